Background: an optimization exercise with open tools, aiming at small area. Do not read the settings as production practice. At most, simulation tests tie the RTL to the original design; equivalence was not proved. Order is by start time. A run may have started before the one above it ended, and the first run may already hold edits. Some runs may be left out. An edit can pass the tests and still lose a function that they never use. The RTL of run 14 was laid out without a check of its function.

==> design/flow/design.v <==
package img_inv_pkg;
   localparam int FRAME_BYTES_DEF = 158;
   typedef logic [7:0] byte_t;
   typedef enum logic [2:0] {
      IDLE,
      RX_FILL,
      TX_LOAD,
      TX_SEND,
      TX_WAIT,
      DONE,
      CK_SEND,
      CK_WAIT
   } state_t;
endpackage
import img_inv_pkg::*;
module img_frame_buf
#(
   parameter int ADDR_W = 8
) (
   input  logic              clock,
   input  logic              we,
   input  logic [ADDR_W-1:0] waddr,
   input  logic [7:0]           wdata,
   input  logic              re,
   input  logic [ADDR_W-1:0] raddr,
   output logic [7:0]           rdata
);
   logic [7:0] mem [0:(1<<ADDR_W)-1];
   always_ff @(posedge clock) begin
      if (we) mem[waddr] <= wdata;
      if (re) rdata <= mem[raddr];
   end
endmodule
import img_inv_pkg::*;
module img_inv_stream_ctrl
#(
   parameter int FRAME_BYTES = FRAME_BYTES_DEF,
   parameter int ADDR_W      = 8,
   parameter int CNT_W       = 12
) (
   input  logic             clock,
   input  logic             reset_rtl,
   input  logic [7:0]       i_rx_data,
   input  logic             i_rx_data_valid,
   input  logic             i_invert_en,
   output logic [7:0]       o_tx_data,
   output logic             o_tx_data_valid,
   input  logic             i_tx_done,
   output logic             o_busy,
   output logic             o_frame_done,
   output logic             o_overrun,
   output logic [CNT_W-1:0] o_frame_count,
   output logic [2:0]       o_dbg_state
);
   localparam logic [ADDR_W-1:0] LAST = ADDR_W'(FRAME_BYTES - 1);
   img_inv_pkg::state_t state, state_next;
   logic [ADDR_W-1:0] wr_ptr, rd_ptr;
   logic              inv_q;
   logic [7:0]         rdata, tx_byte;
   logic              buf_we, buf_re, frame_start;
   logic [ADDR_W-1:0] buf_waddr;
   img_frame_buf #(.ADDR_W(ADDR_W)) u_buf (
      .clock (clock),
      .we    (buf_we),
      .waddr (buf_waddr),
      .wdata (i_rx_data),
      .re    (buf_re),
      .raddr (rd_ptr),
      .rdata (rdata)
   );
   assign tx_byte     = inv_q ? ~rdata : rdata;
   assign o_busy      = (state != IDLE);
   assign o_dbg_state = state;
   always_comb begin
      state_next  = state;
      buf_we      = 1'b0;
      buf_waddr   = wr_ptr;
      buf_re      = 1'b0;
      frame_start = 1'b0;
      case (state)
         IDLE: if (i_rx_data_valid) begin
            buf_we      = 1'b1;
            buf_waddr   = '0;
            frame_start = 1'b1;
            state_next  = RX_FILL;
         end
         RX_FILL: if (i_rx_data_valid) begin
            buf_we = 1'b1;
            if (wr_ptr == LAST) state_next = TX_LOAD;
         end
         TX_LOAD: begin
            buf_re     = 1'b1;
            state_next = TX_SEND;
         end
         TX_SEND: state_next = TX_WAIT;
         TX_WAIT: if (i_tx_done) begin
            state_next = (rd_ptr == LAST) ? DONE : TX_LOAD;
         end
         DONE:    state_next = IDLE;
         default: state_next = IDLE;
      endcase
   end
   always_ff @(posedge clock) begin
      if (reset_rtl) begin
         state           <= IDLE;
         wr_ptr          <= '0;
         rd_ptr          <= '0;
         inv_q           <= 1'b0;
         o_tx_data       <= '0;
         o_tx_data_valid <= 1'b0;
         o_frame_done    <= 1'b0;
         o_overrun       <= 1'b0;
         o_frame_count   <= '0;
      end else begin
         state           <= state_next;
         o_tx_data_valid <= 1'b0;
         o_frame_done    <= 1'b0;
         if (frame_start) begin
            inv_q  <= i_invert_en;
            wr_ptr <= ADDR_W'(1);
         end else if (state == RX_FILL && i_rx_data_valid) begin
            wr_ptr <= wr_ptr + ADDR_W'(1);
         end
         if (state == RX_FILL && state_next == TX_LOAD) rd_ptr <= '0;
         if (state == TX_WAIT && state_next == TX_LOAD) rd_ptr <= rd_ptr + ADDR_W'(1);
         if (state == TX_SEND) begin
            o_tx_data       <= tx_byte;
            o_tx_data_valid <= 1'b1;
         end
         if (state_next == DONE) begin
            o_frame_done  <= 1'b1;
            o_frame_count <= o_frame_count + CNT_W'(1);
         end
         if (i_rx_data_valid && state != IDLE && state != RX_FILL) o_overrun <= 1'b1;
      end
   end
endmodule
==> design/flow/run.sh <==
#!/bin/bash
# synth_recipe.tcl (not shown) runs the flow's synth.tcl, then flattens the netlist and writes it again
# the make line also repeats each setting of config.mk as NAME=value (left out here)
make -C /OpenROAD-flow-scripts/flow DESIGN_CONFIG=/design/flow/config.mk WORK_HOME=/design/flow/orfs CLKGATE_MAP_FILE= SYNTH_SCRIPT=/design/flow/synth_recipe.tcl finish
==> design/flow/config.mk <==
export PLATFORM = sky130hd
export DESIGN_NAME = img_inv_stream_ctrl
export DESIGN_NICKNAME = img_inv_stream_ctrl
export VERILOG_FILES = /design/flow/design.v
export SDC_FILE = /design/flow/constraint.sdc
export NUM_CORES = 4
export LEC_CHECK = 0
export CAP_MARGIN = 20
export CORE_MARGIN = 2
export CORE_UTILIZATION = 40
export SLEW_MARGIN = 20
==> design/flow/constraint.sdc <==
create_clock -name core_clock -period 5.0 [get_ports {clock}]
set_input_delay 1.0000 -clock core_clock [delete_from_list [all_inputs] [get_ports {clock}]]
set_output_delay 1.0000 -clock core_clock [all_outputs]
set_load 0.01 [all_outputs]
==> metrics.csv, run 1 <==
stage,metric,value,unit
run_status,outcome,timing/DRC/antenna clean,
timing,clock.fmax,0.2426,GHz
logic_synthesis,synth_compound_area_share,3.711,%
logic_synthesis,ys_ff_latch,2099,
finish,post-route-cell-area,93830,um^2
timing,fin_skew,0.06253,ns
logic_synthesis,synthAdderAreaFrac,0.07618,%
cts,clk_latency,0.85,ns
timing,min_period,4.123,ns
finish,area_growth,14.26,%
setup_path,cp_slowest_cell,dfxtp_4,
detailed_routing,avgViaCountPerCell,5.896,
setup_path,r2r_slack,0.88,ns
detailed_routing,wl_per_cell,31.34,um
grt,gr-usage-all-layers,21.32,%
setup_path,crit_end,u_buf.rdata[6]$_DFFE_PP_,
logic_synthesis,synth.cell_area,82120,um^2
timing,rsz0062_at_grt,no,
detailed_routing,ant_nets,0,
die,coreArea,204400,um^2
cts,cts_setup_buffers,0,
finish,nets,4345,
die,rows,166,
logic_synthesis,synth_flop_cell,edfxtp_1,
grt,antenna_found_initial,3,
setup_path,required,5.59,ns
placement,gp_congestion,0.8691,
logic_synthesis,yosys.cell_types.count,74,
timing,tightest_slew,1.123,ns
cts,path_clk_slew,0.06,ns
die,pin_count,40,
detailed_routing,vias,42404,
placement,pre_cts_ws,0.3459,ns
logic_synthesis,synth_xor_area_share,0.2346,%
cts,cts_hold_buf,0,
cts,cts_tree,built,
logic_synthesis,synth_nets,4056,
detailed_routing,drc,0,
cts,cts.root.buffer_cell,clkbuf_16,
finish,drive_gt1_share,22.94,%
detailed_routing,drt_iter0_drc,5333,
die,die_area,208900,um^2
grt,grt_pass1_wl,319600,um
die,dieWidth,457.1,um
logic_synthesis,async_reset_ff_share,0,%
logic_synthesis,avgSynthCellArea,20.34,um^2
placement,port_buffers,39,
cts,numCtsBuffers,211,
timing,timing.final.ws_setup,0.8773,ns
cts,htree_levels,4,
timing,setup_violations,0,
cts,clkSinkCount,2099,
timing,hold_violations,0,
timing,slew_headroom,24.83,%
placement,dp_hpwl,138700,um
logic_synthesis,postSynthCellCount,4038,
finish,nFillCells,17066,
detailed_routing,route.final.wire_length,225400,um
logic_synthesis,yosysMostFrequentCell,edfxtp_1,
setup_path,r2r_cells,9,
logic_synthesis,ys_seq_area_share,76.23,%
setup_path,r2r_end,u_buf.rdata[6]$_DFFE_PP_,
logic_synthesis,synth_top_area_cell,edfxtp_1,
setup_path,worst_setup_path_start_kind,register,
setup_path,worstPathArrival,4.71,ns
logic_synthesis,synth_comb_area_leader,multiplexers,
logic_synthesis,synthMuxAreaShare,14.75,%
placement,dpl.cell_count,6802,
timing,finalSetupTns,0,ns
grt,grt_max_degree,119,
logic_synthesis,synth_top_area_share,75.18,%
setup_path,regToRegStartpoint,rd_ptr[0]$_SDFFE_PP0P_,
hold_path,min_path_type,register to register,
finish,finalNonFillerCells,7192,
setup_path,crit_type,register to register,
timing,finalMaxSlewViolations,0,
hold_path,hold_depth,2,
placement,place_area,86840,um^2
logic_synthesis,synth_edf_count,2056,
logic_synthesis,yosys.area_share.simple,2.877,%
die,die_y,457.1,um
grt,grt_pass1_vias,42081,
cts,ctsResizeCount,0,
die,start_util,40.18,%
setup_path,path_cells,"buf_4, buf_4, mux4_2, a22o_1, a211oi_1, a21oi_1, a21oi_1, o21ai_0, a22o_1",
setup_path,critPathCaptureType,register,
logic_synthesis,synth_area_leaders,"edfxtp_1 75%, mux4_2 11%, mux2i_1 2.7%",
setup_path,critical_path.max_stage_delay,0.97,ns
detailed_routing,dr.pass1.iters,8,
setup_path,startpoint,rd_ptr[0]$_SDFFE_PP0P_,
run,drv_cap,0,
timing,period_share,82.45,%
grt,grt_overflow,0,
setup_path,cp_max_fo,33,
cts,clock_tree.buffer_depth,3,
logic_synthesis,ys_top_cells_by_count,"2,056 x edfxtp_1, 384 x mux4_2, 346 x nor2_1",
logic_synthesis,ys_warn_count,2,
[state kept, by name, summed over array words and instances (netlist names)]
register / flops
o_frame_done: 1
u_buf.rdata: 8
o_overrun: 1
o_frame_count: 12
rd_ptr: 8
wr_ptr: 8
u_buf.mem: 2048
inv_q: 1
o_tx_data_valid: 1
state: 3
o_tx_data: 8
[area by class of cell]
type / instances / area [um^2] / area share (%)
sequential: 2099 / 62620 / 66.73
multi-input combinational: 1677 / 17870 / 19.05
clock buffer: 252 / 5545 / 5.910
tap: 2688 / 3363 / 3.584
timing repair buffer: 324 / 2935 / 3.128
clock inverter: 137 / 1443 / 1.537
inverter: 14 / 52.55 / 0.05601
antenna: 1 / 2.502 / 0.002667
[per-layer routing]
layer | vias up | share of wire, % | wire length (um) | global-route usage (%)
met1 | 22585 | 41 | 93060 | 30.29
met4 | 2 | 3.3 | 7535 | 6.943
li1 | 17307 | - | - | -
met2 | 2137 | 47 | 105200 | 33.06
met5 | - | 0.0027 | 6 | 0
met3 | 373 | 8.7 | 19520 | 4.314
[how the worst min path moves through the flow]
stage / from / to / slack, ns
3_5_place_dp: o_overrun$_SDFFE_PP0P_ / o_overrun$_SDFFE_PP0P_ / 0.46
2_1_floorplan: o_overrun$_SDFFE_PP0P_ / o_overrun$_SDFFE_PP0P_ / 0.47
3_3_place_gp: o_overrun$_SDFFE_PP0P_ / o_overrun$_SDFFE_PP0P_ / 0.45
4_1_cts: o_overrun$_SDFFE_PP0P_ / o_overrun$_SDFFE_PP0P_ / 0.47
5_1_grt: o_overrun$_SDFFE_PP0P_ / o_overrun$_SDFFE_PP0P_ / 0.48
6_report: o_overrun$_SDFFE_PP0P_ / o_overrun$_SDFFE_PP0P_ / 0.47
[layout by cell type (no fill, tap or decap), types with 37 or more instances in the layout]
cell type,synthesis,layout
clkinv_2,0,42
o21ai_0,44,44
o221ai_1,40,40
a211oi_1,37,37
nand2_1,91,87
mux4_2,384,384
a21oi_1,100,100
nor2_1,346,344
dfxtp_1,43,37
clkinv_1,0,49
edfxtp_1,2056,2056
buf_4,47,255
mux2i_1,223,223
mux4_1,43,43
clkbuf_16,0,212
a22oi_1,73,73
[critical path: cells and delay by family, from the launching register on]
family | cells | cell delay [ns]
flops | 1 | 0.97
buf+inv | 2 | 0.62
compound gates | 6 | 1.73
mux | 1 | 0.53
[kinds of logic (layout without fill, tap and decap cells)]
group	count (synthesis)	after routing
AND/OR/NAND/NOR	554	554
multiplexers	659	659
AO/OA/AOI/OAI	437	437
adder cells (fa/ha/maj)	5	5
flip-flops	2099	2099
buffers and inverters	262	727
other	0	1
XOR/XNOR	22	22
[per-stage QoR]
step	utilization [%]	hold slack [ns]
floorplan	-	0.4696
global placement	42.49	0.4498
detailed placement	42.49	0.4598
CTS	45.91	0.4673
global route	45.91	0.4824
finish	45.91	0.4680
Power of run 1 is not shown: the default activity estimate is doubtful for this run.
==> run 2: changes to the inputs <==
==> design/flow/design.v (replaced) <==
package img_inv_pkg;
   localparam int FRAME_BYTES_DEF = 158;
   typedef logic [7:0] byte_t;
   typedef enum logic [2:0] {
      IDLE,
      RX_FILL,
      TX_LOAD,
      TX_SEND,
      TX_WAIT,
      DONE,
      CK_SEND,
      CK_WAIT
   } state_t;
endpackage
module img_frame_buf
#(
   parameter int LANES = 8,
   parameter int RINGS = 20,
   parameter int LW    = 3
) (
   input  logic          clock,
   input  logic          we,
   input  logic [LW-1:0] wcell,
   input  logic [7:0]    wdata,
   input  logic          shift,
   input  logic [LW-1:0] rcell,
   output logic [7:0]    rdata
);
   logic [7:0] ring [0:RINGS-1][0:LANES-1];
   always_ff @(posedge clock) begin
      for (int i = 0; i < LANES; i++) begin
         if (we && wcell == LW'(i)) ring[0][i] <= wdata;
         else                       ring[0][i] <= ring[0][(i+LANES-1)%LANES];
      end
      for (int j = 1; j < RINGS; j++) begin
         ring[j][0] <= shift ? ring[j-1][LANES-1] : ring[j][LANES-1];
         for (int i = 1; i < LANES; i++) ring[j][i] <= ring[j][i-1];
      end
   end
   assign rdata = ring[RINGS-1][rcell];
endmodule
import img_inv_pkg::*;
module img_inv_stream_ctrl
#(
   parameter int FRAME_BYTES = FRAME_BYTES_DEF,
   parameter int ADDR_W      = 8,
   parameter int CNT_W       = 12
) (
   input  logic             clock,
   input  logic             reset_rtl,
   input  logic [7:0]       i_rx_data,
   input  logic             i_rx_data_valid,
   input  logic             i_invert_en,
   output logic [7:0]       o_tx_data,
   output logic             o_tx_data_valid,
   input  logic             i_tx_done,
   output logic             o_busy,
   output logic             o_frame_done,
   output logic             o_overrun,
   output logic [CNT_W-1:0] o_frame_count,
   output logic [2:0]       o_dbg_state
);
   localparam int LANES = 8;
   localparam int LW    = 3;    
   localparam int RINGS = (FRAME_BYTES + LANES - 1) / LANES;
   localparam int FINAL = LANES * (RINGS - 1);
   localparam logic [ADDR_W-1:0] LAST = ADDR_W'(FRAME_BYTES - 1);
   img_inv_pkg::state_t state, state_next;
   logic [ADDR_W-1:0] cnt;
   logic              inv_q;
   logic [7:0]        rdata;
   logic [LW-1:0]     ph, lane, diff;
   logic [LANES-1:0]  pend;
   logic              idle, we, rd, shift, last;
   assign idle  = (state == IDLE);
   assign we    = (idle || state == RX_FILL) && i_rx_data_valid;
   assign rd    = (state == TX_SEND);
   assign lane  = idle ? '0 : cnt[LW-1:0];
   assign diff  = ph - lane;
   assign shift = pend[ph];
   assign last  = (cnt == LAST);
   img_frame_buf #(.LANES(LANES), .RINGS(RINGS)) u_buf (
      .clock (clock),
      .we    (we),
      .wcell (diff),
      .wdata (i_rx_data),
      .shift (shift),
      .rcell (diff - LW'(1)),
      .rdata (rdata)
   );
   assign o_busy       = !idle;
   assign o_dbg_state  = state;
   assign o_frame_done = (state == DONE);
   always_comb begin
      state_next = state;
      case (state)
         IDLE:    if (i_rx_data_valid) state_next = RX_FILL;
         RX_FILL: if (i_rx_data_valid && last) state_next = TX_LOAD;
         TX_LOAD: state_next = TX_SEND;
         TX_SEND: state_next = TX_WAIT;
         TX_WAIT: if (i_tx_done) state_next = last ? DONE : TX_LOAD;
         default: state_next = IDLE;
      endcase
   end
   always_ff @(posedge clock) begin
      if (idle) begin
         cnt   <= ADDR_W'(1);
         inv_q <= i_invert_en;
      end else if (state == RX_FILL && i_rx_data_valid) begin
         cnt <= last ? '0 : cnt + ADDR_W'(1);
      end else if (state == TX_WAIT && i_tx_done) begin
         cnt <= cnt + ADDR_W'(1);
      end
   end
   always_ff @(posedge clock) begin
      if (reset_rtl) begin
         ph   <= '0;
         pend <= '0;
      end else begin
         ph <= ph + LW'(1);
         for (int l = 0; l < LANES; l++) begin
            if (lane == LW'(l) && ((we && (idle || int'(cnt) < FINAL)) || rd)) pend[l] <= 1'b1;
            else if (ph == LW'(l)) pend[l] <= 1'b0;
         end
      end
   end
   always_ff @(posedge clock) begin
      if (reset_rtl) begin
         state           <= IDLE;
         o_tx_data       <= '0;
         o_tx_data_valid <= 1'b0;
         o_overrun       <= 1'b0;
         o_frame_count   <= '0;
      end else begin
         state           <= state_next;
         o_tx_data_valid <= rd;
         if (rd) o_tx_data <= inv_q ? ~rdata : rdata;
         if (state == TX_WAIT && i_tx_done && last) o_frame_count <= o_frame_count + CNT_W'(1);
         if (i_rx_data_valid && !idle && state != RX_FILL) o_overrun <= 1'b1;
      end
   end
endmodule
==> metrics.csv, run 2 <==
stage,metric,value,unit
grt,gr-usage-all-layers,10.44,%
grt,grt_max_degree,108,
finish,layout_common_cells,"1,324 x dfxtp_1, 138 x mux2_2, 115 x clkbuf_16",
finish,area_growth,16.70,%
logic_synthesis,ys_ff_latch,1325,
timing,fin_skew,0.02001,ns
timing,clock.fmax,0.2811,GHz
grt,grt_overflow,0,
die,rows,102,
placement,gp_congestion,0.7673,
setup_path,required,5.53,ns
detailed_routing,vias,12535,
hold_path,min_path_type,register to register,
cts,cts_setup_buffers,0,
die,die_area,79920,um^2
timing,finalMaxSlewViolations,0,
finish,drive_gt1_share,16.92,%
finish,nets,1977,
logic_synthesis,synth.cell_area,31070,um^2
logic_synthesis,yosysMostFrequentCell,dfxtp_1,
logic_synthesis,avgSynthCellArea,17.01,um^2
logic_synthesis,yosys.cell_types.count,53,
setup_path,worst_setup_path_start_kind,register,
die,start_util,40.24,%
detailed_routing,route.final.wire_length,40320,um
timing,min_period,3.558,ns
die,die_y,282.7,um
setup_path,cp_max_fo,16,
setup_path,critPathBufInv,2,
timing,period_share,71.16,%
run_status,outcome,timing/DRC/antenna clean,
finish,final_common_cell,dfxtp_1,
detailed_routing,drt_iter0_drc,602,
detailed_routing,drc,0,
grt,grt_pass1_vias,13289,
finish,top_register,u_buf.ring,
finish,nFillCells,6517,
cts,clkSinkCount,1325,
run,drv_cap,0,
logic_synthesis,synth_compound_area_share,0.8618,%
grt,grt_pass1_wl,67700,um
timing,finalSetupTns,0,ns
setup_path,critPathCaptureType,register,
detailed_routing,avgViaCountPerCell,4.079,
die,pin_count,40,
logic_synthesis,postSynthCellCount,1827,
setup_path,worstPathArrival,4.09,ns
cts,cts_hold_buf,0,
logic_synthesis,synth_comb_area_leader,multiplexers,
logic_synthesis,ys_top_cells_by_count,"1,324 x dfxtp_1, 138 x mux2_2, 80 x mux2_1",
setup_path,cp_slowest_cell,xnor2_1,
finish,largest_reg_flops,1280,
logic_synthesis,synthAdderAreaFrac,0.4671,%
placement,port_buffers,39,
timing,hold_violations,0,
placement,dp_hpwl,22400,um
cts,cts.root.buffer_cell,clkbuf_16,
cts,htree_levels,3,
logic_synthesis,synth_area_leaders,"dfxtp_1 85%, mux2_2 5.0%, mux2_1 2.9%",
setup_path,critical_path.max_stage_delay,0.59,ns
logic_synthesis,synth_edf_count,1,
logic_synthesis,synth_top_area_share,85.31,%
cts,clock_tree.buffer_depth,3,
logic_synthesis,synth_nets,1851,
finish,largestRegisters,"u_buf.ring (1280), o_frame_count (12)",
cts,path_clk_slew,0.06,ns
timing,slew_headroom,28.54,%
grt,antenna_found_initial,1,
logic_synthesis,synth_top_area_cell,dfxtp_1,
logic_synthesis,ys_warn_count,3,
die,coreArea,77210,um^2
cts,ctsResizeCount,0,
die,dieWidth,282.7,um
logic_synthesis,synth_xor_area_share,0.5316,%
logic_synthesis,synth_flop_cell,dfxtp_1,
detailed_routing,dr.pass1.iters,4,
setup_path,crit_type,register to register,
finish,diodes,0,
logic_synthesis,async_reset_ff_share,0,%
cts,cts_tree,built,
timing,rsz0062_at_grt,no,
timing,setup_violations,0,
cts,numCtsBuffers,112,
setup_path,critical_path.top_delay_family,XOR/XNOR gates,
cts,clk_latency,0.66,ns
timing,hold_ws,0.3119,ns
detailed_routing,ant_nets,0,
logic_synthesis,ys_seq_area_share,85.41,%
logic_synthesis,yosys.area_share.simple,2.183,%
detailed_routing,wl_per_cell,13.12,um
setup_path,path_cells,"or3_1, nand2_1, inv_1, ha_1, fa_1, xnor2_2, xnor2_1, buf_4, mux2i_1, mux2i_1, nand2_1",
timing,tightest_slew,1.064,ns
logic_synthesis,synthMuxAreaShare,9.822,%
## run 2: cell types whose count changed in the layout (fill, tap and decap cells not counted), sizes merged, moves of 56 or more
| cell | delta |
|---|---|
| buf | -279 |
| clkbuf | -95 |
| mux2i | -202 |
| mux4 | -410 |
| dfxtp | +1281 |
| a21oi | -88 |
| nor2 | -313 |
| clkinv | -83 |
| a22oi | -71 |
| edfxtp | -2055 |
| mux2 | +209 |
| nand2 | -56 |
## run 2: path summary, 6_finish.rpt
kind	startpoint	to	depth (start not counted)	slack (ns)
max reg2reg	state[2]$_SDFFE_PP0P_	o_tx_data[6]$_SDFFE_PP0P_	11	1.44
min	u_buf.ring[27][0]$_DFF_P_	u_buf.ring[28][0]$_DFF_P_	0	0.31
max	state[2]$_SDFFE_PP0P_	o_tx_data[6]$_SDFFE_PP0P_	11	1.44
min reg2reg	u_buf.ring[27][0]$_DFF_P_	u_buf.ring[28][0]$_DFF_P_	0	0.31
## run 2: cells by family after synthesis
family	Yosys count
flops	1325
mux	256
simple gates	131
buf+inv	47
compound gates	39
xor+xnor	18
fa+ha+maj	11
## run 2: layout make-up
class / count / area (um^2) / share of cell area, %
clock buffers: 165 / 3336 / 9.200
clock inverters: 29 / 262.8 / 0.7247
inverters: 14 / 52.55 / 0.1449
multi-input cells: 455 / 4322 / 11.92
flip-flops and latches: 1325 / 26540 / 73.19
well taps: 1040 / 1301 / 3.589
repair buffers: 45 / 447.9 / 1.235
## run 2: through the flow
stage	std cells	setup WS (ns)	utilization (%)	cell area, um^2
after floorplan	1827	1.901	-	31070
after global placement	2879	1.560	42.29	32650
after detailed placement	2879	1.460	42.29	32650
after CTS	3073	1.447	46.95	36250
after global routing	3073	1.206	46.96	36260
final	3073	1.442	46.96	36260
## run 2: per-layer routing
metal	up-vias	GRT usage, %	routed length, um
met4	0	4.653	1225
met5	-	0	0
li1	6253	-	-
met1	6015	14.52	20450
met2	169	15.45	17130
met3	98	2.544	1515
Power of run 2 is not shown: the default activity estimate is doubtful for this run.
==> run 3: changes to the inputs <==
--- a/design/flow/config.mk
+++ b/design/flow/config.mk
@@ -8,4 +8,7 @@
 export CAP_MARGIN = 20
 export CORE_MARGIN = 2
 export CORE_UTILIZATION = 40
+export CTS_BUF_LIST = sky130_fd_sc_hd__clkbuf_8
+export CTS_CLUSTER_DIAMETER = 60
+export CTS_CLUSTER_SIZE = 22
 export SLEW_MARGIN = 20
==> metrics.csv, run 3 <==
stage,metric,value,unit
run_status,outcome,timing/DRC/antenna clean,
timing,period_share,71.51,%
detailed_routing,ant_nets,0,
finish,layout_common_cells,"1,324 x dfxtp_1, 138 x mux2_2, 80 x mux2_1",
placement,dp_hpwl,22400,um
setup_path,required,5.55,ns
setup_path,path_cells,"or3_1, nand2_1, inv_1, ha_1, fa_1, xnor2_2, xnor2_1, buf_4, mux2i_1, mux2i_1, nand2_1",
timing,rsz0062_at_grt,no,
setup_path,worst_setup_path_start_kind,register,
grt,gr-usage-all-layers,10.02,%
die,die_area,79920,um^2
die,start_util,40.24,%
detailed_routing,avgViaCountPerCell,4.106,
finish,largestRegisters,"u_buf.ring (1280), o_frame_count (12)",
cts,cts_setup_buffers,0,
die,die_y,282.7,um
die,coreArea,77210,um^2
finish,final_common_cell,dfxtp_1,
finish,nets,1937,
cts,clk_latency,0.68,ns
die,dieWidth,282.7,um
setup_path,r2r_cells,11,
cts,ctsResizeCount,0,
finish,area_growth,8.815,%
logic_synthesis,async_reset_ff_share,0,%
setup_path,cp_slowest_cell,xnor2_1,
logic_synthesis,yosysMostFrequentCell,dfxtp_1,
timing,clock.fmax,0.2797,GHz
timing,slew_headroom,29.10,%
logic_synthesis,ys_ff_latch,1325,
logic_synthesis,synth_flop_cell,dfxtp_1,
finish,drive_gt1_share,13.35,%
logic_synthesis,synth_top_area_share,85.31,%
cts,cts.root.buffer_cell,clkbuf_8,
cts,htree_levels,3,
logic_synthesis,synth.cell_area,31070,um^2
logic_synthesis,avgSynthCellArea,17.01,um^2
run,drv_cap,0,
cts,cts_tree,built,
setup_path,crit_type,register to register,
timing,fin_skew,0.02499,ns
finish,top_register,u_buf.ring,
timing,setup_violations,0,
timing,min_period,3.576,ns
logic_synthesis,synth_edf_count,1,
grt,grt_pass1_vias,12739,
grt,grt_overflow,0,
die,pin_count,40,
logic_synthesis,ys_seq_area_share,85.41,%
cts,cts_hold_buf,0,
timing,finalMaxSlewViolations,0,
timing,tightest_slew,1.055,ns
hold_path,min_path_type,register to register,
timing,finalSetupTns,0,ns
setup_path,critPathCaptureType,register,
finish,largest_reg_flops,1280,
placement,gp_congestion,0.7673,
logic_synthesis,synth_top_area_cell,dfxtp_1,
placement,port_buffers,39,
setup_path,worstPathArrival,4.13,ns
detailed_routing,drc,0,
cts,numCtsBuffers,72,
logic_synthesis,synth_area_leaders,"dfxtp_1 85%, mux2_2 5.0%, mux2_1 2.9%",
detailed_routing,vias,12177,
die,rows,102,
detailed_routing,wl_per_cell,13.06,um
setup_path,critical_path.max_stage_delay,0.59,ns
logic_synthesis,ys_warn_count,3,
logic_synthesis,yosys.cell_types.count,53,
detailed_routing,dr.pass1.iters,4,
detailed_routing,drt_iter0_drc,609,
grt,grt_max_degree,108,
logic_synthesis,ys_top_cells_by_count,"1,324 x dfxtp_1, 138 x mux2_2, 80 x mux2_1",
grt,grt_pass1_wl,65170,um
grt,antenna_found_initial,2,
cts,path_clk_slew,0.12,ns
cts,clock_tree.buffer_depth,3,
cts,clkSinkCount,1325,
detailed_routing,route.final.wire_length,38750,um
setup_path,cp_max_fo,16,
hold_path,hold_depth,0,
logic_synthesis,synth_nets,1851,
timing,hold_violations,0,
logic_synthesis,postSynthCellCount,1827,
## run 3: cell counts after synthesis
Identical to the previous run, type by type.
## run 3: cell families (layout without fill, tap and decap cells)
group	after synthesis	count (layout)	share of synthesized area (%)
flip-flops	1325	1325	85.41
multiplexers	256	256	9.822
AND/OR/NAND/NOR	131	131	2.183
buffers and inverters	47	145	0.7289
AO/OA/AOI/OAI	39	39	0.8618
XOR/XNOR	18	18	0.5316
adder cells (fa/ha/maj)	11	11	0.4671
other	0	1	0
## run 3: area by class of cell
class	count	area, um^2
inverters	14	52.55
fillers	6720	43400
clock buffers	74	1018
repair buffers	45	447.9
clock inverters	12	128.9
well taps	1040	1301
flip-flops and latches	1325	26540
diodes	1	2.502
multi-input cells	455	4322
## run 3: through the flow
step / std cells / setup WS [ns] / utilization (%) / area [um^2] / hold WS [ns]
3_3_place_gp: 2879 / 1.560 / 42.29 / 32650 / 0.3099
5_1_grt: 2966 / 1.200 / 43.79 / 33810 / 0.3183
3_5_place_dp: 2879 / 1.460 / 42.29 / 32650 / 0.3121
6_report: 2966 / 1.424 / 43.79 / 33810 / 0.3172
4_1_cts: 2965 / 1.436 / 43.78 / 33800 / 0.3140
2_1_floorplan: 1827 / 1.901 / - / 31070 / 0.3096
## run 3: critical path, delay by kind of cell, from the launching register on
kind | cells | cell delay [ns]
muxes | 2 | 0.49
and+or+nand+nor | 3 | 0.72
xor gates and xnor gates | 2 | 0.81
adders and majority gates | 2 | 0.58
buffers and inverters | 2 | 0.39
DFF | 1 | 0.47
## run 3: path summary, 6_finish.rpt
| check | startpoint | to | slack, ns |
|---|---|---|---|
| setup / recovery | state[2]$_SDFFE_PP0P_ | o_tx_data[6]$_SDFFE_PP0P_ | 1.42 |
| hold / removal | u_buf.ring[33][0]$_DFF_P_ | u_buf.ring[34][0]$_DFF_P_ | 0.32 |
| setup reg to reg | state[2]$_SDFFE_PP0P_ | o_tx_data[6]$_SDFFE_PP0P_ | 1.42 |
| hold reg to reg | u_buf.ring[33][0]$_DFF_P_ | u_buf.ring[34][0]$_DFF_P_ | 0.32 |
## run 3: layer usage
| layer | up-vias | global-route usage (%) | part of all wire (%) |
|---|---|---|---|
| li1 | 6087 | - | - |
| met1 | 5861 | 14.27 | 51 |
| met2 | 147 | 14.87 | 43 |
| met3 | 82 | 2.412 | 3.4 |
| met4 | 0 | 3.541 | 2.7 |
| met5 | - | 0 | 0 |
Power of run 3 is not shown: the default activity estimate is doubtful for this run.
==> run 4: changes to the inputs <==
--- a/design/flow/config.mk
+++ b/design/flow/config.mk
@@ -8,7 +8,7 @@
 export CAP_MARGIN = 20
 export CORE_MARGIN = 2
 export CORE_UTILIZATION = 40
-export CTS_BUF_LIST = sky130_fd_sc_hd__clkbuf_8
-export CTS_CLUSTER_DIAMETER = 60
-export CTS_CLUSTER_SIZE = 22
+export CTS_BUF_LIST = sky130_fd_sc_hd__clkbuf_4
+export CTS_CLUSTER_DIAMETER = 40
+export CTS_CLUSTER_SIZE = 10
 export SLEW_MARGIN = 20
==> metrics.csv, run 4 <==
stage,metric,value,unit
setup_path,crit_type,register to register,
logic_synthesis,synth_nets,1851,
finish,regArea,26540,um^2
detailed_routing,drc,0,
cts,path_clk_slew,0.11,ns
die,die_y,282.7,um
cts,clkSinkCount,1325,
setup_path,r2r_cells,11,
detailed_routing,ant_nets,0,
finish,top_register,u_buf.ring,
hold_path,min_path_type,register to register,
setup_path,worst_setup_path_start_kind,register,
detailed_routing,drt_iter0_drc,494,
detailed_routing,vias,12651,
timing,min_period,3.541,ns
logic_synthesis,postSynthCellCount,1827,
grt,grt_pass1_wl,67680,um
grt,grt_overflow,0,
logic_synthesis,synth_area_leaders,"dfxtp_1 85%, mux2_2 5.0%, mux2_1 2.9%",
placement,dp_hpwl,22400,um
logic_synthesis,synth.cell_area,31070,um^2
placement,dpl.cell_count,2879,
placement,pre_cts_ws,1.460,ns
finish,nFillCells,6767,
setup_path,cp_slowest_cell,xnor2_1,
logic_synthesis,ys_ff_latch,1325,
placement,port_buffers,39,
cts,clk_latency,0.96,ns
detailed_routing,avgViaCountPerCell,4.132,
die,die_area,79920,um^2
finish,area_growth,9.798,%
timing,timing.final.ws_setup,1.459,ns
finish,largestRegisters,"u_buf.ring (1280), o_frame_count (12)",
setup_path,cp_max_fo,16,
cts,ctsResizeCount,0,
logic_synthesis,avgSynthCellArea,17.01,um^2
logic_synthesis,async_reset_ff_share,0,%
timing,slew_headroom,28.26,%
logic_synthesis,yosys.cell_types.count,53,
die,dieWidth,282.7,um
finish,finalNonFillerCells,3062,
cts,cts_hold_buf,0,
grt,grt_max_degree,108,
timing,tightest_slew,1.068,ns
die,rows,102,
detailed_routing,dr.pass1.iters,4,
timing,period_share,70.81,%
logic_synthesis,synth_top_area_share,85.31,%
setup_path,startpoint,state[2]$_SDFFE_PP0P_,
setup_path,path_cells,"or3_1, nand2_1, inv_1, ha_1, fa_1, xnor2_2, xnor2_1, buf_4, mux2i_1, mux2i_1, nand2_1",
finish,largest_reg_flops,1280,
placement,gp_congestion,0.7673,
cts,cts_tree,built,
finish,nets,2019,
grt,gr-usage-all-layers,10.56,%
setup_path,r2r_end,o_tx_data[6]$_SDFFE_PP0P_,
finish,drive_gt1_share,17.43,%
setup_path,r2r_slack,1.46,ns
die,pin_count,40,
timing,hold_violations,0,
setup_path,crit_end,o_tx_data[6]$_SDFFE_PP0P_,
logic_synthesis,synth_top_area_cell,dfxtp_1,
timing,rsz0062_at_grt,no,
timing,hold_ws,0.2949,ns
cts,cts_setup_buffers,0,
logic_synthesis,synth_edf_count,1,
timing,finalSetupTns,0,ns
cts,htree_levels,4,
detailed_routing,route.final.wire_length,39990,um
run_status,outcome,timing/DRC/antenna clean,
timing,clock.fmax,0.2824,GHz
logic_synthesis,ys_warn_count,3,
setup_path,regToRegStartpoint,state[2]$_SDFFE_PP0P_,
setup_path,critPathCaptureType,register,
setup_path,worstPathArrival,4.40,ns
cts,cts.root.buffer_cell,clkbuf_4,
finish,multi_input_area,4322,um^2
cts,clock_tree.buffer_depth,3,
logic_synthesis,yosysMostFrequentCell,dfxtp_1,
grt,antenna_found_initial,3,
cts,numCtsBuffers,154,
logic_synthesis,synth_flop_cell,dfxtp_1,
timing,fin_skew,0.04644,ns
run,drv_cap,0,
finish,layout_common_cells,"1,324 x dfxtp_1, 164 x clkbuf_4, 138 x mux2_2",
timing,setup_violations,0,
timing,finalMaxSlewViolations,0,
detailed_routing,wl_per_cell,13.06,um
grt,grt_pass1_vias,13550,
logic_synthesis,ys_top_cells_by_count,"1,324 x dfxtp_1, 138 x mux2_2, 80 x mux2_1",
die,start_util,40.24,%
die,coreArea,77210,um^2
finish,final_common_cell,dfxtp_1,
logic_synthesis,ys_seq_area_share,85.41,%
setup_path,required,5.85,ns
setup_path,critical_path.max_stage_delay,0.57,ns
==> run 4: logic make-up (layout without fill, tap and decap cells) <==
logic type	Yosys count	count (layout)	share of synthesized area, %
adder cells (fa/ha/maj)	11	11	0.4671
other	0	3	0
XOR/XNOR	18	18	0.5316
flip-flops	1325	1325	85.41
AO/OA/AOI/OAI	39	39	0.8618
buffers and inverters	47	239	0.7289
AND/OR/NAND/NOR	131	131	2.183
multiplexers	256	256	9.822
==> run 4: critical path, delay by kind of cell, from the launching register on <==
family                     cells  cell delay [ns]
xor gates and xnor gates       2             0.78
adders and majority gates      2             0.58
muxes                          2             0.49
buffers and inverters          2             0.38
DFF                            1             0.47
and+or+nand+nor                3             0.72
==> run 4: metrics by stage <==
step           area, um^2  util, %
2_1_floorplan       31070        -
3_3_place_gp        32650    42.29
3_5_place_dp        32650    42.29
4_1_cts             34100    44.17
5_1_grt             34110    44.18
6_report            34110    44.18
==> run 4: final cells by class <==
| type | instances | share of cell area (%) |
|---|---|---|
| tap | 1040 | 3.814 |
| multi-input combinational | 455 | 12.67 |
| clock inverter | 16 | 0.6345 |
| timing repair buffer | 45 | 1.313 |
| sequential | 1325 | 77.78 |
| inverter | 14 | 0.1540 |
| antenna | 3 | 0.02201 |
| clock buffer | 164 | 3.609 |
==> run 4: worst min-delay path by stage <==
stage                     cells after the start                       start                         end
after floorplan                               0   u_buf.ring[99][0]$_DFF_P_  u_buf.ring[100][0]$_DFF_P_
after global placement                        0   u_buf.ring[61][0]$_DFF_P_   u_buf.ring[62][0]$_DFF_P_
after detailed placement                      0  u_buf.ring[120][0]$_DFF_P_  u_buf.ring[121][0]$_DFF_P_
after CTS                                     0  u_buf.ring[120][7]$_DFF_P_  u_buf.ring[121][7]$_DFF_P_
after global routing                          0  u_buf.ring[123][7]$_DFF_P_  u_buf.ring[124][7]$_DFF_P_
final                                         0  u_buf.ring[126][7]$_DFF_P_  u_buf.ring[127][7]$_DFF_P_
==> run 4: routing by layer <==
layer / vias up / global-route usage [%] / part of all wire [%]
met2: 194 / 15.25 / 43
met4: 0 / 5.522 / 2.7
met3: 100 / 3.285 / 4.0
met5: - / 0 / 0
met1: 6026 / 14.20 / 50
li1: 6331 / - / -
Power of run 4 is not shown: the default activity estimate is doubtful for this run.
==> run 5: changes to the inputs <==
--- a/design/flow/config.mk
+++ b/design/flow/config.mk
@@ -7,8 +7,9 @@
 export LEC_CHECK = 0
 export CAP_MARGIN = 20
 export CORE_MARGIN = 2
-export CORE_UTILIZATION = 40
-export CTS_BUF_LIST = sky130_fd_sc_hd__clkbuf_4
-export CTS_CLUSTER_DIAMETER = 40
-export CTS_CLUSTER_SIZE = 10
+export CORE_UTILIZATION = 65
+export CTS_BUF_LIST = sky130_fd_sc_hd__clkbuf_16
+export CTS_CLUSTER_DIAMETER = 50
+export CTS_CLUSTER_SIZE = 36
+export PLACE_DENSITY = 0.75
 export SLEW_MARGIN = 20
==> metrics.csv, run 5 <==
stage,metric,value,unit
detailed_routing,route.final.wire_length,39270,um
timing,min_period,3.632,ns
cts,cts.root.buffer_cell,clkbuf_16,
detailed_routing,dr.pass1.iters,4,
finish,largest_reg_flops,1280,
finish,finalNonFillerCells,2554,
timing,finalMaxSlewViolations,0,
finish,final_common_cell,dfxtp_1,
detailed_routing,avgViaCountPerCell,4.747,
die,coreArea,47450,um^2
detailed_routing,ant_nets,0,
die,pin_count,40,
logic_synthesis,yosysMostFrequentCell,dfxtp_1,
setup_path,required,5.53,ns
timing,period_share,72.64,%
die,dieWidth,222.6,um
setup_path,crit_type,register to register,
detailed_routing,drt_iter0_drc,515,
run,drv_cap,0,
placement,port_buffers,39,
timing,finalSetupTns,0,ns
logic_synthesis,ys_warn_count,3,
cts,clk_latency,0.65,ns
die,die_y,222.6,um
detailed_routing,drc,0,
logic_synthesis,synth_nets,1851,
cts,numCtsBuffers,56,
logic_synthesis,postSynthCellCount,1827,
die,rows,80,
placement,dpl.cell_count,2453,
finish,area_growth,10.06,%
timing,rsz0062_at_grt,no,
logic_synthesis,synth_flop_cell,dfxtp_1,
logic_synthesis,ys_seq_area_share,85.41,%
cts,cts_tree,built,
cts,path_clk_slew,0.12,ns
placement,gp_congestion,0.8026,
grt,grt_pass1_wl,65400,um
cts,clkSinkCount,1325,
finish,nets,1920,
timing,tightest_slew,1.257,ns
grt,grt_overflow,0,
cts,cts_setup_buffers,0,
die,die_area,49560,um^2
grt,grt_max_degree,153,
cts,cts_hold_buf,0,
run_status,outcome,timing/DRC/antenna clean,
detailed_routing,vias,12123,
hold_path,min_path_type,register to register,
cts,ctsResizeCount,0,
timing,hold_ws,0.3182,ns
finish,diodes,0,
finish,largestRegisters,"u_buf.ring (1280), o_frame_count (12)",
setup_path,critPathCaptureType,register,
finish,nFillCells,2934,
finish,multi_input_area,4317,um^2
setup_path,worstPathArrival,4.16,ns
detailed_routing,wl_per_cell,15.38,um
die,start_util,65.49,%
logic_synthesis,synth_top_area_share,85.31,%
logic_synthesis,synth_area_leaders,"dfxtp_1 85%, mux2_2 5.0%, mux2_1 2.9%",
finish,layout_common_cells,"1,324 x dfxtp_1, 138 x mux2_2, 80 x mux2_1",
logic_synthesis,synth_edf_count,1,
timing,fin_skew,0.03047,ns
cts,htree_levels,2,
logic_synthesis,yosys.cell_types.count,53,
grt,gr-usage-all-layers,16.30,%
logic_synthesis,synth.cell_area,31070,um^2
logic_synthesis,ys_top_cells_by_count,"1,324 x dfxtp_1, 138 x mux2_2, 80 x mux2_1",
grt,grt_pass1_vias,12615,
timing,setup_violations,0,
finish,drive_gt1_share,13.92,%
setup_path,cp_max_fo,16,
finish,regArea,26540,um^2
timing,hold_violations,0,
timing,clock.fmax,0.2753,GHz
logic_synthesis,ys_ff_latch,1325,
grt,antenna_found_initial,1,
finish,top_register,u_buf.ring,
logic_synthesis,synth_top_area_cell,dfxtp_1,
timing,slew_headroom,16.17,%
logic_synthesis,async_reset_ff_share,0,%
placement,dp_hpwl,22010,um
setup_path,worst_setup_path_start_kind,register,
logic_synthesis,avgSynthCellArea,17.01,um^2
cts,clock_tree.buffer_depth,3,
[run 5: cell counts after synthesis]
Identical to the previous run, type by type.
[run 5: final timing paths]
| check | start | end | slack (ns) | cells past startpoint |
|---|---|---|---|---|
| min | u_buf.ring[117][0]$_DFF_P_ | u_buf.ring[118][0]$_DFF_P_ | 0.32 | 0 |
| min reg2reg | u_buf.ring[117][0]$_DFF_P_ | u_buf.ring[118][0]$_DFF_P_ | 0.32 | 0 |
| max | state[2]$_SDFFE_PP0P_ | u_buf.ring[1][5]$_DFF_P_ | 1.37 | 9 |
| max reg2reg | state[2]$_SDFFE_PP0P_ | u_buf.ring[1][5]$_DFF_P_ | 1.37 | 9 |
[run 5: cell type report]
| class | count | area share (%) |
|---|---|---|
| multi-input combinational | 455 | 12.62 |
| timing repair buffer | 44 | 1.288 |
| inverter | 14 | 0.1537 |
| clock buffer | 57 | 4.171 |
| sequential | 1325 | 77.60 |
| tap | 615 | 2.250 |
| clock inverter | 44 | 1.910 |
[run 5: stage by stage]
step	cell area (um^2)	setup slack, ns	util [%]
after detailed placement	32110	1.419	67.69
after CTS	34190	1.396	72.07
final	34190	1.368	72.07
after floorplan	31070	1.901	-
after global placement	32110	1.567	67.69
after global routing	34190	1.109	72.07
[run 5: routing by layer]
metal	vias up	GRT usage, %	wire length, um
li1	6114	-	-
met1	5850	23.59	19720
met2	110	25.15	17510
met3	47	3.782	1420
met4	2	3.984	612
met5	-	0	13
[run 5: kinds of logic after synthesis]
group | Yosys count | share of synthesized area, %
compound gates | 39 | 0.8618
xor+xnor | 18 | 0.5316
fa+ha+maj | 11 | 0.4671
buf+inv | 47 | 0.7289
flops | 1325 | 85.41
mux | 256 | 9.822
simple gates | 131 | 2.183
[run 5: worst max-delay path: stages (launching register included)]
cell	delay [ns]
dfxtp_1	0.49
or3_1	0.54
nand2_1	0.13
inv_1	0.05
ha_1	0.18
fa_1	0.93
inv_1	0.19
nor3_1	0.33
nand2_1	0.32
mux2_2	0.38
Power of run 5 is not shown: the default activity estimate is doubtful for this run.
==> run 6: changes to the inputs <==
--- a/design/flow/design.v
+++ b/design/flow/design.v
@@ -69,23 +69,22 @@
    logic [ADDR_W-1:0] cnt;
    logic              inv_q;
    logic [7:0]        rdata;
-   logic [LW-1:0]     ph, lane, diff;
+   logic [LW-1:0]     pos;
    logic [LANES-1:0]  pend;
-   logic              idle, we, rd, shift, last;
+   logic              idle, we, rd, adv, mark, last;
    assign idle  = (state == IDLE);
    assign we    = (idle || state == RX_FILL) && i_rx_data_valid;
    assign rd    = (state == TX_SEND);
-   assign lane  = idle ? '0 : cnt[LW-1:0];
-   assign diff  = ph - lane;
-   assign shift = pend[ph];
    assign last  = (cnt == LAST);
-   img_frame_buf #(.LANES(LANES), .RINGS(RINGS)) u_buf (
+   assign adv   = we || (state == TX_WAIT && i_tx_done);
+   assign mark  = (we && (idle || int'(cnt) < FINAL)) || rd;
+   img_frame_buf #(.LANES(LANES), .RINGS(RINGS), .LW(LW)) u_buf (
       .clock (clock),
       .we    (we),
-      .wcell (diff),
+      .wcell (pos),
       .wdata (i_rx_data),
-      .shift (shift),
-      .rcell (diff - LW'(1)),
+      .shift (pend[LANES-1]),
+      .rcell (pos - LW'(1)),
       .rdata (rdata)
    );
    assign o_busy       = !idle;
@@ -114,14 +113,13 @@
    end
    always_ff @(posedge clock) begin
       if (reset_rtl) begin
-         ph   <= '0;
+         pos  <= '0;
          pend <= '0;
       end else begin
-         ph <= ph + LW'(1);
-         for (int l = 0; l < LANES; l++) begin
-            if (lane == LW'(l) && ((we && (idle || int'(cnt) < FINAL)) || rd)) pend[l] <= 1'b1;
-            else if (ph == LW'(l)) pend[l] <= 1'b0;
-         end
+         if (state == RX_FILL && i_rx_data_valid && last) pos <= pos + LW'(FRAME_BYTES);
+         else if (!adv)                                    pos <= pos + LW'(1);
+         for (int i = 0; i < LANES; i++)
+            pend[i] <= (mark && pos == LW'(i)) || (i > 0 && pend[(i+LANES-1)%LANES]);
       end
    end
    always_ff @(posedge clock) begin
==> design/flow/config.mk (replaced) <==
export PLATFORM = sky130hd
export DESIGN_NAME = img_inv_stream_ctrl
export DESIGN_NICKNAME = img_inv_stream_ctrl
export VERILOG_FILES = /design/flow/design.v
export SDC_FILE = /design/flow/constraint.sdc
export NUM_CORES = 4
export LEC_CHECK = 0
export CAP_MARGIN = 20
export CORE_MARGIN = 2
export CORE_UTILIZATION = 40
export CTS_BUF_LIST = sky130_fd_sc_hd__clkbuf_8
export CTS_CLUSTER_DIAMETER = 60
export CTS_CLUSTER_SIZE = 20
export SLEW_MARGIN = 20
==> metrics.csv, run 6 <==
stage,metric,value,unit
run_status,outcome,timing/DRC/antenna clean,
cts,cts_setup_buffers,0,
logic_synthesis,synth_area_leaders,"dfxtp_1 85%, mux2_2 7.8%, mux2i_1 0.55%",
setup_path,required,4.00,ns
setup_path,critical_path.max_stage_delay,0.77,ns
grt,antenna_found_initial,1,
detailed_routing,wirelength_met1,21300,um
setup_path,cp_max_fo,18,
finish,layout_common_cells,"1,323 x dfxtp_1, 215 x mux2_2, 80 x clkbuf_8",
placement,place_area,32650,um^2
logic_synthesis,synth_edf_count,1,
cts,clk_latency,0.68,ns
finish,drive_gt1_share,17.49,%
finish,final_common_cell,dfxtp_1,
finish,largest_reg_flops,1280,
detailed_routing,met2_length,17610,um
hold_path,hold_depth,0,
timing,setup_violations,0,
logic_synthesis,synth_nets,1871,
die,dieWidth,283.1,um
die,pin_count,40,
die,coreArea,77340,um^2
detailed_routing,drc,0,
cts,clock_tree.buffer_depth,3,
setup_path,path_cells,"or3_1, clkdlybuf4s50_1",
grt,grt_pass1_vias,13215,
die,die_y,283.1,um
detailed_routing,vias,12596,
setup_path,worstPathArrival,2.47,ns
hold_path,min_from,u_buf.ring[90][0]$_DFF_P_,
setup_path,critPathCaptureType,primary output,
cts,htree_levels,3,
detailed_routing,topRoutingLayerUsed,met4,
finish,nets,1947,
die,start_util,40.28,%
detailed_routing,drt_iter0_drc,683,
detailed_routing,route.final.wire_length,43050,um
finish,area_growth,9.086,%
cts,ctsResizeCount,0,
timing,finalMaxSlewViolations,0,
logic_synthesis,ys_seq_area_share,85.19,%
logic_synthesis,async_reset_ff_share,0,%
logic_synthesis,synth_flop_cell,dfxtp_1,
logic_synthesis,ys_top_cells_by_count,"1,324 x dfxtp_1, 215 x mux2_2, 24 x nand2_1",
detailed_routing,ant_nets,0,
logic_synthesis,avgSynthCellArea,16.87,um^2
placement,port_buffers,39,
cts,path_clk_slew,0.12,ns
logic_synthesis,synth.cell_area,31150,um^2
timing,finalSetupTns,0,ns
timing,rsz0062_at_grt,no,
grt,grt_overflow,0,
cts,cts_hold_buf,0,
timing,min_period,3.470,ns
finish,nFillCells,6787,
grt,grt_max_degree,151,
timing,slew_headroom,29.58,%
logic_synthesis,yosys.cell_types.count,65,
timing,tightest_slew,1.056,ns
setup_path,cp_slowest_cell,clkdlybuf4s50_1,
cts,clkSinkCount,1325,
setup_path,crit_type,register to primary output,
setup_path,regToRegStartpoint,pos[1]$_SDFFE_PP0P_,
logic_synthesis,postSynthCellCount,1847,
placement,gp_congestion,0.7867,
die,rows,102,
timing,fin_skew,0.04362,ns
logic_synthesis,ys_warn_count,3,
detailed_routing,avgViaCountPerCell,4.227,
logic_synthesis,ys_ff_latch,1325,
logic_synthesis,synth_top_area_share,85.09,%
setup_path,r2r_cells,7,
cts,numCtsBuffers,79,
detailed_routing,dr.pass1.iters,5,
finish,top_register,u_buf.ring,
placement,dp_hpwl,25100,um
setup_path,r2r_end,o_tx_data[5]$_SDFFE_PP0N_,
finish,post-route-cell-area,33980,um^2
run,drv_cap,0,
logic_synthesis,yosysMostFrequentCell,dfxtp_1,
detailed_routing,dr_wl_met3,2823,um
die,die_area,80120,um^2
finish,largestRegisters,"u_buf.ring (1280), o_frame_count (12)",
hold_path,hold_path_end,u_buf.ring[91][0]$_DFF_P_,
hold_path,min_path_type,register to register,
timing,clock.fmax,0.2882,GHz
timing,hold_violations,0,
finish,finish.utilization,43.94,%
logic_synthesis,synth_top_area_cell,dfxtp_1,
grt,gr-usage-all-layers,10.82,%
detailed_routing,wl_per_cell,14.45,um
cts,cts.root.buffer_cell,clkbuf_8,
setup_path,worst_setup_path_start_kind,register,
grt,grt_pass1_wl,70860,um
timing,period_share,69.39,%
setup_path,r2r_slack,2.10,ns
cts,cts_tree,built,
## run 6: changes by cell type after synthesis, moves of 12 or more
cell / previous run / this run
mux2_1: 80 / 1
or4_1: 0 / 12
mux2_2: 138 / 215
nor2_1: 29 / 8
mux4_2: 17 / 0
## run 6: worst max-delay path by stage
stage | start | endpoint | slack [ns] | cells after the start
after global placement | reset_rtl | o_tx_data[6]$_SDFFE_PP0N_ | 1.68 | 5
after CTS | state[1]$_SDFFE_PP0P_ | o_busy | 1.42 | 2
after detailed placement | reset_rtl | o_tx_data[6]$_SDFFE_PP0N_ | 1.59 | 5
after global routing | state[1]$_SDFFE_PP0P_ | o_busy | 1.27 | 2
after floorplan | reset_rtl | o_tx_data[0]$_SDFFE_PP0N_ | 2.81 | 5
final | state[1]$_SDFFE_PP0P_ | o_busy | 1.53 | 2
## run 6: cell families (layout without fill, tap and decap cells)
kind of cell    Yosys count  in the layout  synth area share, %
simple gates             89             89                1.848
compound gates          115            115                2.956
xor+xnor                  6              6               0.2290
mux                     233            233                8.355
flops                  1325           1325                85.19
other cells               0              2                    0
fa+ha+maj                11             11               0.4418
buf+inv                  68            159               0.9840
## run 6: stage by stage
stage	hold WS [ns]	setup WS [ns]	cells
after floorplan	0.3096	2.815	1847
after global placement	0.3096	1.678	2882
after detailed placement	0.3121	1.588	2882
after CTS	0.2939	1.424	2978
after global routing	0.3025	1.268	2980
final	0.3039	1.530	2980
## run 6: layout make-up
class | count | area, um^2 | area share (%)
clock inverter | 16 | 221.5 | 0.6517
timing repair buffer | 42 | 425.4 | 1.252
antenna | 2 | 5.005 | 0.01473
multi-input combinational | 454 | 4308 | 12.68
clock buffer | 80 | 1101 | 3.240
tap | 1040 | 1301 | 3.829
sequential | 1325 | 26540 | 78.10
inverter | 21 | 78.83 | 0.2320
## run 6: layer usage
layer  global-route usage (%)  up-vias
met2                    15.56      195
met1                    14.88     6069
met5                        0        -
li1                         -     6239
met4                    4.048        0
met3                    3.953       93
## run 6: worst max-delay path, delay by kind of cell (launching register included)
| family | cells | cell delay [ns] |
|---|---|---|
| buffers and inverters | 1 | 0.77 |
| DFF | 1 | 0.75 |
| and+or+nand+nor | 1 | 0.25 |
Power of run 6 is not shown: the default activity estimate is doubtful for this run.
==> run 7: changes to the inputs <==
==> design/flow/flow/run.sh (new file) <==
#!/bin/bash
# Layout flow: the standard ORFS flow (standard.sh, standard synthesis
# unchanged) with two changes:
#  - ports are buffered with the smallest buffer (buf_1) instead of the
#    default choice;
#  - clock tree: clkbuf_8 sink buffers, clusters of at most 20 sinks, and no
#    dummy loads.
# ORFS writes each step's full log under orfs/logs/; make's own output goes
# to standard.log in the work folder.
set -euo pipefail
export BUFFER_PORTS_ARGS="-buffer_cell sky130_fd_sc_hd__buf_1"
export CTS_ARGS="-sink_clustering_enable -repair_clock_nets -dont_use_dummy_load -buf_list sky130_fd_sc_hd__clkbuf_8 -sink_clustering_size 20 -sink_clustering_max_diameter 60"
bash standard.sh > standard.log 2>&1
==> design/flow/standard.sh (new file) <==
#!/bin/bash
# synth_recipe.tcl (not shown) runs the flow's synth.tcl, then flattens the netlist and writes it again
# the make line also repeats each setting of config.mk as NAME=value (left out here)
make -C /OpenROAD-flow-scripts/flow DESIGN_CONFIG=/design/flow/config.mk WORK_HOME=/design/flow/orfs CLKGATE_MAP_FILE= SYNTH_SCRIPT=/design/flow/synth_recipe.tcl "${@:-finish}"
removed: design/flow/run.sh
==> metrics.csv, run 7 <==
stage,metric,value,unit
run_status,outcome,timing/DRC/antenna clean,
die,die_area,80120,um^2
cts,cts_tree,built,
detailed_routing,dr.pass1.iters,6,
finish,final_common_cell,dfxtp_1,
logic_synthesis,synth_compound_area_share,2.956,%
cts,cts_hold_buf,0,
grt,grt_pass1_wl,70700,um
finish,nets,1949,
logic_synthesis,synth_comb_area_leader,multiplexers,
run,drv_cap,0,
finish,regArea,26540,um^2
setup_path,required,4.00,ns
cts,clk_latency,0.70,ns
die,dieWidth,283.1,um
hold_path,min_path_type,register to register,
logic_synthesis,synthMuxAreaShare,8.355,%
logic_synthesis,synthAdderAreaFrac,0.4418,%
die,coreArea,77340,um^2
grt,use_met1,15.07,%
timing,fin_skew,0.09356,ns
grt,antenna_found_initial,1,
timing,finalMaxSlewViolations,0,
placement,gp_congestion,0.7978,
logic_synthesis,yosys.area_share.simple,1.848,%
finish,layout_common_cells,"1,323 x dfxtp_1, 215 x mux2_2, 79 x clkbuf_8",
detailed_routing,vias,12571,
placement,dp_hpwl,25360,um
setup_path,path_cells,"or3_1, buf_1",
timing,rsz0062_at_grt,no,
setup_path,critical_path.top_delay_family,flip-flops,
die,start_util,40.28,%
logic_synthesis,ys_ff_latch,1325,
finish,nFillCells,6858,
detailed_routing,drt_iter0_drc,589,
logic_synthesis,ys_warn_count,3,
die,pin_count,40,
grt,gr-usage-all-layers,10.81,%
timing,setup_violations,0,
placement,dpl.cell_count,2884,
cts,cts.root.buffer_cell,clkbuf_8,
timing,slew_headroom,26.80,%
detailed_routing,avgViaCountPerCell,4.241,
timing,period_share,61.30,%
setup_path,critical_path.max_stage_delay,0.73,ns
finish,drive_gt1_share,16.95,%
logic_synthesis,synth_area_leaders,"dfxtp_1 85%, mux2_2 7.8%, mux2i_1 0.55%",
finish,largest_reg_flops,1280,
logic_synthesis,synth_top_area_cell,dfxtp_1,
timing,min_period,3.065,ns
timing,finalSetupTns,0,ns
detailed_routing,drc,0,
setup_path,critPathBufInv,1,
setup_path,worstPathArrival,2.06,ns
logic_synthesis,synth.cell_area,31150,um^2
cts,numCtsBuffers,79,
die,rows,102,
placement,place_area,32410,um^2
cts,ctsResizeCount,0,
logic_synthesis,synth_edf_count,1,
detailed_routing,wl_per_cell,14.57,um
grt,grt_pass1_vias,13178,
logic_synthesis,postSynthCellCount,1847,
grt,grtUsageMet2,15.53,%
cts,cts_setup_buffers,0,
logic_synthesis,synth_flop_cell,dfxtp_1,
logic_synthesis,yosys.cell_types.count,65,
timing,tightest_slew,1.098,ns
timing,hold_violations,0,
die,die_y,283.1,um
setup_path,critPathCaptureType,primary output,
grt,grt_overflow,0,
grt,grt_util_met3,3.527,%
setup_path,cp_max_fo,18,
cts,clock_tree.buffer_depth,3,
timing,hold_ws,0.2312,ns
logic_synthesis,ys_seq_area_share,85.19,%
setup_path,crit_type,register to primary output,
grt,grt_max_degree,68,
setup_path,worst_setup_path_start_kind,register,
logic_synthesis,synth_xor_area_share,0.2290,%
finish,post-route-cell-area,33500,um^2
logic_synthesis,async_reset_ff_share,0,%
finish,area_growth,7.547,%
finish,largestRegisters,"u_buf.ring (1280), o_frame_count (12)",
logic_synthesis,ys_top_cells_by_count,"1,324 x dfxtp_1, 215 x mux2_2, 24 x nand2_1",
placement,port_buffers,39,
grt,busiest_layer,met2,
finish,multi_input_area,4308,um^2
cts,path_clk_slew,0.11,ns
setup_path,cp_slowest_cell,dfxtp_1,
logic_synthesis,synth_nets,1871,
logic_synthesis,synth_top_area_share,85.09,%
timing,clock.fmax,0.3263,GHz
detailed_routing,ant_nets,0,
logic_synthesis,avgSynthCellArea,16.87,um^2
finish,finalNonFillerCells,2964,
cts,htree_levels,3,
logic_synthesis,yosysMostFrequentCell,dfxtp_1,
cts,clkSinkCount,1325,
finish,top_register,u_buf.ring,
detailed_routing,route.final.wire_length,43200,um
==> run 7: cell counts after synthesis <==
Identical to the previous run, type by type.
==> run 7: layout make-up <==
cell class,count,area share [%]
flip-flops and latches,1325,79.22
multi-input cells,454,12.86
well taps,1040,3.884
clock buffers,79,3.246
repair buffers,44,0.5490
inverters,21,0.2353
diodes,1,0.007470
==> run 7: final timing paths <==
path / start / to / slack (ns) / cells after the start
min reg2reg: u_buf.ring[68][3]$_DFF_P_ / u_buf.ring[69][3]$_DFF_P_ / 0.23 / 0
max: state[1]$_SDFFE_PP0P_ / o_busy / 1.94 / 2
max reg2reg: pos[1]$_SDFFE_PP0P_ / o_tx_data[6]$_SDFFE_PP0N_ / 2.15 / 6
min: u_buf.ring[68][3]$_DFF_P_ / u_buf.ring[69][3]$_DFF_P_ / 0.23 / 0
==> run 7: cells by family (layout without fill, tap and decap cells) <==
logic type | after synthesis | count (layout)
compound gates | 115 | 115
xor+xnor | 6 | 6
fa+ha+maj | 11 | 11
buf+inv | 68 | 144
flops | 1325 | 1325
mux | 233 | 233
other cells | 0 | 1
simple gates | 89 | 89
==> run 7: worst reg2reg max path, stage by stage, from the launching register on <==
cell and delay (ns):
dfxtp_1 0.48, inv_1 0.14, ha_1 0.59, nor4_4 0.94, a31o_2 0.22, o32ai_1 0.08, a221o_1 0.32
==> run 7: stage by stage <==
step | setup slack (ns) | utilization [%]
after global placement | 2.019 | 41.91
final | 1.935 | 43.32
after global routing | 1.655 | 43.32
after CTS | 1.809 | 43.31
after floorplan | 2.815 | -
after detailed placement | 1.982 | 41.91
==> run 7: routing by layer <==
metal | vias to the layer above | wire length, um
met5 | - | 0
li1 | 6219 | -
met2 | 194 | 17390
met4 | 0 | 1390
met1 | 6047 | 21830
met3 | 111 | 2586
Power of run 7 is not shown: the default activity estimate is doubtful for this run.
==> run 8: changes to the inputs <==
--- a/design/flow/flow/run.sh
+++ b/design/flow/flow/run.sh
@@ -9,5 +9,5 @@
 # to standard.log in the work folder.
 set -euo pipefail
 export BUFFER_PORTS_ARGS="-buffer_cell sky130_fd_sc_hd__buf_1"
-export CTS_ARGS="-sink_clustering_enable -repair_clock_nets -dont_use_dummy_load -buf_list sky130_fd_sc_hd__clkbuf_8 -sink_clustering_size 20 -sink_clustering_max_diameter 60"
+export CTS_ARGS="-sink_clustering_enable -repair_clock_nets -dont_use_dummy_load -buf_list sky130_fd_sc_hd__clkbuf_16 -sink_clustering_size 36 -sink_clustering_max_diameter 50"
 bash standard.sh > standard.log 2>&1
==> metrics.csv, run 8 <==
stage,metric,value,unit
timing,finalMaxSlewViolations,0,
setup_path,required,4.00,ns
timing,finalSetupTns,0,ns
detailed_routing,avgViaCountPerCell,4.259,
timing,period_share,60.85,%
timing,hold_ws,0.2769,ns
logic_synthesis,synth.cell_area,31150,um^2
cts,cts_tree,built,
die,dieWidth,283.1,um
placement,gp_congestion,0.7978,
detailed_routing,wl_per_cell,14.63,um
placement,dp_hpwl,25360,um
setup_path,critPathCaptureType,primary output,
detailed_routing,drc,0,
setup_path,cp_slowest_cell,dfxtp_1,
die,die_y,283.1,um
setup_path,crit_type,register to primary output,
run_status,outcome,timing/DRC/antenna clean,
logic_synthesis,ys_seq_area_share,85.19,%
logic_synthesis,synth_edf_count,1,
die,rows,102,
cts,htree_levels,3,
logic_synthesis,yosys.cell_types.count,65,
timing,tightest_slew,1.102,ns
timing,rsz0062_at_grt,no,
finish,finish.utilization,44.59,%
logic_synthesis,synth_area_leaders,"dfxtp_1 85%, mux2_2 7.8%, mux2i_1 0.55%",
placement,pre_cts_ws,1.982,ns
finish,drive_gt1_share,17.13,%
detailed_routing,dr.pass1.iters,5,
timing,fin_skew,0.07372,ns
die,coreArea,77340,um^2
detailed_routing,route.final.wire_length,43410,um
logic_synthesis,synth_top_area_share,85.09,%
setup_path,path_cells,"or3_1, buf_1",
die,die_area,80120,um^2
logic_synthesis,avgSynthCellArea,16.87,um^2
setup_path,cp_max_fo,18,
logic_synthesis,ys_top_cells_by_count,"1,324 x dfxtp_1, 215 x mux2_2, 24 x nand2_1",
detailed_routing,vias,12636,
finish,largest_reg_flops,1280,
detailed_routing,ant_nets,0,
die,start_util,40.28,%
grt,gr-usage-all-layers,10.82,%
timing,min_period,3.042,ns
logic_synthesis,synth_top_area_cell,dfxtp_1,
die,pin_count,40,
timing,timing.final.ws_setup,1.958,ns
cts,ctsResizeCount,0,
cts,path_clk_slew,0.09,ns
cts,clk_latency,0.63,ns
hold_path,min_path_type,register to register,
setup_path,worst_setup_path_start_kind,register,
cts,clkSinkCount,1325,
cts,clock_tree.buffer_depth,3,
cts,cts_hold_buf,0,
finish,largestRegisters,"u_buf.ring (1280), o_frame_count (12)",
run,drv_cap,0,
timing,hold_violations,0,
logic_synthesis,async_reset_ff_share,0,%
logic_synthesis,ys_warn_count,3,
timing,setup_violations,0,
finish,nets,1953,
logic_synthesis,yosysMostFrequentCell,dfxtp_1,
finish,diodes,0,
logic_synthesis,synth_nets,1871,
setup_path,critical_path.max_stage_delay,0.71,ns
setup_path,critical_path.top_delay_family,flip-flops,
cts,numCtsBuffers,83,
cts,cts.root.buffer_cell,clkbuf_16,
detailed_routing,drt_iter0_drc,632,
grt,grt_pass1_wl,70700,um
logic_synthesis,synth_flop_cell,dfxtp_1,
grt,antenna_found_initial,0,
grt,grt_pass1_vias,13278,
timing,clock.fmax,0.3287,GHz
timing,slew_headroom,26.54,%
finish,area_growth,10.72,%
logic_synthesis,ys_ff_latch,1325,
setup_path,worstPathArrival,2.04,ns
placement,port_buffers,39,
logic_synthesis,postSynthCellCount,1847,
finish,layout_common_cells,"1,323 x dfxtp_1, 215 x mux2_2, 83 x clkbuf_16",
grt,grt_overflow,0,
finish,top_register,u_buf.ring,
finish,final_common_cell,dfxtp_1,
grt,grt_max_degree,68,
setup_path,critPathBufInv,1,
cts,cts_setup_buffers,0,
[run 8: cell counts after synthesis]
No cell type changed its count.
[run 8: worst register-to-register path, delay by kind of cell, from the launching register on]
| family | cells | cell delay [ns] |
|---|---|---|
| flops | 1 | 0.47 |
| compound gates | 3 | 0.62 |
| simple gates | 1 | 0.93 |
| fa+ha+maj | 1 | 0.58 |
| buf+inv | 1 | 0.13 |
[run 8: final timing paths]
path	from	endpoint	slack [ns]	cells past startpoint
hold reg to reg	u_buf.ring[97][7]$_DFF_P_	u_buf.ring[98][7]$_DFF_P_	0.28	0
setup / recovery	state[1]$_SDFFE_PP0P_	o_busy	1.96	2
hold / removal	u_buf.ring[97][7]$_DFF_P_	u_buf.ring[98][7]$_DFF_P_	0.28	0
setup reg to reg	pos[1]$_SDFFE_PP0P_	o_tx_data[7]$_SDFFE_PP0N_	2.14	6
[run 8: per-stage QoR]
step	instances	instance area (um^2)
6_report	2967	34490
5_1_grt	2967	34490
4_1_cts	2967	34490
3_5_place_dp	2884	32410
3_3_place_gp	2884	32410
2_1_floorplan	1847	31150
[run 8: cell type report]
class | count | area (um^2)
clock buffers | 83 | 2077
inverters | 21 | 78.83
flip-flops and latches | 1325 | 26540
fillers | 6783 | 42850
repair buffers | 44 | 183.9
multi-input cells | 454 | 4308
well taps | 1040 | 1301
[run 8: logic make-up (layout without fill, tap and decap cells)]
kind of cell,Yosys count,after routing,synth area share [%]
flops,1325,1325,85.19
mux,233,233,8.355
compound gates,115,115,2.956
simple gates,89,89,1.848
buf+inv,68,148,0.9840
fa+ha+maj,11,11,0.4418
xor+xnor,6,6,0.2290
[run 8: routing by layer]
metal	vias to the layer above	routed length, um	GRT usage (%)
li1	6255	-	-
met1	6076	21570	14.80
met2	199	17530	15.58
met3	106	2767	3.752
met4	0	1541	4.471
met5	-	0	0
Power of run 8 is not shown: the default activity estimate is doubtful for this run.
==> run 9: changes to the inputs <==
--- a/design/flow/design.v
+++ b/design/flow/design.v
@@ -23,6 +23,7 @@
    input  logic [LW-1:0] wcell,
    input  logic [7:0]    wdata,
    input  logic          shift,
+   input  logic          hold,
    input  logic [LW-1:0] rcell,
    output logic [7:0]    rdata
 );
@@ -33,7 +34,7 @@
          else                       ring[0][i] <= ring[0][(i+LANES-1)%LANES];
       end
       for (int j = 1; j < RINGS; j++) begin
-         ring[j][0] <= shift ? ring[j-1][LANES-1] : ring[j][LANES-1];
+         ring[j][0] <= ({8{shift}} & ring[j-1][LANES-1]) | ({8{hold}} & ring[j][LANES-1]);
          for (int i = 1; i < LANES; i++) ring[j][i] <= ring[j][i-1];
       end
    end
@@ -71,6 +72,7 @@
    logic [7:0]        rdata;
    logic [LW-1:0]     pos;
    logic [LANES-1:0]  pend;
+   logic              hold;       
    logic              idle, we, rd, adv, mark, last;
    assign idle  = (state == IDLE);
    assign we    = (idle || state == RX_FILL) && i_rx_data_valid;
@@ -84,6 +86,7 @@
       .wcell (pos),
       .wdata (i_rx_data),
       .shift (pend[LANES-1]),
+      .hold  (hold),
       .rcell (pos - LW'(1)),
       .rdata (rdata)
    );
@@ -115,7 +118,9 @@
       if (reset_rtl) begin
          pos  <= '0;
          pend <= '0;
+         hold <= 1'b1;
       end else begin
+         hold <= !((mark && pos == LW'(LANES-1)) || pend[LANES-2]);
          if (state == RX_FILL && i_rx_data_valid && last) pos <= pos + LW'(FRAME_BYTES);
          else if (!adv)                                    pos <= pos + LW'(1);
          for (int i = 0; i < LANES; i++)
--- a/design/flow/flow/run.sh
+++ b/design/flow/flow/run.sh
@@ -9,5 +9,5 @@
 # to standard.log in the work folder.
 set -euo pipefail
 export BUFFER_PORTS_ARGS="-buffer_cell sky130_fd_sc_hd__buf_1"
-export CTS_ARGS="-sink_clustering_enable -repair_clock_nets -dont_use_dummy_load -buf_list sky130_fd_sc_hd__clkbuf_16 -sink_clustering_size 36 -sink_clustering_max_diameter 50"
+export CTS_ARGS="-sink_clustering_enable -repair_clock_nets -dont_use_dummy_load -buf_list sky130_fd_sc_hd__clkbuf_8 -sink_clustering_size 20 -sink_clustering_max_diameter 60"
 bash standard.sh > standard.log 2>&1
==> metrics.csv, run 9 <==
stage,metric,value,unit
timing,fin_skew,0.04263,ns
cts,cts.root.buffer_cell,clkbuf_8,
grt,grt_pass1_vias,13064,
logic_synthesis,avgSynthCellArea,16.57,um^2
die,pin_count,40,
cts,clkSinkCount,1326,
logic_synthesis,synth_xor_area_share,0.7496,%
cts,clk_latency,0.69,ns
setup_path,critPathCaptureType,primary output,
detailed_routing,route.final.wire_length,41090,um
timing,clock.fmax,0.3555,GHz
die,dieWidth,280.3,um
timing,hold_violations,0,
setup_path,required,4.00,ns
timing,period_share,56.26,%
logic_synthesis,synthAdderAreaFrac,0.4506,%
hold_path,min_path_type,register to register,
logic_synthesis,ys_seq_area_share,86.93,%
setup_path,worstPathArrival,1.81,ns
cts,cts_setup_buffers,0,
placement,dp_hpwl,22530,um
grt,gr-usage-all-layers,10.68,%
die,die_y,280.3,um
logic_synthesis,synth.cell_area,30550,um^2
detailed_routing,dr.pass1.iters,5,
logic_synthesis,async_reset_ff_share,0,%
run_status,outcome,timing/DRC/antenna clean,
logic_synthesis,ys_top_cells_by_count,"1,325 x dfxtp_1, 165 x a22o_1, 68 x mux2_2",
cts,htree_levels,3,
detailed_routing,vias,12559,
die,coreArea,75820,um^2
finish,multi_input_area,3731,um^2
logic_synthesis,synthMuxAreaShare,2.769,%
detailed_routing,drt_iter0_drc,643,
finish,drive_gt1_share,8.425,%
logic_synthesis,synth_top_area_share,86.84,%
logic_synthesis,synth_edf_count,1,
logic_synthesis,synth_comb_area_leader,compound AO/OA/AOI/OAI gates,
placement,port_buffers,39,
logic_synthesis,ys_ff_latch,1326,
die,start_util,40.29,%
grt,grt_overflow,0,
timing,tightest_slew,0.9550,ns
cts,ctsResizeCount,0,
logic_synthesis,yosysMostFrequentCell,dfxtp_1,
cts,cts_tree,built,
finish,area_growth,7.582,%
timing,finalSetupTns,0,ns
setup_path,crit_type,register to primary output,
cts,numCtsBuffers,78,
detailed_routing,drc,0,
logic_synthesis,yosys.cell_types.count,51,
cts,cts_hold_buf,0,
finish,largest_reg_flops,1280,
setup_path,worst_setup_path_start_kind,register,
logic_synthesis,synth_area_leaders,"dfxtp_1 87%, a22o_1 4.7%, mux2_2 2.5%",
timing,slew_headroom,36.34,%
logic_synthesis,synth_top_area_cell,dfxtp_1,
setup_path,r2r_cells,7,
setup_path,cp_max_fo,14,
grt,grt_pass1_wl,68460,um
timing,setup_violations,0,
finish,top_register,u_buf.ring,
detailed_routing,avgViaCountPerCell,4.346,
finish,nets,1937,
detailed_routing,ant_nets,0,
finish,nFillCells,6680,
finish,final_common_cell,dfxtp_1,
logic_synthesis,synth_compound_area_share,6.222,%
logic_synthesis,synth_nets,1867,
finish,largestRegisters,"u_buf.ring (1280), o_frame_count (12)",
cts,path_clk_slew,0.11,ns
placement,gp_congestion,0.7808,
logic_synthesis,yosys.area_share.simple,2.023,%
die,die_area,78590,um^2
grt,antenna_found_initial,1,
finish,layout_common_cells,"1,323 x dfxtp_1, 165 x a22o_1, 78 x clkbuf_8",
detailed_routing,wl_per_cell,14.22,um
cts,clock_tree.buffer_depth,3,
timing,rsz0062_at_grt,no,
die,rows,101,
run,drv_cap,0,
timing,min_period,2.813,ns
hold_path,hold_depth,0,
logic_synthesis,postSynthCellCount,1843,
logic_synthesis,ys_warn_count,3,
grt,grt_max_degree,121,
logic_synthesis,synth_flop_cell,dfxtp_1,
timing,finalMaxSlewViolations,0,
placement,place_area,31760,um^2
finish,post-route-cell-area,32860,um^2
finish,regArea,26560,um^2
==> run 9: cell count changes in the layout (fill, tap and decap cells not counted), sizes merged, moves of 9 or more <==
cell	delta
a22o	+162
mux2	-148
nor2	+18
o31ai	-12
xor2	+12
nor3	+11
or4	-10
a31o	-9
mux2i	-9
==> run 9: worst paths after layout <==
| path | slack, ns | from | to |
|---|---|---|---|
| max | 2.19 | state[2]$_SDFFE_PP0P_ | o_busy |
| min | 0.29 | u_buf.ring[108][7]$_DFF_P_ | u_buf.ring[109][7]$_DFF_P_ |
| max reg2reg | 2.38 | pos[1]$_SDFFE_PP0P_ | o_tx_data[2]$_SDFFE_PP0N_ |
| min reg2reg | 0.29 | u_buf.ring[108][7]$_DFF_P_ | u_buf.ring[109][7]$_DFF_P_ |
==> run 9: layout make-up <==
| type | instances | area share (%) |
|---|---|---|
| Antenna cell | 1 | 0.007615 |
| Clock buffer | 78 | 3.267 |
| Inverter | 12 | 0.1371 |
| Multi-Input combinational cell | 450 | 11.35 |
| Sequential cell | 1326 | 80.83 |
| Tap cell | 978 | 3.724 |
| Timing Repair Buffer | 45 | 0.6815 |
==> run 9: worst max-delay path, cell delays in order (launching register included) <==
cell and delay (ns):
dfxtp_1 0.47, nor3_1 0.49, inv_1 0.07, buf_1 0.14
==> run 9: per-stage QoR <==
step | util, % | cells | hold slack [ns] | setup WS (ns)
floorplan | - | 1843 | 0.3096 | 2.681
global placement | 41.89 | 2810 | 0.3106 | 2.246
detailed placement | 41.89 | 2810 | 0.3121 | 2.222
CTS | 43.30 | 2888 | 0.2975 | 2.111
global route | 43.34 | 2890 | 0.2974 | 1.954
finish | 43.34 | 2890 | 0.2948 | 2.187
==> run 9: kinds of logic after synthesis <==
family                     Yosys count
xor gates and xnor gates            24
AOI/OAI and AO/OA                  228
muxes                               76
and+or+nand+nor                    111
DFF                               1326
adders and majority gates           11
buffers and inverters               67
==> run 9: routing by layer <==
layer  GRT usage, %  part of all wire (%)
met4          4.059                   2.8
met3          2.565                   3.2
met2          15.89                    42
met1          15.05                    52
met5              0                     0
Power of run 9 is not shown: the default activity estimate is doubtful for this run.
==> run 10: changes to the inputs <==
--- a/design/flow/design.v
+++ b/design/flow/design.v
@@ -38,7 +38,11 @@
          for (int i = 1; i < LANES; i++) ring[j][i] <= ring[j][i-1];
       end
    end
-   assign rdata = ring[RINGS-1][rcell];
+   always_comb begin
+      rdata = '0;
+      for (int i = 0; i < LANES; i++)
+         rdata = rdata | (ring[RINGS-1][i] & {8{rcell == LW'(i)}});
+   end
 endmodule
 import img_inv_pkg::*;
 module img_inv_stream_ctrl
@@ -74,6 +78,7 @@
    logic [LANES-1:0]  pend;
    logic              hold;       
    logic              idle, we, rd, adv, mark, last;
+   logic [CNT_W-1:0]  frames_q;   
    assign idle  = (state == IDLE);
    assign we    = (idle || state == RX_FILL) && i_rx_data_valid;
    assign rd    = (state == TX_SEND);
@@ -93,6 +98,7 @@
    assign o_busy       = !idle;
    assign o_dbg_state  = state;
    assign o_frame_done = (state == DONE);
+   assign o_frame_count = frames_q + CNT_W'(o_frame_done);
    always_comb begin
       state_next = state;
       case (state)
@@ -133,12 +139,12 @@
          o_tx_data       <= '0;
          o_tx_data_valid <= 1'b0;
          o_overrun       <= 1'b0;
-         o_frame_count   <= '0;
+         frames_q        <= '0;
       end else begin
          state           <= state_next;
          o_tx_data_valid <= rd;
          if (rd) o_tx_data <= inv_q ? ~rdata : rdata;
-         if (state == TX_WAIT && i_tx_done && last) o_frame_count <= o_frame_count + CNT_W'(1);
+         frames_q        <= o_frame_count;
          if (i_rx_data_valid && !idle && state != RX_FILL) o_overrun <= 1'b1;
       end
    end
--- a/design/flow/flow/run.sh
+++ b/design/flow/flow/run.sh
@@ -9,5 +9,5 @@
 # to standard.log in the work folder.
 set -euo pipefail
 export BUFFER_PORTS_ARGS="-buffer_cell sky130_fd_sc_hd__buf_1"
-export CTS_ARGS="-sink_clustering_enable -repair_clock_nets -dont_use_dummy_load -buf_list sky130_fd_sc_hd__clkbuf_8 -sink_clustering_size 20 -sink_clustering_max_diameter 60"
+export CTS_ARGS="-sink_clustering_enable -repair_clock_nets -dont_use_dummy_load -buf_list {sky130_fd_sc_hd__clkbuf_4 sky130_fd_sc_hd__clkbuf_8} -sink_clustering_size 20 -sink_clustering_max_diameter 60"
 bash standard.sh > standard.log 2>&1
==> metrics.csv, run 10 <==
stage,metric,value,unit
run_status,outcome,timing/DRC/antenna clean,
cts,cts.root.buffer_cell,clkbuf_8,
die,die_area,78480,um^2
die,coreArea,75700,um^2
logic_synthesis,yosys.cell_types.count,48,
logic_synthesis,avgSynthCellArea,16.55,um^2
detailed_routing,drc,0,
timing,finalSetupTns,0,ns
timing,slew_headroom,33.79,%
detailed_routing,avgViaCountPerCell,4.345,
detailed_routing,dr.pass1.iters,5,
die,die_y,280.1,um
grt,grt_overflow,0,
cts,cts_tree,built,
finish,layout_common_cells,"1,323 x dfxtp_1, 155 x a22o_1, 78 x clkbuf_8",
setup_path,worst_setup_path_start_kind,register,
die,pin_count,40,
finish,final_common_cell,dfxtp_1,
run,drv_cap,0,
logic_synthesis,synth_edf_count,1,
logic_synthesis,synth_top_area_cell,dfxtp_1,
detailed_routing,vias,12544,
cts,path_clk_slew,0.10,ns
logic_synthesis,ys_top_cells_by_count,"1,325 x dfxtp_1, 155 x a22o_1, 64 x mux2_2",
grt,grt_pass1_vias,13002,
detailed_routing,route.final.wire_length,40180,um
placement,dp_hpwl,21480,um
logic_synthesis,synth_flop_cell,dfxtp_1,
grt,gr-usage-all-layers,10.41,%
placement,pre_cts_ws,1.940,ns
logic_synthesis,async_reset_ff_share,0,%
logic_synthesis,synth_nets,1868,
cts,clock_tree.buffer_depth,3,
placement,port_buffers,39,
hold_path,min_path_type,register to register,
placement,place_area,31700,um^2
timing,period_share,75.22,%
die,dieWidth,280.1,um
finish,largest_reg_flops,1280,
logic_synthesis,synth_top_area_share,86.96,%
timing,finalMaxSlewViolations,0,
timing,hold_violations,0,
logic_synthesis,postSynthCellCount,1843,
finish,largestRegisters,"u_buf.ring (1280), frames_q (12)",
detailed_routing,wl_per_cell,13.92,um
timing,tightest_slew,0.9931,ns
logic_synthesis,yosysMostFrequentCell,dfxtp_1,
timing,fin_skew,0.05331,ns
setup_path,crit_end,o_frame_count[8],
finish,area_growth,7.470,%
setup_path,worstPathArrival,2.76,ns
logic_synthesis,synth.cell_area,30500,um^2
logic_synthesis,ys_seq_area_share,87.06,%
timing,setup_violations,0,
setup_path,critPathCaptureType,primary output,
setup_path,startpoint,state[2]$_SDFFE_PP0P_,
finish,drive_gt1_share,7.862,%
cts,ctsResizeCount,0,
finish,top_register,u_buf.ring,
setup_path,cp_max_fo,19,
die,start_util,40.29,%
logic_synthesis,synth_area_leaders,"dfxtp_1 87%, a22o_1 4.5%, mux2_2 2.4%",
cts,numCtsBuffers,78,
detailed_routing,dr_wl_met3,1283,um
placement,gp_congestion,0.7721,
cts,clkSinkCount,1326,
logic_synthesis,ys_warn_count,3,
cts,htree_levels,3,
setup_path,r2r_end,u_buf.ring[5][3]$_DFF_P_,
grt,grt_max_degree,153,
setup_path,r2r_cells,4,
cts,cts_hold_buf,0,
detailed_routing,met2_length,17240,um
setup_path,regToRegStartpoint,pos[1]$_SDFFE_PP0P_,
detailed_routing,topRoutingLayerUsed,met4,
grt,antenna_found_initial,1,
hold_path,hold_depth,0,
die,rows,101,
timing,clock.fmax,0.2659,GHz
timing,min_period,3.761,ns
grt,grt_pass1_wl,67280,um
setup_path,required,4.00,ns
cts,clk_latency,0.65,ns
finish,nets,1935,
detailed_routing,drt_iter0_drc,699,
detailed_routing,wirelength_met1,20690,um
timing,rsz0062_at_grt,no,
setup_path,crit_type,register to primary output,
setup_path,r2r_slack,2.56,ns
logic_synthesis,ys_ff_latch,1326,
timing,timing.final.ws_setup,1.239,ns
detailed_routing,ant_nets,0,
cts,cts_setup_buffers,0,
timing,hold_ws,0.2964,ns
finish,post-route-cell-area,32780,um^2
run 10: worst min-delay path by stage:
stage	start	end	slack [ns]
2_1_floorplan	u_buf.ring[99][0]$_DFF_P_	u_buf.ring[100][0]$_DFF_P_	0.31
3_3_place_gp	u_buf.ring[84][4]$_DFF_P_	u_buf.ring[85][4]$_DFF_P_	0.31
3_5_place_dp	u_buf.ring[118][2]$_DFF_P_	u_buf.ring[119][2]$_DFF_P_	0.31
4_1_cts	u_buf.ring[19][5]$_DFF_P_	u_buf.ring[20][5]$_DFF_P_	0.30
5_1_grt	u_buf.ring[19][5]$_DFF_P_	u_buf.ring[20][5]$_DFF_P_	0.30
6_report	u_buf.ring[19][5]$_DFF_P_	u_buf.ring[20][5]$_DFF_P_	0.30
run 10: logic make-up after synthesis:
family / count (synthesis) / synth area share [%]
DFF: 1326 / 87.06
adders and majority gates: 12 / 0.4922
and+or+nand+nor: 116 / 2.067
buffers and inverters: 64 / 0.8286
xor gates and xnor gates: 18 / 0.5784
AOI/OAI and AO/OA: 234 / 6.313
muxes: 73 / 2.658
run 10: final cells by class:
type / instances / area (um^2)
Sequential cell: 1326 / 26560
Antenna cell: 1 / 2.502
Fill cell: 6622 / 42920
Multi-Input combinational cell: 453 / 3694
Timing Repair Buffer: 41 / 186.4
Tap cell: 978 / 1224
Clock buffer: 78 / 1074
Inverter: 10 / 37.54
run 10: worst max-delay path, stage by stage, from the launching register on:
cell and delay, ns:
dfxtp_1 0.67, and3b_1 0.27, ha_1 0.20, ha_1 0.21, nand4_1 0.14, nor3_1 0.25, xor2_1 0.22, buf_1 0.17
run 10: layer usage:
| layer | GRT usage (%) | vias to the layer above |
|---|---|---|
| met5 | 0 | - |
| met2 | 15.74 | 118 |
| li1 | - | 6253 |
| met4 | 3.359 | 0 |
| met3 | 2.540 | 78 |
| met1 | 14.65 | 6095 |
run 10: stage by stage:
| stage | instances | utilization (%) |
|---|---|---|
| after detailed placement | 2808 | 41.88 |
| after CTS | 2886 | 43.30 |
| final | 2887 | 43.30 |
| after global placement | 2808 | 41.88 |
| after floorplan | 1843 | - |
| after global routing | 2887 | 43.30 |
Power of run 10 is not shown: the default activity estimate is doubtful for this run.
==> run 11: changes to the inputs <==
--- a/design/flow/flow/run.sh
+++ b/design/flow/flow/run.sh
@@ -9,5 +9,5 @@
 # to standard.log in the work folder.
 set -euo pipefail
 export BUFFER_PORTS_ARGS="-buffer_cell sky130_fd_sc_hd__buf_1"
-export CTS_ARGS="-sink_clustering_enable -repair_clock_nets -dont_use_dummy_load -buf_list {sky130_fd_sc_hd__clkbuf_4 sky130_fd_sc_hd__clkbuf_8} -sink_clustering_size 20 -sink_clustering_max_diameter 60"
+export CTS_ARGS="-sink_clustering_enable -repair_clock_nets -dont_use_dummy_load -buf_list sky130_fd_sc_hd__clkbuf_8 -sink_clustering_size 20 -sink_clustering_max_diameter 80"
 bash standard.sh > standard.log 2>&1
==> metrics.csv, run 11 <==
stage,metric,value,unit
setup_path,cp_slowest_cell,dfxtp_1,
finish,post-route-cell-area,32770,um^2
placement,dp_hpwl,21480,um
cts,cts.root.buffer_cell,clkbuf_8,
die,die_area,78480,um^2
timing,finalMaxSlewViolations,0,
detailed_routing,wl_per_cell,13.95,um
timing,finalSetupTns,0,ns
timing,min_period,3.807,ns
cts,clkSinkCount,1326,
logic_synthesis,synth_edf_count,1,
detailed_routing,drt_iter0_drc,699,
cts,htree_levels,3,
finish,drive_gt1_share,7.813,%
cts,cts_tree,built,
timing,setup_violations,0,
logic_synthesis,synth_flop_cell,dfxtp_1,
placement,gp_congestion,0.7721,
run,drv_cap,0,
logic_synthesis,synth.cell_area,30500,um^2
logic_synthesis,synth_nets,1868,
timing,hold_violations,0,
die,rows,101,
die,pin_count,40,
setup_path,cp_common_cell,ha_1,
finish,nFillCells,6635,
logic_synthesis,ys_warn_count,3,
setup_path,required,4.00,ns
finish,nets,1934,
logic_synthesis,postSynthCellCount,1843,
logic_synthesis,yosysMostFrequentCell,dfxtp_1,
logic_synthesis,avgSynthCellArea,16.55,um^2
cts,path_clk_slew,0.12,ns
finish,finalNonFillerCells,2886,
timing,clock.fmax,0.2627,GHz
grt,grt_pass1_vias,12960,
logic_synthesis,synth_top_area_share,86.96,%
timing,tightest_slew,0.9623,ns
setup_path,critPathBufInv,1,
logic_synthesis,async_reset_ff_share,0,%
cts,numCtsBuffers,77,
placement,dpl.cell_count,2808,
setup_path,worstPathArrival,2.81,ns
finish,final_common_cell,dfxtp_1,
placement,port_buffers,39,
die,dieWidth,280.1,um
detailed_routing,vias,12520,
timing,slew_headroom,35.85,%
die,coreArea,75700,um^2
finish,largestRegisters,"u_buf.ring (1280), frames_q (12)",
grt,antenna_found_initial,1,
timing,fin_skew,0.07593,ns
logic_synthesis,ys_seq_area_share,87.06,%
setup_path,cp_max_fo,19,
grt,gr-usage-all-layers,10.43,%
die,start_util,40.29,%
detailed_routing,avgViaCountPerCell,4.338,
cts,ctsResizeCount,0,
timing,period_share,76.14,%
setup_path,critical_path.top_delay_family,flip-flops,
setup_path,path_depth,7,
finish,multi_input_area,3694,um^2
finish,largest_reg_flops,1280,
detailed_routing,drc,0,
logic_synthesis,synth_top_area_cell,dfxtp_1,
setup_path,r2r_cells,4,
logic_synthesis,yosys.cell_types.count,48,
die,die_y,280.1,um
setup_path,critPathCaptureType,primary output,
finish,top_register,u_buf.ring,
logic_synthesis,ys_ff_latch,1326,
finish,area_growth,7.425,%
setup_path,path_cells,"and3b_1, ha_1, ha_1, nand4_1, nor3_1, xor2_1, buf_1",
grt,grt_max_degree,153,
timing,rsz0062_at_grt,no,
cts,cts_hold_buf,0,
grt,grt_overflow,0,
placement,place_area,31700,um^2
run_status,outcome,timing/DRC/antenna clean,
logic_synthesis,synth_area_leaders,"dfxtp_1 87%, a22o_1 4.5%, mux2_2 2.4%",
detailed_routing,route.final.wire_length,40250,um
detailed_routing,ant_nets,0,
cts,clock_tree.buffer_depth,3,
finish,regArea,26560,um^2
grt,grt_pass1_wl,67320,um
logic_synthesis,ys_top_cells_by_count,"1,325 x dfxtp_1, 155 x a22o_1, 64 x mux2_2",
finish,layout_common_cells,"1,323 x dfxtp_1, 155 x a22o_1, 77 x clkbuf_8",
setup_path,crit_type,register to primary output,
hold_path,min_path_type,register to register,
cts,clk_latency,0.67,ns
setup_path,critical_path.max_stage_delay,0.68,ns
detailed_routing,dr.pass1.iters,5,
hold_path,hold_depth,0,
cts,cts_setup_buffers,0,
setup_path,worst_setup_path_start_kind,register,
run 11: cell count changes in the layout (fill, tap and decap cells not counted):
cell	change
clkbuf_8	-1
run 11: kinds of logic after synthesis:
group	Yosys count	synth area share [%]
DFF	1326	87.06
AOI/OAI and AO/OA	234	6.313
and+or+nand+nor	116	2.067
muxes	73	2.658
buffers and inverters	64	0.8286
xor gates and xnor gates	18	0.5784
adders and majority gates	12	0.4922
run 11: final timing paths:
| check | startpoint | slack, ns | end |
|---|---|---|---|
| worst max-delay path | state[2]$_SDFFE_PP0P_ | 1.19 | o_frame_count[8] |
| worst min-delay path | u_buf.ring[60][1]$_DFF_P_ | 0.29 | u_buf.ring[61][1]$_DFF_P_ |
| worst max register to register | pos[1]$_SDFFE_PP0P_ | 2.55 | u_buf.ring[5][3]$_DFF_P_ |
| worst min register to register | u_buf.ring[60][1]$_DFF_P_ | 0.29 | u_buf.ring[61][1]$_DFF_P_ |
run 11: routing by layer:
layer / share of wire (%) / vias up / global-route usage (%)
met5: 0 / - / 0
met4: 2.3 / 0 / 3.373
met3: 3.6 / 73 / 2.581
met2: 43 / 141 / 15.73
met1: 51 / 6048 / 14.70
li1: - / 6258 / -
run 11: area by class of cell:
| cell class | count | area share, % |
|---|---|---|
| Multi-Input combinational cell | 453 | 11.27 |
| Sequential cell | 1326 | 81.07 |
| Tap cell | 978 | 3.735 |
| Timing Repair Buffer | 41 | 0.5690 |
| Inverter | 10 | 0.1146 |
| Antenna cell | 1 | 0.007637 |
| Clock buffer | 77 | 3.234 |
run 11: worst register-to-register path, stage by stage, from the launching register on:
cell	delay, ns
dfxtp_1	0.39
inv_1	0.15
ha_1	0.78
nand3_1	0.55
mux2_2	0.43
run 11: stage by stage:
stage / hold slack, ns / utilization, % / setup WS [ns]
2_1_floorplan: 0.3096 / - / 1.943
4_1_cts: 0.2858 / 43.28 / 1.141
3_3_place_gp: 0.3107 / 41.88 / 1.958
6_report: 0.2875 / 43.29 / 1.193
3_5_place_dp: 0.3121 / 41.88 / 1.940
5_1_grt: 0.2805 / 43.29 / 0.8817
Power of run 11 is not shown: the default activity estimate is doubtful for this run.
==> run 12: changes to the inputs <==
--- a/design/flow/flow/run.sh
+++ b/design/flow/flow/run.sh
@@ -9,5 +9,5 @@
 # to standard.log in the work folder.
 set -euo pipefail
 export BUFFER_PORTS_ARGS="-buffer_cell sky130_fd_sc_hd__buf_1"
-export CTS_ARGS="-sink_clustering_enable -repair_clock_nets -dont_use_dummy_load -buf_list sky130_fd_sc_hd__clkbuf_8 -sink_clustering_size 20 -sink_clustering_max_diameter 80"
+export CTS_ARGS="-sink_clustering_enable -repair_clock_nets -dont_use_dummy_load -buf_list sky130_fd_sc_hd__clkbuf_8 -sink_clustering_size 20 -sink_clustering_max_diameter 60"
 bash standard.sh > standard.log 2>&1
==> metrics.csv, run 12 <==
stage,metric,value,unit
logic_synthesis,synth.cell_area,30500,um^2
die,dieWidth,280.1,um
finish,largestRegisters,"u_buf.ring (1280), frames_q (12)",
finish,area_growth,7.470,%
timing,tightest_slew,0.9931,ns
finish,largest_reg_flops,1280,
setup_path,cp_max_fo,19,
setup_path,worst_setup_path_start_kind,register,
logic_synthesis,avgSynthCellArea,16.55,um^2
setup_path,critPathCaptureType,primary output,
placement,port_buffers,39,
die,start_util,40.29,%
logic_synthesis,synth_area_leaders,"dfxtp_1 87%, a22o_1 4.5%, mux2_2 2.4%",
logic_synthesis,synth_nets,1868,
die,die_y,280.1,um
detailed_routing,dr.pass1.iters,5,
setup_path,worstPathArrival,2.76,ns
cts,cts.root.buffer_cell,clkbuf_8,
placement,dp_hpwl,21480,um
timing,fin_skew,0.05331,ns
logic_synthesis,async_reset_ff_share,0,%
timing,setup_violations,0,
setup_path,cp_slowest_cell,dfxtp_1,
logic_synthesis,yosysMostFrequentCell,dfxtp_1,
cts,clk_latency,0.65,ns
cts,cts_hold_buf,0,
timing,min_period,3.761,ns
grt,antenna_found_initial,1,
detailed_routing,drc,0,
finish,nFillCells,6622,
timing,finalMaxSlewViolations,0,
timing,rsz0062_at_grt,no,
finish,nets,1935,
finish,final_common_cell,dfxtp_1,
detailed_routing,drt_iter0_drc,699,
setup_path,path_cells,"and3b_1, ha_1, ha_1, nand4_1, nor3_1, xor2_1, buf_1",
hold_path,min_path_type,register to register,
placement,gp_congestion,0.7721,
grt,grt_pass1_vias,13002,
grt,gr-usage-all-layers,10.41,%
timing,hold_violations,0,
setup_path,crit_type,register to primary output,
run,drv_cap,0,
cts,path_clk_slew,0.10,ns
timing,slew_headroom,33.79,%
die,die_area,78480,um^2
cts,ctsResizeCount,0,
setup_path,critical_path.max_stage_delay,0.67,ns
finish,drive_gt1_share,7.862,%
detailed_routing,wl_per_cell,13.92,um
detailed_routing,route.final.wire_length,40180,um
detailed_routing,vias,12544,
logic_synthesis,synth_flop_cell,dfxtp_1,
setup_path,cp_common_cell,ha_1,
logic_synthesis,ys_warn_count,3,
die,coreArea,75700,um^2
timing,clock.fmax,0.2659,GHz
grt,grt_pass1_wl,67280,um
logic_synthesis,postSynthCellCount,1843,
finish,top_register,u_buf.ring,
grt,grt_max_degree,153,
timing,period_share,75.22,%
logic_synthesis,ys_seq_area_share,87.06,%
run_status,outcome,timing/DRC/antenna clean,
finish,layout_common_cells,"1,323 x dfxtp_1, 155 x a22o_1, 78 x clkbuf_8",
cts,cts_setup_buffers,0,
die,rows,101,
grt,grt_overflow,0,
logic_synthesis,synth_edf_count,1,
detailed_routing,avgViaCountPerCell,4.345,
cts,clock_tree.buffer_depth,3,
detailed_routing,ant_nets,0,
cts,clkSinkCount,1326,
logic_synthesis,synth_top_area_cell,dfxtp_1,
logic_synthesis,synth_top_area_share,86.96,%
die,pin_count,40,
cts,cts_tree,built,
logic_synthesis,ys_ff_latch,1326,
cts,htree_levels,3,
timing,finalSetupTns,0,ns
cts,numCtsBuffers,78,
logic_synthesis,yosys.cell_types.count,48,
logic_synthesis,ys_top_cells_by_count,"1,325 x dfxtp_1, 155 x a22o_1, 64 x mux2_2",
setup_path,required,4.00,ns
==> run 12: cell count changes in the layout (fill, tap and decap cells not counted), sizes merged <==
cell	change
clkbuf	+1
==> run 12: stage by stage <==
step                instances  area [um^2]  worst slack [ns]  util, %  hold WS, ns
floorplan                1843        30500             1.943        -       0.3096
global placement         2808        31700             1.958    41.88       0.3107
detailed placement       2808        31700             1.940    41.88       0.3121
CTS                      2886        32780             1.192    43.30       0.3005
global route             2887        32780            0.9314    43.30       0.2959
finish                   2887        32780             1.239    43.30       0.2964
==> run 12: cell type report <==
type                       instances  area (um^2)  area share, %
antenna                            1        2.502       0.007634
sequential                      1326        26560          81.03
timing repair buffer              41        186.4         0.5687
tap                              978         1224          3.733
inverter                          10        37.54         0.1145
clock buffer                      78         1074          3.275
multi-input combinational        453         3694          11.27
==> run 12: per-layer routing <==
metal,GRT usage (%),up-vias,wire length (um)
met2,15.74,118,17240
met4,3.359,0,961
met3,2.540,78,1283
met5,0,-,0
li1,-,6253,-
met1,14.65,6095,20690
==> run 12: critical path, delay by kind of cell (launching register included) <==
kind,cells,cell delay [ns]
XOR/XNOR,1,0.22
adder cells (fa/ha/maj),2,0.41
buffers and inverters,1,0.17
flip-flops,1,0.67
AND/OR/NAND/NOR,3,0.66
==> run 12: cells by family (layout without fill, tap and decap cells) <==
logic type               count (synthesis)  after routing  share of synthesized area, %
adder cells (fa/ha/maj)                 12             12                        0.4922
AND/OR/NAND/NOR                        116            116                         2.067
XOR/XNOR                                18             18                        0.5784
buffers and inverters                   64            129                        0.8286
multiplexers                            73             73                         2.658
AO/OA/AOI/OAI                          234            234                         6.313
other                                    0              1                             0
flip-flops                            1326           1326                         87.06
==> run 12: final timing paths <==
path                                  start                         to  slack (ns)  cells after the start
setup reg to reg        pos[1]$_SDFFE_PP0P_   u_buf.ring[5][3]$_DFF_P_        2.56                      4
hold / removal    u_buf.ring[19][5]$_DFF_P_  u_buf.ring[20][5]$_DFF_P_        0.30                      0
setup / recovery      state[2]$_SDFFE_PP0P_           o_frame_count[8]        1.24                      7
hold reg to reg   u_buf.ring[19][5]$_DFF_P_  u_buf.ring[20][5]$_DFF_P_        0.30                      0
Power of run 12 is not shown: the default activity estimate is doubtful for this run.
==> run 13: changes to the inputs <==
--- a/design/flow/design.v
+++ b/design/flow/design.v
@@ -31,10 +31,11 @@
    always_ff @(posedge clock) begin
       for (int i = 0; i < LANES; i++) begin
          if (we && wcell == LW'(i)) ring[0][i] <= wdata;
-         else                       ring[0][i] <= ring[0][(i+LANES-1)%LANES];
+         else if (i == 0)           ring[0][i] <= ~ring[0][LANES-1];
+         else                       ring[0][i] <= ring[0][i-1];
       end
       for (int j = 1; j < RINGS; j++) begin
-         ring[j][0] <= ({8{shift}} & ring[j-1][LANES-1]) | ({8{hold}} & ring[j][LANES-1]);
+         ring[j][0] <= ~(({8{hold}} | ring[j-1][LANES-1]) & ({8{shift}} | ring[j][LANES-1]));
          for (int i = 1; i < LANES; i++) ring[j][i] <= ring[j][i-1];
       end
    end
@@ -79,17 +80,23 @@
    logic              hold;       
    logic              idle, we, rd, adv, mark, last;
    logic [CNT_W-1:0]  frames_q;   
+   logic [3:0]        tcnt, pdiff, rdiff;
+   logic              pinv, rinv;
    assign idle  = (state == IDLE);
    assign we    = (idle || state == RX_FILL) && i_rx_data_valid;
    assign rd    = (state == TX_SEND);
    assign last  = (cnt == LAST);
    assign adv   = we || (state == TX_WAIT && i_tx_done);
    assign mark  = (we && (idle || int'(cnt) < FINAL)) || rd;
+   assign pdiff = tcnt + 4'd1 - {1'b0, pos};
+   assign pinv  = pdiff[3];
+   assign rdiff = tcnt - {1'b0, LW'(pos - LW'(1))};
+   assign rinv  = rdiff[3];
    img_frame_buf #(.LANES(LANES), .RINGS(RINGS), .LW(LW)) u_buf (
       .clock (clock),
       .we    (we),
       .wcell (pos),
-      .wdata (i_rx_data),
+      .wdata (i_rx_data ^ {8{pinv}}),
       .shift (pend[LANES-1]),
       .hold  (hold),
       .rcell (pos - LW'(1)),
@@ -125,7 +132,9 @@
          pos  <= '0;
          pend <= '0;
          hold <= 1'b1;
+         tcnt <= '0;
       end else begin
+         tcnt <= tcnt + 4'd1;
          hold <= !((mark && pos == LW'(LANES-1)) || pend[LANES-2]);
          if (state == RX_FILL && i_rx_data_valid && last) pos <= pos + LW'(FRAME_BYTES);
          else if (!adv)                                    pos <= pos + LW'(1);
@@ -143,7 +152,7 @@
       end else begin
          state           <= state_next;
          o_tx_data_valid <= rd;
-         if (rd) o_tx_data <= inv_q ? ~rdata : rdata;
+         if (rd) o_tx_data <= (inv_q ^ rinv) ? ~rdata : rdata;
          frames_q        <= o_frame_count;
          if (i_rx_data_valid && !idle && state != RX_FILL) o_overrun <= 1'b1;
       end
==> metrics.csv, run 13 <==
stage,metric,value,unit
setup_path,critical_path.max_stage_delay,0.57,ns
finish,final_common_cell,dfxtp_1,
cts,cts.root.buffer_cell,clkbuf_8,
timing,min_period,3.848,ns
finish,area_growth,7.447,%
setup_path,worst_setup_path_start_kind,register,
placement,port_buffers,39,
timing,finalSetupTns,0,ns
grt,grtUsageMet2,16.24,%
finish,top_register,u_buf.ring,
die,die_area,77740,um^2
timing,finalMaxSlewViolations,0,
detailed_routing,route.final.wire_length,41090,um
setup_path,critPathCaptureType,primary output,
logic_synthesis,yosysMostFrequentCell,dfxtp_1,
detailed_routing,drt_iter0_drc,736,
timing,setup_violations,0,
die,start_util,40.51,%
detailed_routing,vias,12887,
detailed_routing,ant_nets,0,
die,coreArea,74570,um^2
cts,htree_levels,3,
timing,hold_violations,0,
detailed_routing,drc,0,
setup_path,regToRegStartpoint,pos[2]$_SDFFE_PP0P_,
logic_synthesis,synth_top_area_share,88.07,%
grt,grt_pass1_vias,13437,
grt,grt_max_degree,73,
logic_synthesis,postSynthCellCount,1923,
logic_synthesis,yosys.cell_types.count,51,
cts,clkSinkCount,1330,
finish,drive_gt1_share,4.786,%
cts,cts_tree,built,
hold_path,min_from,u_buf.ring[134][0]$_DFF_P_,
setup_path,path_cells,"inv_1, nor3b_1, ha_1, nand3_1, nor3_1, and3_1, xor2_1, buf_1",
run_status,outcome,timing/DRC/antenna clean,
setup_path,r2r_cells,7,
logic_synthesis,synth_edf_count,1,
die,die_y,278.8,um
die,rows,100,
setup_path,critPathBufInv,2,
setup_path,critical_path.top_delay_family,simple AND/OR/NAND/NOR gates,
detailed_routing,wl_per_cell,13.90,um
hold_path,hold_depth,0,
finish,layout_common_cells,"1,327 x dfxtp_1, 152 x o22ai_1, 79 x nand2_1",
setup_path,r2r_slack,1.90,ns
logic_synthesis,async_reset_ff_share,0,%
timing,slew_headroom,35.25,%
logic_synthesis,synth_nets,1953,
placement,gp_congestion,0.7700,
timing,clock.fmax,0.2599,GHz
detailed_routing,avgViaCountPerCell,4.361,
die,pin_count,40,
logic_synthesis,synth_flop_cell,dfxtp_1,
timing,rsz0062_at_grt,no,
finish,largest_reg_flops,1280,
setup_path,path_depth,8,
grt,grt_util_met3,2.427,%
setup_path,worstPathArrival,2.85,ns
setup_path,cp_slowest_cell,dfxtp_1,
timing,tightest_slew,0.9713,ns
finish,nets,2017,
setup_path,crit_type,register to primary output,
logic_synthesis,ys_ff_latch,1330,
logic_synthesis,synth_area_leaders,"dfxtp_1 88%, o22ai_1 3.1%, o21ai_0 1.0%",
grt,busiest_layer,met2,
cts,cts_setup_buffers,0,
detailed_routing,dr.pass1.iters,7,
cts,numCtsBuffers,78,
grt,use_met1,15.13,%
logic_synthesis,synth.cell_area,30210,um^2
logic_synthesis,avgSynthCellArea,15.71,um^2
timing,fin_skew,0.06127,ns
cts,clk_latency,0.65,ns
run,drv_cap,0,
grt,grt_pass1_wl,69160,um
grt,grt_overflow,0,
setup_path,cp_max_fo,14,
finish,nFillCells,6551,
die,dieWidth,278.8,um
finish,largestRegisters,"u_buf.ring (1280), frames_q (12)",
logic_synthesis,ys_seq_area_share,88.17,%
cts,cts_hold_buf,0,
setup_path,startpoint,state[0]$_SDFFE_PP0P_,
logic_synthesis,ys_warn_count,3,
placement,dp_hpwl,22350,um
hold_path,min_path_type,register to register,
grt,gr-usage-all-layers,10.76,%
grt,antenna_found_initial,1,
cts,clock_tree.buffer_depth,3,
setup_path,required,4.00,ns
cts,path_clk_slew,0.11,ns
cts,ctsResizeCount,0,
logic_synthesis,ys_top_cells_by_count,"1,329 x dfxtp_1, 152 x o22ai_1, 79 x nand2_1",
logic_synthesis,synth_top_area_cell,dfxtp_1,
timing,period_share,76.96,%
## run 13: changes by cell type after synthesis, sizes merged, moves of 16 or more
cell,delta
nand2,+55
a22o,-155
mux2,-62
o21ai,+54
xor2,+16
o22ai,+152
## run 13: worst paths after layout
path,end
setup / recovery,o_frame_count[11]
setup reg to reg,u_buf.ring[2][6]$_DFF_P_
hold / removal,u_buf.ring[135][0]$_DFF_P_
hold reg to reg,u_buf.ring[135][0]$_DFF_P_
## run 13: logic make-up (layout without fill, tap and decap cells)
logic type / Yosys count / after routing / share of synthesized area (%)
muxes: 15 / 15 / 0.5053
other: 0 / 1 / 0
buffers and inverters: 73 / 135 / 0.9111
DFF: 1330 / 1330 / 88.17
xor gates and xnor gates: 36 / 36 / 1.131
adders and majority gates: 17 / 17 / 0.7041
and+or+nand+nor: 159 / 159 / 2.526
AOI/OAI and AO/OA: 293 / 293 / 6.055
## run 13: final cells by class
cell class	count	area, um^2	share of cell area, %
Clock buffer	78	1074	3.307
Multi-Input combinational cell	520	3299	10.16
Sequential cell	1330	26640	82.08
Tap cell	969	1212	3.735
Antenna cell	1	2.502	0.007709
Timing Repair Buffer	43	176.4	0.5435
Inverter	14	52.55	0.1619
## run 13: stage by stage
step | setup slack (ns) | hold WS (ns) | instance area [um^2] | utilization, % | instances
after floorplan | 1.831 | 0.3096 | 30210 | - | 1923
after detailed placement | 1.836 | 0.3121 | 31380 | 42.09 | 2876
final | 1.152 | 0.2634 | 32460 | 43.53 | 2955
after global routing | 0.8810 | 0.2608 | 32460 | 43.53 | 2955
after CTS | 1.126 | 0.2679 | 32460 | 43.53 | 2954
after global placement | 1.857 | 0.3101 | 31380 | 42.09 | 2876
## run 13: metal layers
layer  share of wire (%)  wire length [um]
met4                 2.5              1044
met1                  51             21100
met3                 2.9              1212
met5                   0                 0
met2                  43             17730
Power of run 13 is not shown: the default activity estimate is doubtful for this run.
==> run 14: changes to the inputs <==
--- a/design/flow/design.v
+++ b/design/flow/design.v
@@ -80,7 +80,7 @@
    logic              hold;       
    logic              idle, we, rd, adv, mark, last;
    logic [CNT_W-1:0]  frames_q;   
-   logic [3:0]        tcnt, pdiff, rdiff;
+   logic [3:0]        tcnt;
    logic              pinv, rinv;
    assign idle  = (state == IDLE);
    assign we    = (idle || state == RX_FILL) && i_rx_data_valid;
@@ -88,10 +88,8 @@
    assign last  = (cnt == LAST);
    assign adv   = we || (state == TX_WAIT && i_tx_done);
    assign mark  = (we && (idle || int'(cnt) < FINAL)) || rd;
-   assign pdiff = tcnt + 4'd1 - {1'b0, pos};
-   assign pinv  = pdiff[3];
-   assign rdiff = tcnt - {1'b0, LW'(pos - LW'(1))};
-   assign rinv  = rdiff[3];
+   assign pinv  = tcnt[3] ^ (tcnt[2:0] < pos);
+   assign rinv  = pinv ^ (pos == '0);
    img_frame_buf #(.LANES(LANES), .RINGS(RINGS), .LW(LW)) u_buf (
       .clock (clock),
       .we    (we),
==> metrics.csv, run 14 <==
stage,metric,value,unit
run_status,outcome,timing/DRC/antenna clean,
logic_synthesis,synth_flop_cell,dfxtp_1,
die,coreArea,74700,um^2
logic_synthesis,yosys.cell_types.count,52,
timing,fin_skew,0.06899,ns
finish,final_common_cell,dfxtp_1,
setup_path,cp_max_fo,13,
setup_path,worstPathArrival,2.92,ns
setup_path,r2r_end,u_buf.ring[5][3]$_DFF_P_,
hold_path,hold_depth,0,
detailed_routing,route.final.wire_length,40410,um
run,drv_cap,0,
detailed_routing,ant_nets,0,
grt,grt_max_degree,153,
cts,path_clk_slew,0.11,ns
setup_path,worst_setup_path_start_kind,register,
cts,cts_setup_buffers,0,
cts,clk_latency,0.68,ns
logic_synthesis,synth_nets,1941,
detailed_routing,drt_iter0_drc,591,
grt,gr-usage-all-layers,10.60,%
timing,tightest_slew,0.8331,ns
logic_synthesis,ys_top_cells_by_count,"1,329 x dfxtp_1, 153 x o22ai_1, 74 x nand2_1",
die,start_util,40.50,%
setup_path,critPathCaptureType,primary output,
finish,largestRegisters,"u_buf.ring (1280), frames_q (12)",
placement,dp_hpwl,21550,um
logic_synthesis,postSynthCellCount,1913,
die,pin_count,40,
cts,clkSinkCount,1330,
placement,port_buffers,39,
setup_path,r2r_cells,7,
grt,antenna_found_initial,2,
die,rows,100,
cts,numCtsBuffers,78,
finish,nFillCells,6509,
timing,hold_violations,0,
die,die_area,77840,um^2
detailed_routing,vias,12693,
placement,gp_congestion,0.7677,
finish,multi_input_area,3338,um^2
finish,finalNonFillerCells,2946,
finish,area_growth,7.498,%
cts,cts_tree,built,
grt,grt_pass1_wl,67710,um
placement,dpl.cell_count,2864,
cts,cts_hold_buf,0,
logic_synthesis,synth_top_area_share,87.95,%
timing,clock.fmax,0.2552,GHz
finish,regArea,26640,um^2
finish,top_register,u_buf.ring,
logic_synthesis,ys_seq_area_share,88.05,%
hold_path,hold_path_end,u_buf.ring[134][7]$_DFF_P_,
cts,clock_tree.buffer_depth,3,
logic_synthesis,synth_edf_count,1,
setup_path,required,4.00,ns
die,dieWidth,279.0,um
timing,slew_headroom,44.46,%
finish,largest_reg_flops,1280,
logic_synthesis,synth_top_area_cell,dfxtp_1,
hold_path,min_path_type,register to register,
timing,rsz0062_at_grt,no,
logic_synthesis,yosysMostFrequentCell,dfxtp_1,
setup_path,r2r_slack,2.17,ns
hold_path,min_from,u_buf.ring[133][7]$_DFF_P_,
logic_synthesis,avgSynthCellArea,15.81,um^2
cts,cts.root.buffer_cell,clkbuf_8,
logic_synthesis,ys_ff_latch,1330,
grt,grt_pass1_vias,13129,
timing,period_share,78.38,%
logic_synthesis,async_reset_ff_share,0,%
setup_path,crit_type,register to primary output,
cts,htree_levels,3,
cts,ctsResizeCount,0,
detailed_routing,wl_per_cell,13.72,um
finish,layout_common_cells,"1,327 x dfxtp_1, 153 x o22ai_1, 78 x clkbuf_8",
die,die_y,279.0,um
logic_synthesis,ys_warn_count,3,
setup_path,regToRegStartpoint,pos[2]$_SDFFE_PP0P_,
timing,finalMaxSlewViolations,0,
grt,grt_overflow,0,
timing,finalSetupTns,0,ns
finish,drive_gt1_share,5.271,%
detailed_routing,drc,0,
logic_synthesis,synth.cell_area,30250,um^2
detailed_routing,avgViaCountPerCell,4.309,
timing,setup_violations,0,
detailed_routing,dr.pass1.iters,5,
logic_synthesis,synth_area_leaders,"dfxtp_1 88%, o22ai_1 3.2%, o21ai_0 0.98%",
timing,min_period,3.919,ns
finish,nets,2003,
-- run 14: cell types whose count changed after synthesis, sizes merged, moves of 5 or more --
cell	change
a32o	+5
o21ai	-5
a31oi	-6
nand2	-5
a22oi	-9
a21oi	+6
xnor2	+5
o2bb2ai	-8
nand3	-9
-- run 14: metrics by stage --
step / setup slack, ns / hold slack [ns] / area (um^2) / utilization (%)
after floorplan: 1.782 / 0.3096 / 30250 / -
after global placement: 1.881 / 0.3098 / 31430 / 42.08
after detailed placement: 1.765 / 0.3121 / 31440 / 42.09
after CTS: 1.016 / 0.2805 / 32510 / 43.52
after global routing: 0.6475 / 0.2838 / 32520 / 43.54
final: 1.081 / 0.2742 / 32520 / 43.54
-- run 14: worst max-delay path by stage --
stage,cells after the start,from,end,slack [ns]
after floorplan,8,state[0]$_SDFFE_PP0P_,o_frame_count[11],1.78
after global placement,9,state[0]$_SDFFE_PP0P_,o_frame_count[10],1.88
after detailed placement,9,state[0]$_SDFFE_PP0P_,o_frame_count[8],1.76
after CTS,9,state[0]$_SDFFE_PP0P_,o_frame_count[8],1.02
after global routing,9,state[0]$_SDFFE_PP0P_,o_frame_count[10],0.65
final,9,state[0]$_SDFFE_PP0P_,o_frame_count[6],1.08
-- run 14: layout make-up --
cell class	instances	share of cell area, %
tap	969	3.728
multi-input combinational	510	10.27
antenna	4	0.03078
timing repair buffer	42	0.5964
clock buffer	78	3.301
sequential	1330	81.93
inverter	13	0.1501
-- run 14: routing by layer --
metal	track usage, %	vias up	part of all wire, %
met5	0	-	0
met4	3.777	0	2.5
met3	2.636	80	3.3
met2	15.78	126	42
met1	14.98	6083	52
li1	-	6404	-
-- run 14: logic make-up (layout without fill, tap and decap cells) --
group | count (synthesis) | count (layout) | share of synthesized area [%]
DFF | 1330 | 1330 | 88.05
AOI/OAI and AO/OA | 281 | 281 | 5.943
and+or+nand+nor | 155 | 155 | 2.420
buffers and inverters | 73 | 133 | 0.9430
xor gates and xnor gates | 39 | 39 | 1.340
muxes | 20 | 20 | 0.6865
adders and majority gates | 15 | 15 | 0.6204
other | 0 | 4 | 0
-- run 14: critical path: stages, from the launching register on --
cell and delay (ns):
dfxtp_1 0.56, inv_1 0.14, nor3b_1 0.30, ha_1 0.24, ha_1 0.20, nand3_1 0.13, nor2_1 0.22, nand2_1 0.11
xnor2_1 0.20, buf_1 0.18
Power of run 14 is not shown: the default activity estimate is doubtful for this run.
==> run 15: changes to the inputs <==
--- a/design/flow/design.v
+++ b/design/flow/design.v
@@ -80,7 +80,7 @@
    logic              hold;       
    logic              idle, we, rd, adv, mark, last;
    logic [CNT_W-1:0]  frames_q;   
-   logic [3:0]        tcnt;
+   logic [3:0]        tcnt, pdiff, rdiff;
    logic              pinv, rinv;
    assign idle  = (state == IDLE);
    assign we    = (idle || state == RX_FILL) && i_rx_data_valid;
@@ -88,8 +88,10 @@
    assign last  = (cnt == LAST);
    assign adv   = we || (state == TX_WAIT && i_tx_done);
    assign mark  = (we && (idle || int'(cnt) < FINAL)) || rd;
-   assign pinv  = tcnt[3] ^ (tcnt[2:0] < pos);
-   assign rinv  = pinv ^ (pos == '0);
+   assign pdiff = tcnt + 4'd1 - {1'b0, pos};
+   assign pinv  = pdiff[3];
+   assign rdiff = tcnt - {1'b0, LW'(pos - LW'(1))};
+   assign rinv  = rdiff[3];
    img_frame_buf #(.LANES(LANES), .RINGS(RINGS), .LW(LW)) u_buf (
       .clock (clock),
       .we    (we),
==> design/flow/run.sh (new file) <==
#!/bin/bash
# synth_recipe.tcl (not shown) runs the flow's synth.tcl, then flattens the netlist and writes it again
# the make line also repeats each setting of config.mk as NAME=value (left out here)
make -C /OpenROAD-flow-scripts/flow DESIGN_CONFIG=/design/flow/config.mk WORK_HOME=/design/flow/orfs CLKGATE_MAP_FILE= SYNTH_SCRIPT=/design/flow/synth_recipe.tcl finish
--- a/design/flow/config.mk
+++ b/design/flow/config.mk
@@ -10,5 +10,5 @@
 export CORE_UTILIZATION = 40
 export CTS_BUF_LIST = sky130_fd_sc_hd__clkbuf_8
 export CTS_CLUSTER_DIAMETER = 60
-export CTS_CLUSTER_SIZE = 20
+export CTS_CLUSTER_SIZE = 18
 export SLEW_MARGIN = 20
removed: design/flow/flow/run.sh
removed: design/flow/standard.sh
==> metrics.csv, run 15 <==
stage,metric,value,unit
cts,cts_tree,built,
logic_synthesis,postSynthCellCount,1923,
grt,antenna_found_initial,2,
setup_path,cp_slowest_cell,dfxtp_1,
logic_synthesis,yosys.cell_types.count,51,
detailed_routing,drt_iter0_drc,657,
logic_synthesis,synth_flop_cell,dfxtp_1,
cts,htree_levels,3,
die,pin_count,40,
cts,clkSinkCount,1330,
finish,largestRegisters,"u_buf.ring (1280), frames_q (12)",
logic_synthesis,async_reset_ff_share,0,%
logic_synthesis,synth_top_area_share,88.07,%
logic_synthesis,synthMuxAreaShare,0.5053,%
die,start_util,40.51,%
cts,clock_tree.buffer_depth,3,
placement,port_buffers,39,
setup_path,r2r_slack,1.87,ns
logic_synthesis,synth_area_leaders,"dfxtp_1 88%, o22ai_1 3.1%, o21ai_0 1.0%",
timing,finalSetupTns,0,ns
logic_synthesis,synth.cell_area,30210,um^2
finish,layout_common_cells,"1,327 x dfxtp_1, 152 x o22ai_1, 91 x clkbuf_8",
finish,final_common_cell,dfxtp_1,
setup_path,critical_path.max_stage_delay,0.60,ns
grt,gr-usage-all-layers,10.57,%
finish,top_register,u_buf.ring,
logic_synthesis,yosys.area_share.simple,2.526,%
grt,grt_max_degree,83,
placement,gp_congestion,0.7752,
run,drv_cap,0,
detailed_routing,drc,0,
run_status,outcome,timing/DRC/antenna clean,
die,die_y,278.8,um
grt,grt_overflow,0,
finish,largest_reg_flops,1280,
detailed_routing,avgViaCountPerCell,4.338,
finish,drive_gt1_share,5.821,%
cts,clk_latency,0.69,ns
logic_synthesis,synth_compound_area_share,6.055,%
logic_synthesis,ys_seq_area_share,88.17,%
hold_path,min_path_type,register to register,
setup_path,cp_max_fo,14,
logic_synthesis,synth_xor_area_share,1.131,%
timing,min_period,4.344,ns
detailed_routing,ant_nets,0,
logic_synthesis,synth_comb_area_leader,compound AO/OA/AOI/OAI gates,
cts,numCtsBuffers,86,
detailed_routing,dr.pass1.iters,4,
timing,finalMaxSlewViolations,0,
logic_synthesis,ys_top_cells_by_count,"1,329 x dfxtp_1, 152 x o22ai_1, 79 x nand2_1",
detailed_routing,route.final.wire_length,40190,um
logic_synthesis,yosysMostFrequentCell,dfxtp_1,
logic_synthesis,ys_ff_latch,1330,
cts,path_clk_slew,0.10,ns
setup_path,path_cells,"inv_1, nor3b_1, ha_1, nand3_1, nor3_1, and3_1, xor2_1, clkdlybuf4s50_1",
setup_path,worstPathArrival,3.34,ns
timing,hold_violations,0,
grt,grt_pass1_vias,13468,
logic_synthesis,synthAdderAreaFrac,0.7041,%
cts,cts_hold_buf,0,
timing,period_share,86.88,%
setup_path,critPathCaptureType,primary output,
die,rows,100,
cts,cts.root.buffer_cell,clkbuf_8,
logic_synthesis,ys_warn_count,3,
finish,area_growth,9.348,%
setup_path,critPathBufInv,2,
grt,grt_pass1_wl,68020,um
logic_synthesis,synth_edf_count,1,
logic_synthesis,synth_nets,1953,
cts,ctsResizeCount,0,
die,coreArea,74570,um^2
logic_synthesis,avgSynthCellArea,15.71,um^2
timing,fin_skew,0.03027,ns
setup_path,worst_setup_path_start_kind,register,
timing,rsz0062_at_grt,no,
finish,nets,2025,
cts,cts_setup_buffers,0,
setup_path,crit_type,register to primary output,
setup_path,required,4.00,ns
timing,clock.fmax,0.2302,GHz
timing,tightest_slew,0.9820,ns
detailed_routing,vias,12931,
setup_path,critical_path.top_delay_family,simple AND/OR/NAND/NOR gates,
die,die_area,77740,um^2
finish,nFillCells,6564,
placement,dp_hpwl,21820,um
detailed_routing,wl_per_cell,13.48,um
timing,setup_violations,0,
die,dieWidth,278.8,um
timing,slew_headroom,34.53,%
logic_synthesis,synth_top_area_cell,dfxtp_1,
[run 15: cell families after synthesis]
family | Yosys count
and+or+nand+nor | 159
muxes | 15
xor gates and xnor gates | 36
adders and majority gates | 17
buffers and inverters | 73
AOI/OAI and AO/OA | 293
DFF | 1330
[run 15: routing by layer]
layer	wire [um]	vias to the layer above	GRT usage, %
li1	-	6487	-
met1	20510	6215	14.68
met2	17280	144	16.02
met3	1355	85	2.586
met4	1044	0	3.888
met5	0	-	0
[run 15: final timing paths]
| kind | from | end | cells past startpoint |
|---|---|---|---|
| worst max-delay path | state[0]$_SDFFE_PP0P_ | o_frame_count[11] | 8 |
| worst min-delay path | u_buf.ring[56][5]$_DFF_P_ | u_buf.ring[57][5]$_DFF_P_ | 0 |
| worst max register to register | pos[0]$_SDFFE_PP0P_ | o_tx_data[2]$_SDFFE_PP0P_ | 10 |
| worst min register to register | u_buf.ring[56][5]$_DFF_P_ | u_buf.ring[57][5]$_DFF_P_ | 0 |
[run 15: final cells by class]
type                            instances  area [um^2]  share of cell area (%)
Inverter                               14        52.55                  0.1591
Clock inverter                         12        123.9                  0.3750
Sequential cell                      1330        26640                   80.65
Clock buffer                           91         1252                   3.791
Antenna cell                            2        5.005                 0.01515
Timing Repair Buffer                   43        445.4                   1.348
Multi-Input combinational cell        520         3299                   9.988
Tap cell                              969         1212                   3.670
[run 15: worst reg2reg max path, stage by stage (launching register included)]
cell,delay (ns)
dfxtp_1,0.49
inv_1,0.13
ha_1,0.27
xor2_4,0.38
inv_1,0.26
ha_1,0.35
a21o_1,0.18
or3_1,0.37
nand2_1,0.27
xor2_1,0.20
a21oi_1,0.10
[run 15: through the flow]
step / area [um^2] / util, % / cells / setup WS (ns) / hold slack, ns
after floorplan: 30210 / - / 1923 / 1.831 / 0.3096
after global placement: 31630 / 42.42 / 2875 / 1.446 / 0.3098
after detailed placement: 31630 / 42.42 / 2875 / 1.388 / 0.3121
after CTS: 33010 / 44.27 / 2978 / 0.5975 / 0.3145
after global routing: 33030 / 44.30 / 2981 / 0.2744 / 0.3263
final: 33030 / 44.30 / 2981 / 0.6559 / 0.3163
Power of run 15 is not shown: the default activity estimate is doubtful for this run.

-- re-timing with driven ports --
The flow's constraints put no driver on any port. The routed layouts listed below were extracted and timed again, unchanged, in two steps.
Step 1 (the two cells are an assumption about what drives the block):
set clk [get_ports {clock}]
set_driving_cell -lib_cell sky130_fd_sc_hd__clkbuf_16 $clk
set_driving_cell -lib_cell sky130_fd_sc_hd__buf_2 [delete_from_list [all_inputs] $clk]
Step 2 moves the port delays by t, midway between the first and last clock arrival at a register: inputs arrive t later, outputs are due t later. That takes back most of the time a late clock gives input paths.
Slacks: no drivers / after step 1 / after step 2; pairs: no drivers / after step 1.
run | shift t [ns] | setup WS [ns] | worst hold slack (ns) | latest minus earliest clock arrival (ns) | pins driven straight from the clock port
run 1 | 0.909 | 0.877 / 0.877 / 0.295 | 0.468 / 0.468 / 0.468 | 0.063 / 0.063 | 1
run 2 | 0.705 | 1.442 / 1.442 / 1.442 | 0.312 / 0.312 / 0.312 | 0.020 / 0.020 | 1
run 3 | 0.716 | 1.424 / 1.424 / 1.424 | 0.317 / 0.317 / 0.317 | 0.029 / 0.028 | 1
run 4 | 0.994 | 1.459 / 1.422 / 1.459 | 0.295 / 0.295 / 0.295 | 0.046 / 0.046 | 1
run 5 | 0.686 | 1.368 / 1.368 / 1.368 | 0.318 / 0.318 / 0.318 | 0.039 / 0.039 | 1
run 6 | 0.726 | 1.530 / 1.474 / 1.610 | 0.304 / 0.304 / 0.304 | 0.058 / 0.057 | 1
run 7 | 0.704 | 1.935 / 1.878 / 1.994 | 0.231 / 0.231 / 0.231 | 0.108 / 0.108 | 1
run 8 | 0.659 | 1.958 / 1.897 / 1.949 | 0.277 / 0.277 / 0.277 | 0.086 / 0.085 | 1
run 9 | 0.712 | 2.187 / 2.130 / 2.223 | 0.295 / 0.295 / 0.295 | 0.075 / 0.075 | 1
run 10 | 0.692 | 1.239 / 1.184 / 1.876 | 0.296 / 0.296 / 0.296 | 0.084 / 0.084 | 1
run 11 | 0.688 | 1.193 / 1.136 / 1.824 | 0.287 / 0.287 / 0.287 | 0.077 / 0.077 | 1
run 12 | 0.692 | 1.239 / 1.184 / 1.876 | 0.296 / 0.296 / 0.296 | 0.084 / 0.084 | 1
run 13 | 0.700 | 1.152 / 1.092 / 1.792 | 0.263 / 0.263 / 0.263 | 0.101 / 0.101 | 1
run 14 | 0.707 | 1.081 / 1.026 / 1.733 | 0.274 / 0.274 / 0.274 | 0.089 / 0.088 | 1
run 15 | 0.734 | 0.656 / 0.596 / 1.330 | 0.316 / 0.316 / 0.316 | 0.043 / 0.044 | 1
After both steps every run listed still meets setup and hold. The setup slack of run 1, which loses most, moves by 0.000 ns with the drivers and by -0.582 ns with both steps.
